Background: an optimization exercise with open tools, aiming at small area, a short achievable clock period and few clock cycles per item. Do not read the settings as production practice. Where RTL was checked, it was by simulation tests only, not by an equivalence proof against the original. Runs are listed by start time; runs that overlapped did not see each other's results, and the first one shown may already differ from the original design. Some runs may be left out. An edit can pass the tests and still lose a function that they never use. Only the layout flow was run in run 2; the RTL was not checked for function there.

==> flow/design.v <==
package ssb_pkg;
    localparam int ACCEL_W = 16;
    localparam int POS_W   = 24;
    localparam int WEIGHT_W = 16;
    localparam int MAG_W   = 16;
    localparam int SIGN_W  = 6;
    localparam int DIV_STEPS = 23;
    localparam int DIV_CNT_W = $clog2(DIV_STEPS);
    localparam logic [WEIGHT_W-1:0] WEIGHT_RESET = 16'd6554;
    localparam logic signed [16:0]  UNITY_Q12    = 17'sd4096;
    localparam logic [SIGN_W-1:0]   SIGN_PLUS    = 6'd43;
    localparam logic [SIGN_W-1:0]   SIGN_MINUS   = 6'd45;
    typedef logic signed [POS_W-1:0] pos_t;
    typedef logic [ACCEL_W-1:0]      load_t;
endpackage
module slip_skid_ball_filter (
    input  logic        clk,
    input  logic        rst_n,
    input  logic        in_valid,
    output logic        in_ready,
    input  logic signed [15:0] lateral_accel,
    input  logic signed [15:0] vertical_accel,
    output logic        out_valid,
    input  logic        out_ready,
    output logic signed [23:0] ball_position,
    output logic [5:0]  sign_code,
    output logic [15:0] magnitude_hundredths,
    input  logic        cfg_wr_en,
    input  logic [15:0] cfg_wr_data
);
    localparam logic [2:0] ST_IDLE  = 3'd0;
    localparam logic [2:0] ST_DIV   = 3'd1;
    localparam logic [2:0] ST_DIFF  = 3'd2;
    localparam logic [2:0] ST_MUL   = 3'd3;
    localparam logic [2:0] ST_BLEND = 3'd4;
    localparam logic [2:0] ST_ABS   = 3'd5;
    localparam logic [2:0] ST_SCALE = 3'd6;
    logic [2:0] state_reg, state_next;
    logic [ssb_pkg::DIV_CNT_W-1:0] cnt_reg, cnt_next;
    logic [15:0] weight_reg;
    ssb_pkg::pos_t smooth_reg, smooth_next;
    logic        neg_reg;
    ssb_pkg::load_t load_reg;
    logic [15:0] rem_reg;
    logic [22:0] low_reg;
    logic signed [24:0] diff_reg;
    logic signed [41:0] prod_reg;
    logic [23:0] abs_reg;
    logic        out_valid_reg;
    ssb_pkg::pos_t pos_out_reg;
    logic [5:0]  sign_out_reg;
    logic [15:0] mag_out_reg;
    logic        in_fire;
    logic [15:0] lat_mag;
    logic [18:0] lat_mag10;
    logic signed [16:0] neg_vert;
    ssb_pkg::load_t load_in;
    logic [16:0] trial;
    logic        trial_ge;
    logic [15:0] rem_step;
    logic signed [23:0] raw_pos;
    logic signed [41:0] rounded;
    logic signed [25:0] blend_sum;
    logic [30:0] scaled;
    logic        out_free;
    assign in_ready = (state_reg == ST_IDLE);
    assign in_fire  = in_valid && in_ready;
    assign out_free = !out_valid_reg || out_ready;
    always_comb
    begin
        lat_mag   = lateral_accel[15] ? 16'(-lateral_accel) : 16'(lateral_accel);
        lat_mag10 = ({3'b000, lat_mag} << 3) + ({3'b000, lat_mag} << 1);
        neg_vert  = -$signed({vertical_accel[15], vertical_accel});
        load_in   = (neg_vert < ssb_pkg::UNITY_Q12) ? 16'(ssb_pkg::UNITY_Q12)
                                                     : 16'(neg_vert);
    end
    always_comb
    begin
        trial    = {rem_reg, low_reg[22]};
        trial_ge = (trial >= {1'b0, load_reg});
        rem_step = trial_ge ? 16'(trial - {1'b0, load_reg}) : trial[15:0];
    end
    always_comb
    begin
        raw_pos   = neg_reg ? 24'(-{1'b0, low_reg}) : 24'({1'b0, low_reg});
        rounded   = prod_reg + 42'sd32768;
        blend_sum = {{2{smooth_reg[23]}}, smooth_reg} + rounded[41:16];
        scaled    = ({7'd0, abs_reg} << 6) + ({7'd0, abs_reg} << 5)
                  + ({7'd0, abs_reg} << 2);
    end
    always_comb
    begin
        state_next  = state_reg;
        cnt_next    = cnt_reg;
        smooth_next = smooth_reg;
        case (state_reg)
            ST_IDLE:
            begin
                if (in_fire)
                begin
                    state_next = ST_DIV;
                    cnt_next   = '0;
                end
            end
            ST_DIV:
            begin
                cnt_next = cnt_reg + 1'b1;
                if (cnt_reg == ssb_pkg::DIV_CNT_W'(ssb_pkg::DIV_STEPS - 1))
                    state_next = ST_DIFF;
            end
            ST_DIFF:  state_next = ST_MUL;
            ST_MUL:   state_next = ST_BLEND;
            ST_BLEND:
            begin
                smooth_next = blend_sum[23:0];
                state_next  = ST_ABS;
            end
            ST_ABS:   state_next = ST_SCALE;
            ST_SCALE:
            begin
                if (out_free)
                    state_next = ST_IDLE;
            end
            default:  state_next = ST_IDLE;
        endcase
    end
    always_ff @(posedge clk or negedge rst_n)
    begin
        if (!rst_n)
        begin
            state_reg     <= ST_IDLE;
            cnt_reg       <= '0;
            weight_reg    <= ssb_pkg::WEIGHT_RESET;
            smooth_reg    <= '0;
            out_valid_reg <= 1'b0;
        end
        else
        begin
            state_reg  <= state_next;
            cnt_reg    <= cnt_next;
            smooth_reg <= smooth_next;
            if (cfg_wr_en)
                weight_reg <= cfg_wr_data;
            if (state_reg == ST_SCALE && out_free)
                out_valid_reg <= 1'b1;
            else if (out_ready)
                out_valid_reg <= 1'b0;
        end
    end
    always_ff @(posedge clk)
    begin
        case (state_reg)
            ST_IDLE:
            begin
                if (in_fire)
                begin
                    neg_reg  <= lateral_accel[15];
                    load_reg <= load_in;
                    rem_reg  <= {4'd0, lat_mag10[18:7]};
                    low_reg  <= {lat_mag10[6:0], 16'd0};
                end
            end
            ST_DIV:
            begin
                rem_reg <= rem_step;
                low_reg <= {low_reg[21:0], trial_ge};
            end
            ST_DIFF:
                diff_reg <= {raw_pos[23], raw_pos} - {smooth_reg[23], smooth_reg};
            ST_MUL:
                prod_reg <= diff_reg * $signed({1'b0, weight_reg});
            ST_ABS:
                abs_reg <= smooth_reg[23] ? 24'(-smooth_reg) : 24'(smooth_reg);
            ST_SCALE:
            begin
                if (out_free)
                begin
                    pos_out_reg  <= smooth_reg;
                    sign_out_reg <= smooth_reg[23] ? ssb_pkg::SIGN_MINUS
                                                   : ssb_pkg::SIGN_PLUS;
                    mag_out_reg  <= {1'b0, scaled[30:16]};
                end
            end
            default:
            begin
            end
        endcase
    end
    assign out_valid            = out_valid_reg;
    assign ball_position        = pos_out_reg;
    assign sign_code            = sign_out_reg;
    assign magnitude_hundredths = mag_out_reg;
endmodule
==> flow/run.sh <==
#!/bin/bash
# synth_recipe.tcl (not shown) runs the flow's synth.tcl, then flattens the netlist and writes it again
# the make line also repeats each setting of config.mk as NAME=value (left out here)
make -C /OpenROAD-flow-scripts/flow DESIGN_CONFIG=/design/flow/config.mk WORK_HOME=/design/flow/orfs CLKGATE_MAP_FILE= SYNTH_SCRIPT=/design/flow/synth_recipe.tcl finish
==> flow/config.mk <==
export PLATFORM = sky130hd
export DESIGN_NAME = slip_skid_ball_filter
export DESIGN_NICKNAME = slip_skid_ball_filter
export VERILOG_FILES = /design/flow/design.v
export SDC_FILE = /design/flow/constraint.sdc
export NUM_CORES = 4
export LEC_CHECK = 0
export CAP_MARGIN = 20
export CORE_MARGIN = 2
export CORE_UTILIZATION = 40
export SLEW_MARGIN = 20
==> flow/constraint.sdc <==
create_clock -name core_clock -period 8.0 [get_ports {clk}]
set_input_delay 1.6000 -clock core_clock [delete_from_list [all_inputs] [get_ports {clk}]]
set_output_delay 1.6000 -clock core_clock [all_outputs]
set_load 0.01 [all_outputs]
==> flow_results.org, run 1 <==
** Route
- For this run, design rule violations remaining after detail routing come to 0.
- Count of vias placed by the detailed router :: 19,650
- Final antenna-violating net count :: 0
- After the first detailed-routing iteration, the DRC count stood at 1,097.
- Final routed wire length divided by cell count :: 17.03 um
- Wires add up to 65.51 mm.
- After detailed routing, the number of vias per cell comes to 5.107.
- The pre-antenna-repair detailed-routing pass consisted of 5 iterations.

** Critical path
- On the worst path, the slowest cell contributes a delay of 1.03 ns.
- The signal on the critical path passes through nand2_1 > fa_1 > fa_1 > fa_1 > inv_1 > fa_1 > fa_1 > inv_1 > fa_1 > inv_1 > ha_1 > and3_1 > and3_1 > o311ai_1 > a21boi_0 > buf_4 > a41o_1 > a21oi_1 > nor2b_1 > o21ai_0 > a21oi_1.
- On the critical path, the stage with the largest delay is an instance of dfrtp_1.
- Along the worst path, the maximum fanout reaches 21.
- Cell with the most instances on the worst path :: fa_1
- STA classifies the critical path startpoint as a register.
- Req. time, crit path :: 8.29 ns
- Count of cells along the worst register-to-register path :: 21
- The critical path in this run is classified as register to register.
- Worst Setup End Kind :: register
- Crit path DAT :: 7.79 ns

** Placed design
- The count of buffers added on input and output ports is 95.
- Summed over all nets, the half-perimeter wirelength after detailed placement is 52.29 mm.
- Placed instance count :: 3,798
- Placed Instance Area :: 0.02961 sq mm
- Global placer's final weighted congestion :: 0.8433

** Clocking
- In this run the number of H-tree levels came out at 1.
- Hold buffer count at CTS :: 0
- The clock drives 219 sinks.
- Source-to-sink clock delay at the later pin of the worst-skew pair :: 0.55 ns
- CTS tree :: built
- Clock Root Buffer :: clkbuf_16
- In this run, CTS created clock tree buffers numbering 26.
- Total of cells resized after clock tree synthesis :: 0
- In this run the post-CTS setup repair buffer count came out at 0.
- Counting along the longest clock path gives a buffer depth of 3.
- Clock Pin Slew Worst Setup and Hold Paths :: 0.06 ns

** STA
- Final max-slew violation count :: 0
- Worst slew pin tran :: 1.059 ns
- In this run the tightest slew margin relative to its limit is 29.42%.
- Clock skew on the completed layout was measured at 0.01522 ns.
- RSZ-0062 raised after global routing :: false
- Count of endpoints failing setup in the final report :: 0
- In the final timing run, aggregate negative setup slack is 0 ns.
- The number of failing hold endpoints at the final stage was 0.
- Derived from the worst setup path, the maximum achievable clock frequency is 0.1334 GHz.
- After layout, the worst path uses 93.70% of the clock period.
- Post-route minimum period :: 7.496 ns

** Layout
- Final Instance Count excl. Fillers :: 3,847
- The net count of the finished layout is 3,556.
- The finished cells cover 0.03048 sq mm.
- Area growth from synthesis to layout :: 9.937%
- The library cell used most frequently in the layout, excluding fill and tap cells, is inv_1.
- Cells with a size suffix above 1 make up 4.115% of the layout.
- In the layout the commonest cells are inv_1, fa_1, nand2_1.
- The number of antenna diodes in the final layout is 0.
- After filler insertion, the fill cell instance count of the layout stands at 6,574.

** Global route
- The number of antenna violations at the first check in global routing is 1.
- Remaining global-route overflow :: 0
- First-pass GRT wire length :: 108.5 mm
- GRT Util Overall :: 18.97%
- Vias in the first global route :: 21,080
- Pin count of the biggest net entering global routing :: 50

** Synth
- The synthesized netlist devotes 6.476% of its cell area to XOR and XNOR gates.
- In this run, synthesis produced a sequential element count of 219.
- Cell area after synthesis :: 0.02773 sq mm
- Area share of and/or/nand/nor cells after synthesis :: 14.23%
- Synth unique cells :: 74
- Ys flop type :: edfxtp_1
- After Yosys synthesis, full adders, half adders and majority gates account for 38.25% of the synthesized area.
- Post-synthesis sequential area ratio :: 22.87%
- Number of enable flip-flop cells after synthesis :: 170
- The top cell type by area accounts for 28.95% of the synthesized area.
- After synthesis, the share of flip-flops with an asynchronous set or reset is 22.37%.
- Average size of a mapped cell :: 9.738 sq um
- Main combinational cell family by area after synthesis :: adder cells
- Multiplexer cells account for 1.061% of the synthesized area.
- Largest cells by area after synthesis :: fa_1, edfxtp_1, ha_1
- Compound-Gate Fraction of Synth Area :: 8.547%
- The biggest area contributor in the post-synthesis netlist is fa_1.
- The cell count after synthesis came out at 2,847.
- Total number of yosys warnings :: 1

** Die
- Effective utilization at floorplan :: 40.42%
- Die footprint :: 0.07144 sq mm
- Die Span Y :: 267.3 um
- The region available for standard cell placement spans 0.06859 sq mm.
- Row generation in the floorplan step produced 96 rows.
- 101 I/O pins were placed.
- Die outline width :: 267.3 um

** Hold path
- Path type of the worst min-delay path :: register to register
- Cell depth of the worst hold path :: 1

** Run status
- Status :: timing/DRC/antenna clean

** Job
- Number of violations of the max-capacitance limit :: 0
-- final cells by class --
type	instances	area [sq um]	share of cell area, %
multi-input cells	2008	19050	62.49
flip-flops and latches	219	6340	20.80
inverters	528	1982	6.502
well taps	931	1165	3.822
repair buffers	113	1089	3.571
clock buffers	29	681.9	2.237
clock inverters	19	175.2	0.5747
-- cell usage after synthesis (45+ instances only) --
master,number
a21o_1,45
a21oi_1,90
and2_1,181
clkbuf_1,86
edfxtp_1,170
fa_1,401
ha_1,206
inv_1,528
nand2_1,339
nor2_1,84
o21ai_0,89
xnor2_1,149
xor2_1,56
-- critical path, delay by kind of cell (launching register included) --
| family | cells | cell delay [ns] |
|---|---|---|
| fa+ha+maj | 7 | 3.46 |
| simple gates | 4 | 0.68 |
| flops | 1 | 1.03 |
| buf+inv | 4 | 0.36 |
| compound gates | 6 | 1.71 |
-- kinds of logic (layout without fill, tap and decap cells) --
family,count (synthesis),after routing
and+or+nand+nor,800,800
other,2,5
DFF,219,219
adders and majority gates,607,607
xor gates and xnor gates,205,205
AOI/OAI and AO/OA,364,364
muxes,27,27
buffers and inverters,623,689
-- path summary, 6_finish.rpt --
kind,slack (ns),start,endpoint
worst max-delay path,0.50,weight_reg[2],prod_reg[37]
worst min-delay path,0.56,cnt_reg[2],cnt_reg[2]
worst max register to register,0.50,weight_reg[2],prod_reg[37]
worst min register to register,0.56,cnt_reg[2],cnt_reg[2]
max in group asynchronous,6.31,rst_n,weight_reg[0]
min in group asynchronous,1.18,rst_n,out_valid_reg
-- per-stage QoR --
step / setup slack [ns] / hold WS (ns) / utilization (%)
final: 0.5038 / 0.5564 / 44.44
after CTS: 0.6252 / 0.5456 / 44.42
after global placement: 0.7668 / 0.5369 / 43.17
after global routing: 0.07584 / 0.5917 / 44.44
after detailed placement: 0.6470 / 0.5347 / 43.17
after floorplan: 1.397 / 0.4512 / -
-- metal layers --
metal / GRT usage, % / vias to the layer above / share of wire [%]
met5: 0 / - / 0
li1: - / 9206 / -
met4: 3.841 / 0 / 2.0
met3: 2.243 / 97 / 3.8
met1: 24.36 / 9945 / 43
met2: 34.32 / 399 / 51
Testbench counts, summed over its fixed seeds: cycles 139,224, items 4,800.
Power of run 1 is not shown: default switching activity piles up to over one toggle a cycle in this logic, so the estimate is an artifact.
==> inputs of run 2 (changes only) <==
==> flow/design.v (replaced) <==
package ssb_pkg;
    localparam int DIV_STEPS = 23;
    localparam int DIV_CNT_W = $clog2(DIV_STEPS);
    localparam int MUL_STEPS = 16;
    localparam int MAG_STEPS = 5;
    localparam logic [4:0] MAG_MULT = 5'd25;
    localparam logic [15:0] WEIGHT_RESET = 16'd6554;
endpackage
module slip_skid_ball_filter (
    input  logic        clk,
    input  logic        rst_n,
    input  logic        in_valid,
    output logic        in_ready,
    input  logic signed [15:0] lateral_accel,
    input  logic signed [15:0] vertical_accel,
    output logic        out_valid,
    input  logic        out_ready,
    output logic signed [23:0] ball_position,
    output logic [5:0]  sign_code,
    output logic [15:0] magnitude_hundredths,
    input  logic        cfg_wr_en,
    input  logic [15:0] cfg_wr_data
);
    logic                          d_busy;
    logic [4:0]                    d_cnt;       
    logic                          b_mul;       
    logic                          b_mag;       
    logic [3:0]                    b_cnt;
    logic                          out_valid_reg;
    logic [15:0]        weight_reg;
    logic signed [23:0] smooth_reg;
    logic               d_neg;
    logic [15:0]        d_vload;       
    logic [15:0]        d_rem;         
    logic [22:0]        d_low;         
    logic               b_neg;         
    logic [22:0]        b_qx;
    logic               b_bit;         
    logic signed [24:0] b_acc;
    logic               lat_s;
    logic [15:0]        lat_x;
    logic [18:0]        lat_mag10;
    logic [15:0]        vload_in;
    logic d_last, b_free, b_mul_last, b_mag_last, handoff, commit;
    logic [15:0]        st_trial, st_rem;
    logic               st_q;
    logic signed [24:0] op;
    logic signed [25:0] acc_sum;
    logic signed [24:0] acc_next;
    logic               next_bit;
    assign d_last     = d_busy && (d_cnt == 5'd23);
    assign b_mul_last = b_mul && (b_cnt == 4'(ssb_pkg::MUL_STEPS - 1));
    assign b_mag_last = b_mag && (b_cnt == 4'(ssb_pkg::MAG_STEPS - 1));
    assign b_free     = !(b_mul || b_mag) && !out_valid_reg;
    assign handoff    = d_last && b_free;
    assign commit     = b_mul_last && !out_valid_reg;
    assign in_ready   = !d_busy || handoff;
    always_comb
    begin
        lat_s     = lateral_accel[15];
        lat_x     = lateral_accel ^ {16{lat_s}};
        lat_mag10 = {d_low[15:0], 3'b000} + {2'b00, d_low[15:0], 1'b0}
                  + {15'd0, d_neg, 1'b0, d_neg, 1'b0};
        vload_in  = (vertical_accel <= -16'sd4096) ? vertical_accel : 16'hF000;
    end
    always_comb
    begin
        st_trial = {d_rem[14:0], d_low[22]};
        st_rem   = st_trial + (d_vload ^ {16{d_rem[15]}}) + {15'd0, d_rem[15]};
        st_q     = ~st_rem[15];
    end
    always_comb
    begin
        if (b_bit)
            op = {{2{b_neg & b_mul}}, b_qx ^ {23{b_neg}}};
        else if (b_mul)
            op = {smooth_reg[23], smooth_reg};
        else
            op = '0;
        acc_sum  = {b_acc[24], b_acc} + {op[24], op} + {25'd0, b_bit & b_neg};
        acc_next = acc_sum[25:1];
        if (b_mul)
            next_bit = weight_reg[b_cnt + 4'd1];
        else
            next_bit = ssb_pkg::MAG_MULT[b_cnt + 4'd1];
    end
    always_ff @(posedge clk or negedge rst_n)
    begin
        if (!rst_n)
        begin
            d_busy        <= 1'b0;
            d_cnt         <= '0;
            b_mul         <= 1'b0;
            b_mag         <= 1'b0;
            b_cnt         <= '0;
            out_valid_reg <= 1'b0;
            weight_reg    <= ssb_pkg::WEIGHT_RESET;
            smooth_reg    <= '0;
        end
        else
        begin
            if (in_ready)
            begin
                d_busy <= in_valid;
                d_cnt  <= '0;
            end
            else if (!d_last)
                d_cnt <= d_cnt + 1'b1;
            if (handoff)
            begin
                b_mul <= 1'b1;
                b_mag <= 1'b0;
                b_cnt <= '0;
            end
            else if (commit)
            begin
                b_mul <= 1'b0;
                b_mag <= 1'b1;
                b_cnt <= '0;
            end
            else if (b_mag_last)
                b_mag <= 1'b0;
            else if ((b_mul && !b_mul_last) || b_mag)
                b_cnt <= b_cnt + 1'b1;
            if (commit)
                smooth_reg <= acc_next[23:0];
            if (b_mag_last)
                out_valid_reg <= 1'b1;
            else if (out_ready)
                out_valid_reg <= 1'b0;
            if (cfg_wr_en)
                weight_reg <= cfg_wr_data;
        end
    end
    always_ff @(posedge clk)
    begin
        if (in_ready)
        begin
            d_neg   <= lat_s;
            d_vload <= vload_in;
            d_low   <= {7'd0, lat_x};
        end
        else if (d_busy && d_cnt == 5'd0)
        begin
            d_rem   <= {4'd0, lat_mag10[18:7]};
            d_low   <= {lat_mag10[6:0], 16'd0};
        end
        else if (d_busy && !(d_last && !handoff))
        begin
            d_rem <= st_rem;
            d_low <= {d_low[21:0], st_q};
        end
        if (handoff)
        begin
            b_neg <= d_neg;
            b_qx  <= {d_low[21:0], st_q};
            b_bit <= weight_reg[0];
            b_acc <= {smooth_reg[23], smooth_reg} + 25'sd32768;
        end
        else if (commit)
        begin
            b_neg <= acc_next[23];
            b_qx  <= acc_next[22:0];
            b_bit <= ssb_pkg::MAG_MULT[0];
            b_acc <= '0;
        end
        else if ((b_mul && !b_mul_last) || b_mag)
        begin
            b_bit <= next_bit;
            b_acc <= acc_next;
        end
    end
    assign out_valid            = out_valid_reg;
    assign ball_position        = smooth_reg;
    assign sign_code            = smooth_reg[23] ? 6'd45 : 6'd43;
    assign magnitude_hundredths = {2'b00, b_acc[22:9]};
endmodule
==> run 2 against run 1 <==
  * Flip-flop and latch count fell by 60
  * Via count decreased by 59%
  * Cell count is 62% lower
  * Die area shrank 61%
  * Sequential share of layout area rose by 15 points
  * Non-clock buffer count shrank 7
  * Critical path depth shrank 15
  * Final area decreased by 60%
  * Clock skew decreased by 0.0032 ns
  * Wire length fell by 60%
  * Synthesized area is 62% lower
  * Still clean on timing, DRC and antenna
==> flow_results.org, run 2 <==
** STA
- Final hold vios :: 0 (unchanged)
- Final worst slack :: 2.955 ns (+2.451 ns)
- Setup repair after global routing left no endpoint under its margin.
- Clock skew :: 0.01201 ns (-0.003211 ns)
- Post-Route Setup TNS :: 0 ns (unchanged)
- Count of endpoints failing setup in the final report :: 0 (unchanged)
- The post-route clock period utilization is 63.06% (-31 points).
- The worst slew slack as a fraction of its limit came to 37.35% (+7.9 points).
- Highest attainable clock frequency :: 0.1982 GHz (+49%)
- The max-slew violation total from the final report was 0 (unchanged).
- Worst slew pin tran :: 0.9369 ns (-0.1219 ns)
- Post-route minimum period :: 5.045 ns (-2.451 ns)
- The smallest hold slack is 0.4910 ns (-0.06542 ns).

** Placed design
- The weighted congestion reported at the end of routability-driven placement came to 0.9346 (+11%).
- DP Worst Slack :: 3.423 ns (+2.776 ns)
- The count of buffers from port buffering came to 94 (-1.1%).
- The final HPWL from detailed placement was 18.93 mm (-64%).

** Die
- The area of the core came to 0.02598 sq mm (-62%).
- The starting density of the core is 40.71% (+0.29 points).
- Number of placement rows :: 59 (-39%)
- Die Span Y :: 166.6 um (-38%)
- The area enclosed by the die boundary is 0.02776 sq mm (-61%).
- Number of top-level pins :: 101 (unchanged)
- Die outline width :: 166.6 um (-38%)

** Route
- The met2 wire length is 12.53 mm (-63%).
- Number of optimization iterations in the first detailed-route pass :: 5 (unchanged)
- Count of vias placed by the detailed router :: 8,071 (-59%)
- The detailed router's first-iteration violation count is 603 (-45%).
- The average wire per cell in the routed design was 17.67 um (+3.8%).
- Top layer reached by signal wires :: met4
- Met3 layer wire length in the routed design :: 850 um (-66%)
- The residual DRC count came to 0 (unchanged).
- The remaining antenna violation count after routing came to 0 (unchanged).
- Final wirelength :: 26.12 mm (-60%)
- Routed metal-1 wire length :: 12.23 mm (-56%)
- The per-cell via count in the routed design was 5.461 (+6.9%).

** Layout
- Area of combinational cells with multiple inputs :: 0.005698 sq mm (-70%)
- Share of post-route cells with drive strength above 1 :: 9.027% (+4.9 points)
- Number of nets in the layout :: 1,258 (-65%)
- Area growth from synthesis to layout :: 16.22%
- Filler Cell Count :: 2,444 (-63%)
- Commonest cells after routing, fill and taps aside :: nand2_1, edfxtp_1, clkdlybuf4s50_1
- Area taken by flip-flops and latches :: 0.004448 sq mm (-30%)
- The final core area utilization was 47.31% (+2.9 points).
- Most common library cell in the layout ignoring fill and taps :: nand2_1
- The register with the most flip-flops in the layout has 25 of them.

** Critical path
- The signal arrival time at the worst endpoint was 3.44 ns (-4.35 ns).
- Req. time, crit path :: 6.40 ns (-1.89 ns)
- Critical-path maximum fanout :: 56 (+170%)
- Source of the worst register-to-register timing path :: b_mul
- Setup crit end :: in_ready
- Critical path launch point type :: register
- Worst Setup End Kind :: output pin
- The biggest cell delay along the critical path came to 0.65 ns (-0.38 ns).
- Walking the worst path, the cells encountered are nor2b_1 > nand4_2 > or2_2 > nand2_2 > buf_4 > clkdlybuf4s50_1.
- The endpoint identified for the worst register-to-register timing path is b_neg.
- CP max-delay cell :: or2_2
- The minimum setup slack among reg-to-reg paths was 3.93 ns (+3.43 ns).
- Worst setup startpoint :: d_busy
- The cell count of the worst reg-to-reg path was 15 (-29%).
- By startpoint and endpoint, the worst setup path is classified as register to output pin.

** Synth
- Share of Yosys cell area claimed by the top area cell type :: 28.10% (-0.85 points)
- Total number of yosys warnings :: 1 (unchanged)
- The synthesized flop and latch total came to 159 (-27%).
- Of all cell types, the one taking the most synthesized area is edfxtp_1.
- Largest cells by area after synthesis :: edfxtp_1, dfrtp_1, ha_1
- The sequential element share of the synthesized area came to 42.05% (+19 points).
- The mean post-synth cell area is 9.905 sq um (+1.7%).
- The number of instances in the synthesized netlist came to 1,068 (-62%).
- Ys flop type :: edfxtp_1
- Number of enable flip-flop cells after synthesis :: 99 (-42%)
- The commonest cells after synthesis are nand2_1, edfxtp_1, a21oi_1, ha_1, xor2_1.
- The post-synthesis instance area is 0.01058 sq mm (-62%).
- The async set or reset register ratio after synthesis was 33.33% (+11 points).
- The count of different cell masters after synthesis is 75 (+1.4%).
- The most common cell in the synthesized netlist is nand2_1.

** Clocking
- The latest clock arrival within the worst-skew pair was 0.43 ns (-0.12 ns).
- Hold buffer count at CTS :: 0 (unchanged)
- The H-tree depth was 4 (+3).
- The number of cells upsized or downsized after cts was 0 (unchanged).
- The number of sinks driven by the clock tree was 159 (-27%).
- The total CTS buffers was 17 (-35%).
- The clock transition at the register clock pins on the worst setup and hold paths after CTS came to 0.07 ns (about the same).
- Post-CTS setup buffer count :: 0 (unchanged)
- TritonCTS built the clock tree.
- Clock Root Buffer :: clkbuf_16
- Max Buffers Root-to-Sink :: 2 (-1)

** Global route
- GRT Util Overall :: 18.96% (about the same)
- The pin count of the biggest net entering global routing is 57 (+14%).
- The number of antenna violations at the first check in global routing came to 2 (+1).
- The wire length of the first global-routing pass was 42.10 mm (-61%).
- Vias in the first global route :: 7,909 (-62%)
- The total congestion overflow after global routing came to 0 (unchanged).

** Hold path
- Path type of the worst min-delay path :: register to register

** Run status
- Status :: timing/DRC/antenna clean

** Job
- The max-cap check violation count is 0 (unchanged).
==> run 2: final cells by class <==
type / instances / share of cell area, %
Clock inverter: 13 / 1.028
Timing Repair Buffer: 106 / 8.508
Sequential cell: 159 / 36.18
Clock buffer: 19 / 3.694
Multi-Input combinational cell: 818 / 46.35
Antenna cell: 2 / 0.04071
Inverter: 26 / 0.7938
Tap cell: 335 / 3.409
==> run 2: worst min-delay path by stage <==
stage	from	endpoint	slack [ns]	depth (start not counted)
CTS	d_low[18]	d_low[18]	0.49	2
global route	d_low[18]	d_low[18]	0.51	2
floorplan	d_low[17]	d_low[17]	0.45	2
detailed placement	d_low[18]	d_low[18]	0.48	2
global placement	d_low[17]	d_low[17]	0.48	2
finish	d_low[18]	d_low[18]	0.49	2
==> run 2: kinds of logic after synthesis <==
group / after synthesis / share of synthesized area (%)
flip-flops: 159 / 42.05
AO/OA/AOI/OAI: 287 / 18.10
multiplexers: 33 / 3.643
AND/OR/NAND/NOR: 303 / 13.29
XOR/XNOR: 111 / 9.190
other: 2 / 0.07099
buffers and inverters: 96 / 4.341
adder cells (fa/ha/maj): 77 / 9.320
==> run 2: critical path, delay by kind of cell (launching register included) <==
family | cells | cell delay [ns]
flip-flops | 1 | 0.49
buffers and inverters | 2 | 1.16
AND/OR/NAND/NOR | 4 | 1.33
==> run 2: per-stage QoR <==
stage	std cells	cell area [sq um]
after detailed placement	1443	11680
after global placement	1443	11680
after floorplan	1073	10600
after global routing	1478	12290
final	1478	12290
after CTS	1475	12260
==> run 2: metal layers <==
layer  GRT usage (%)  up-vias
met2           31.89      169
met1           25.52     3886
li1                -     3986
met5               0        -
met3           2.733       30
met4           5.510        0
Power of run 2 is not shown: the default activity estimate is doubtful for this run.
==> inputs of run 3 (changes only) <==
--- a/flow/design.v
+++ b/flow/design.v
@@ -1,4 +1,2 @@
 package ssb_pkg;
-    localparam int DIV_STEPS = 23;
-    localparam int DIV_CNT_W = $clog2(DIV_STEPS);
     localparam int MUL_STEPS = 16;
@@ -23,8 +21,10 @@
 );
-    logic                          d_busy;
-    logic [4:0]                    d_cnt;       
-    logic                          b_mul;       
-    logic                          b_mag;       
-    logic [3:0]                    b_cnt;
-    logic                          out_valid_reg;
+    logic        rdy_reg;                   
+    logic        d_busy, d_busy_n;
+    logic [4:0]  d_cnt, d_cnt_n;            
+    logic        b_mul, b_mul_n;            
+    logic        b_mag, b_mag_n;            
+    logic [3:0]  b_cnt, b_cnt_n;
+    logic        out_valid_reg, out_valid_n;
+    logic        rdy_n;
     logic [15:0]        weight_reg;
@@ -43,3 +43,3 @@
     logic [15:0]        vload_in;
-    logic d_last, b_free, b_mul_last, b_mag_last, handoff, commit;
+    logic d_last, b_mul_last, b_mag_last, handoff, commit;
     logic [15:0]        st_trial, st_rem;
@@ -53,6 +53,5 @@
     assign b_mag_last = b_mag && (b_cnt == 4'(ssb_pkg::MAG_STEPS - 1));
-    assign b_free     = !(b_mul || b_mag) && !out_valid_reg;
-    assign handoff    = d_last && b_free;
+    assign handoff    = d_busy && rdy_reg;
     assign commit     = b_mul_last && !out_valid_reg;
-    assign in_ready   = !d_busy || handoff;
+    assign in_ready   = rdy_reg;
     always_comb
@@ -86,2 +85,41 @@
     end
+    always_comb
+    begin
+        d_busy_n = d_busy;
+        d_cnt_n  = d_cnt;
+        if (rdy_reg)
+        begin
+            d_busy_n = in_valid;
+            d_cnt_n  = '0;
+        end
+        else if (!d_last)
+            d_cnt_n = d_cnt + 1'b1;
+        b_mul_n = b_mul;
+        b_mag_n = b_mag;
+        b_cnt_n = b_cnt;
+        if (handoff)
+        begin
+            b_mul_n = 1'b1;
+            b_mag_n = 1'b0;
+            b_cnt_n = '0;
+        end
+        else if (commit)
+        begin
+            b_mul_n = 1'b0;
+            b_mag_n = 1'b1;
+            b_cnt_n = '0;
+        end
+        else if (b_mag_last)
+            b_mag_n = 1'b0;
+        else if ((b_mul && !b_mul_last) || b_mag)
+            b_cnt_n = b_cnt + 1'b1;
+        if (b_mag_last)
+            out_valid_n = 1'b1;
+        else if (out_ready)
+            out_valid_n = 1'b0;
+        else
+            out_valid_n = out_valid_reg;
+        rdy_n = !d_busy_n
+             || (d_cnt_n == 5'd23 && !b_mul_n && !b_mag_n && !out_valid_n);
+    end
     always_ff @(posedge clk or negedge rst_n)
@@ -90,2 +128,3 @@
         begin
+            rdy_reg       <= 1'b1;
             d_busy        <= 1'b0;
@@ -101,31 +140,11 @@
         begin
-            if (in_ready)
-            begin
-                d_busy <= in_valid;
-                d_cnt  <= '0;
-            end
-            else if (!d_last)
-                d_cnt <= d_cnt + 1'b1;
-            if (handoff)
-            begin
-                b_mul <= 1'b1;
-                b_mag <= 1'b0;
-                b_cnt <= '0;
-            end
-            else if (commit)
-            begin
-                b_mul <= 1'b0;
-                b_mag <= 1'b1;
-                b_cnt <= '0;
-            end
-            else if (b_mag_last)
-                b_mag <= 1'b0;
-            else if ((b_mul && !b_mul_last) || b_mag)
-                b_cnt <= b_cnt + 1'b1;
+            rdy_reg       <= rdy_n;
+            d_busy        <= d_busy_n;
+            d_cnt         <= d_cnt_n;
+            b_mul         <= b_mul_n;
+            b_mag         <= b_mag_n;
+            b_cnt         <= b_cnt_n;
+            out_valid_reg <= out_valid_n;
             if (commit)
                 smooth_reg <= acc_next[23:0];
-            if (b_mag_last)
-                out_valid_reg <= 1'b1;
-            else if (out_ready)
-                out_valid_reg <= 1'b0;
             if (cfg_wr_en)
@@ -136,3 +155,3 @@
     begin
-        if (in_ready)
+        if (rdy_reg)
         begin
@@ -142,3 +161,3 @@
         end
-        else if (d_busy && d_cnt == 5'd0)
+        else if (d_cnt == 5'd0)
         begin
@@ -147,3 +166,3 @@
         end
-        else if (d_busy && !(d_last && !handoff))
+        else if (!d_last)
         begin
--- a/flow/config.mk
+++ b/flow/config.mk
@@ -10,2 +10,3 @@
 export CORE_UTILIZATION = 40
+export CTS_BUF_LIST = sky130_fd_sc_hd__clkbuf_4 sky130_fd_sc_hd__clkbuf_8
 export SLEW_MARGIN = 20
==> run 3 against run 2 <==
  * Still clean
  * Critical path type is now register to register
  * Synthesized cell count grew 7.5%
  * Register-to-register slack is essentially flat
  * Critical endpoint is now b_acc[19]
  * Final area grew 1.5%
==> flow_results.org, run 3 <==
** Job
- The max-cap check violation count came to 0 (unchanged).

** STA
- Worst slew slack as a fraction of its limit :: 40.59% (+3.2 points)
- The slew at the pin closest to its max-slew limit is 0.8890 ns (-0.04788 ns).
- The final setup skew came to 0.01946 ns (+0.007450 ns).
- The max-slew violation total from the final report was 0 (unchanged).
- Post-route minimum period :: 4.076 ns (-0.9693 ns)
- The setup TNS after final layout was 0 ns (unchanged).
- The maximum achievable frequency was 0.2454 GHz (+24%).
- The post-route clock period utilization came to 50.95% (-12 points).
- RSZ-0062 raised after global routing :: false
- Final hold vios :: 0 (unchanged)
- The number of setup violations in the final report was 0 (unchanged).

** Synth
- The most common cell in the synthesized netlist is nand2_1.
- Commonest cells in the netlist :: nand2_1, edfxtp_1, o21ai_0, ha_1, xor2_1
- The number of instances in the synthesized netlist is 1,148 (+7.5%).
- The mean post-synth cell area came to 9.538 sq um (-3.7%).
- The number of flops mapped to enable cells by yosys came to 99 (unchanged).
- Post-synthesis sequential area ratio :: 40.86% (-1.2 points)
- The count of different cell masters after synthesis came to 74 (-1.3%).
- Largest cells by area after synthesis :: edfxtp_1, dfrtp_1, ha_1
- Cell area after synthesis :: 0.01095 sq mm (+3.5%)
- Among all flip-flop cells after synthesis, the most frequent one is edfxtp_1.
- Synth Register Bits :: 160 (+0.63%)
- The async set or reset register ratio after synthesis came to 33.75% (+0.42 points).
- The number of warnings printed during yosys synthesis came to 1 (unchanged).
- The share of the synthesized area in the top cell type is 27.15% (-0.95 points).
- Synth area leader :: edfxtp_1

** Layout
- The final net count was 1,334 (+6.0%).
- Filler Cell Count :: 2,560 (+4.7%)
- From synthesis to final layout, the design area changed by 14.00%.
- The antenna diode instance count is 0 (-2).
- Most common library cell in the layout ignoring fill and taps :: nand2_1
- Leaving out fill and tap cells, the most frequent cells in the layout are nand2_1, edfxtp_1, clkdlybuf4s50_1.
- The number of flip-flops in the largest register came to 25 (unchanged).
- Share of post-route cells with drive strength above 1 :: 7.149% (-1.9 points)

** Global route
- Antenna violations before repair :: 0 (-2)
- The global-route total usage across every layer was 19.31% (+0.35 points).
- Vias in the first global route :: 8,451 (+6.9%)
- The total congestion overflow after global routing is 0 (unchanged).
- First-pass GRT wire length :: 44.06 mm (+4.7%)
- The pin count of the biggest net entering global routing is 68 (+19%).

** Critical path
- The worst setup path is launched from a register.
- Crit. path cell count :: 12 (+6)
- Critical-path maximum fanout :: 14 (-75%)
- Family with the most delay on the worst path :: compound AO/OA/AOI/OAI gates
- The number of buffers and inverters on the critical path came to 1 (-1).
- The minimum setup slack among reg-to-reg paths is 3.92 ns (about the same).
- Count of cells along the worst register-to-register path :: 12 (-3)
- The critical path in this run is classified as register to register.
- Source of the worst register-to-register timing path :: b_neg
- In this run the worst setup path begins at b_neg.
- CP max-delay cell :: edfxtp_1
- The most critical setup path has its endpoint at b_acc[19].
- Req. time, crit path :: 8.19 ns (+1.79 ns)
- The endpoint identified for the worst register-to-register timing path is b_acc[19].
- The worst setup path is captured at a register.
- Cells traversed along the worst timing path :: buf_4 > xor2_1 > a22o_1 > ha_1 > a31oi_4 > fa_1 > nand2b_1 > a211oi_1 > o2111ai_1 > a21boi_0 > o21a_1 > o32ai_1
- Crit path DAT :: 4.26 ns (+0.82 ns)
- Maximum single-stage delay on the critical path :: 0.82 ns (+0.17 ns)

** Run status
- Status :: timing/DRC/antenna clean

** Route
- Avg Vias per Cell :: 5.591 (+2.4%)
- The number of vias after detailed routing came to 8,711 (+7.9%).
- Final routed wire length divided by cell count :: 17.51 um (-0.91%)
- Final wirelength :: 27.28 mm (+4.5%)
- The remaining antenna violation count after routing came to 0 (unchanged).
- The residual DRC count was 0 (unchanged).
- Initial detailed-routing violation count :: 573 (-5.0%)
- Number of optimization iterations in the first detailed-route pass :: 5 (unchanged)

** Clocking
- Total clock buffers created by CTS :: 17 (unchanged)
- The H-tree depth was 4 (unchanged).
- Total of cells resized after clock tree synthesis :: 0 (unchanged)
- The clock transition at the register clock pins on the worst setup and hold paths after CTS was 0.10 ns (+0.03 ns).
- The number of buffers on the longest clock path was 2 (unchanged).
- CTS tree :: built
- Hold buffer count at CTS :: 0 (unchanged)
- The setup fix buffers added after clock tree synthesis is 0 (unchanged).
- Clock Root Buffer :: clkbuf_8
- Source-to-sink clock delay at the later pin of the worst-skew pair :: 0.47 ns (+0.04 ns)
- The number of sinks driven by the clock tree is 160 (+0.63%).

** Die
- The die span in y is 169.5 um (+1.7%).
- Number of top-level pins :: 101 (unchanged)
- The row count is 60 (+1.7%).
- Die footprint :: 0.02871 sq mm (+3.4%)
- The area of the core was 0.02695 sq mm (+3.7%).
- Die outline width :: 169.5 um (+1.7%)
- Effective utilization at floorplan :: 40.63% (-0.085 points)

** Placed design
- Placed wire-length estimate after detailed placement :: 19.62 mm (+3.7%)
- Global placer's final weighted congestion :: 0.9275 (-0.76%)
- Input/output buffers :: 94 (unchanged)

** Hold path
- Path type of the worst min-delay path :: register to register
## run 3: layout make-up
cell class / instances / area, sq um / area share (%)
clock inverter: 14 / 157.7 / 1.263
inverter: 25 / 93.84 / 0.7518
timing repair buffer: 108 / 1049 / 8.400
tap: 341 / 426.7 / 3.418
clock buffer: 18 / 247.7 / 1.985
multi-input combinational: 892 / 6033 / 48.34
sequential: 160 / 4474 / 35.85
## run 3: routing by layer
layer	share of wire (%)	track usage, %
met4	1.7	5.611
met1	46	25.25
met5	0	0
met2	49	33.38
met3	4.1	2.659
## run 3: per-stage QoR
step                      hold WS (ns)  worst slack, ns  instance area [sq um]  util [%]  std cells
after floorplan                 0.4454            4.710                  10970         -       1153
after detailed placement        0.4759            3.934                  12060     44.75       1525
after CTS                       0.4892            3.924                  12470     46.26       1557
final                           0.4891            3.924                  12480     46.31       1558
after global placement          0.4709            4.032                  12060     44.75       1525
after global routing            0.5318            3.679                  12480     46.31       1558
## run 3: kinds of logic (layout without fill, tap and decap cells)
group / Yosys count / after routing / share of synthesized area (%)
buf+inv: 101 / 165 / 4.274
xor+xnor: 99 / 99 / 7.919
simple gates: 361 / 361 / 15.32
fa+ha+maj: 77 / 77 / 9.005
other cells: 2 / 7 / 0.06859
flops: 160 / 160 / 40.86
mux: 32 / 32 / 3.417
compound gates: 316 / 316 / 19.13
## run 3: worst min path at each step
| stage | from | end | slack (ns) | cells past startpoint |
|---|---|---|---|---|
| finish | d_low[20] | d_low[20] | 0.49 | 2 |
| CTS | d_low[20] | d_low[20] | 0.49 | 2 |
| global route | weight_reg[14] | weight_reg[14] | 0.53 | 1 |
| detailed placement | d_low[20] | d_low[20] | 0.48 | 2 |
| floorplan | d_low[20] | d_low[20] | 0.45 | 2 |
| global placement | d_low[16] | d_low[16] | 0.47 | 2 |
## run 3: worst reg2reg max path: cells and delay by family, from the launching register on
kind            cells  cell delay (ns)
compound gates      7             1.57
xor+xnor            1             0.11
fa+ha+maj           2             0.72
buf+inv             1             0.39
flops               1             0.82
simple gates        1             0.19
Testbench counts for the RTL of run 3, summed over its fixed seeds: cycles 115,752, items 4,800.
Power of run 3 is not shown: the default activity estimate is doubtful for this run.
==> inputs of run 4 (changes only) <==
--- a/flow/config.mk
+++ b/flow/config.mk
@@ -11,2 +11,3 @@
 export CTS_BUF_LIST = sky130_fd_sc_hd__clkbuf_4 sky130_fd_sc_hd__clkbuf_8
+export SETUP_SLACK_MARGIN = 5.0
 export SLEW_MARGIN = 20
==> run 4 against run 3 <==
  * Global-route usage is 1.4 points higher
  * Critical endpoint is now b_qx[22]
  * Critical path depth unchanged
  * Still clean
  * First-iteration DRC count grew 5.2%
  * Synthesized cell count stayed put
==> flow_results.org, run 4 <==
** Clocking
- The total of hold buffers inserted after clock tree synthesis was 0 (unchanged).
- Number of clock sinks :: 160 (unchanged)
- The latest clock arrival within the worst-skew pair came to 0.47 ns (about the same).
- The total CTS buffers came to 17 (unchanged).
- CTS tree :: built
- Clock Pin Slew Worst Setup and Hold Paths :: 0.11 ns (about the same)
- Max Buffers Root-to-Sink :: 2 (unchanged)
- CTS placed an instance of clkbuf_8 at the clock tree root.
- H-tree depth :: 4 (unchanged)

** Route
- The number of vias after detailed routing was 9,244 (+6.1%).
- The total length of routed wires was 30.30 mm (+11%).
- Number of optimization iterations in the first detailed-route pass :: 5 (unchanged)
- Initial detailed-routing violation count :: 603 (+5.2%)
- The average wire per cell in the routed design came to 18.38 um (+4.9%).
- Final antenna-violating net count :: 0 (unchanged)
- Avg Vias per Cell :: 5.606 (+0.26%)
- The residual DRC count came to 0 (unchanged).

** Synth
- Average size of a mapped cell :: 9.538 sq um (unchanged)
- The async set or reset register ratio after synthesis came to 33.75% (unchanged).
- The mux cell area share after synthesis was 3.417% (unchanged).
- The post-synthesis instance area is 0.01095 sq mm (unchanged).
- Xor and xnor area share after synthesis :: 7.919% (unchanged)
- The number of warnings printed during yosys synthesis is 1 (unchanged).
- The count of different cell masters after synthesis came to 74 (unchanged).
- The most used flip-flop cell after synthesis is edfxtp_1.
- Number of enable flip-flop cells after synthesis :: 99 (unchanged)
- Post-Synthesis Cells :: 1,148 (unchanged)
- Largest cells by area after synthesis :: edfxtp_1, dfrtp_1, ha_1
- Post-synthesis sequential area ratio :: 40.86% (unchanged)
- Area share of and/or/nand/nor cells after synthesis :: 15.32% (unchanged)
- Share of Yosys cell area claimed by the top area cell type :: 27.15% (unchanged)
- Count leader, synth :: nand2_1
- Main combinational cell family by area after synthesis :: compound AO/OA/AOI/OAI gates
- The synthesized flop and latch total is 160 (unchanged).
- The area fraction in compound gates after synthesis came to 19.13% (unchanged).
- Synth area leader :: edfxtp_1
- The adder and majority cell fraction of the synthesized area is 9.005% (unchanged).
- Commonest cells in the netlist :: nand2_1, edfxtp_1, o21ai_0, ha_1, xor2_1

** STA
- Final max-slew violation count :: 0 (unchanged)
- Final hold vios :: 0 (unchanged)
- The maximum achievable frequency was 0.3030 GHz (+23%).
- The final setup skew is 0.02406 ns (+0.004601 ns).
- The number of setup violations in the final report came to 0 (unchanged).
- RSZ-0062 raised after global routing :: true
- Worst slew pin tran :: 0.9196 ns (+0.03058 ns)
- Post-route minimum period :: 3.301 ns (-0.7751 ns)
- The worst slew slack as a fraction of its limit is 38.55% (-2.0 points).
- Post-Route Setup TNS :: 0 ns (unchanged)
- Final Cycle Share :: 41.26% (-9.7 points)

** Placed design
- The weighted congestion reported at the end of routability-driven placement is 0.9152 (-1.3%).
- Input/output buffers :: 94 (unchanged)
- The final HPWL from detailed placement came to 19.35 mm (-1.4%).

** Die
- Area of the core :: 0.02695 sq mm (unchanged)
- Die footprint :: 0.02871 sq mm (unchanged)
- Die Span Y :: 169.5 um (unchanged)
- The die span in x is 169.5 um (unchanged).
- The number of top-level pins was 101 (unchanged).
- The row count was 60 (unchanged).
- The starting density of the core was 40.63% (unchanged).

** Layout
- Area growth from synthesis to layout :: 28.10%
- The library cell used most frequently in the layout, excluding fill and tap cells, is nand2_1.
- The final net count is 1,425 (+6.8%).
- # diodes :: 0 (unchanged)
- In the layout the commonest cells are nand2_1, edfxtp_1, buf_4.
- The number of flip-flops in the largest register came to 25 (unchanged).
- The final core area utilization was 52.04% (+5.7 points).
- Share of post-route cells with drive strength above 1 :: 22.09% (+15 points)

** Global route
- Antenna violations before repair :: 0 (unchanged)
- Pin count of the biggest net entering global routing :: 65 (-4.4%)
- Vias in the first global route :: 8,872 (+5.0%)
- The global-route total usage across every layer is 20.72% (+1.4 points).
- First-pass GRT wire length :: 46.86 mm (+6.4%)
- Remaining global-route overflow :: 0 (unchanged)

** Critical path
- Req. time, crit path :: 8.34 ns (+0.15 ns)
- Walking the worst path, the cells encountered are buf_6 > buf_4 > buf_16 > xor2_2 > a22o_1 > ha_4 > nand2_1 > o21ai_1 > nor3_2 > a211o_4 > or4_4 > nand3_2.
- Worst Setup End Kind :: register
- Critical path buffers and inverters :: 3 (+2)
- Broken down by cell family, the worst path's largest delay share belongs to compound AO/OA/AOI/OAI gates.
- The maximum net fanout on the critical path was 7 (-7).
- The critical path is of the register to register type.
- The slowest stage of the critical path is the or4_4 cell.
- Crit path DAT :: 3.64 ns (-0.62 ns)
- STA classifies the critical path startpoint as a register.
- The biggest cell delay along the critical path came to 0.50 ns (-0.32 ns).

** Hold path
- In this run the worst hold path is classified as register to register.

** Job
- Number of violations of the max-capacitance limit :: 0 (unchanged)

** Run status
- Status :: timing/DRC/antenna clean
run 4: cell counts after synthesis:
No cell type changed its count.
run 4: cell type report:
type | instances | area, sq um
tap | 341 | 426.7
inverter | 25 | 96.34
sequential | 160 | 4488
clock inverter | 13 | 152.6
multi-input combinational | 892 | 6715
timing repair buffer | 199 | 1898
fill | 2427 | 12920
clock buffer | 19 | 249.0
run 4: what timing repair did:
| item | in CTS | in global routing |
|---|---|---|
| setup endpoints to repair | 182 | 82 |
| cloned | 6 | 0 |
| pin swaps | 46 | 55 |
| resized for setup | 135 | 97 |
| setup buffers | 61 | 25 |
run 4: cells by family after synthesis:
group / after synthesis
xor gates and xnor gates: 99
AOI/OAI and AO/OA: 316
and+or+nand+nor: 361
adders and majority gates: 77
other: 2
buffers and inverters: 101
DFF: 160
muxes: 32
run 4: path summary, 6_finish.rpt:
check / cells after the start / start / slack (ns) / to
max: 12 / b_neg / 4.70 / b_qx[22]
min: 2 / d_low[20] / 0.48 / d_low[20]
max reg2reg: 12 / b_neg / 4.70 / b_qx[22]
min reg2reg: 2 / d_low[20] / 0.48 / d_low[20]
max in group asynchronous: 2 / rst_n / 6.15 / b_mul
min in group asynchronous: 2 / rst_n / 1.26 / smooth_reg[9]
run 4: stage by stage:
step | std cells | instance area (sq um) | setup slack, ns | hold WS [ns]
floorplan | 1153 | 10990 | 5.000 | 0.4454
global placement | 1525 | 12070 | 4.310 | 0.4680
detailed placement | 1525 | 12070 | 4.218 | 0.4711
CTS | 1624 | 13500 | 4.766 | 0.4845
global route | 1649 | 14030 | 4.619 | 0.5336
finish | 1649 | 14030 | 4.699 | 0.4844
run 4: per-layer routing:
metal	global-route usage, %	vias up	part of all wire (%)
li1	-	4475	-
met1	26.92	4458	44
met2	36.01	271	49
met3	3.078	40	4.6
met4	5.723	0	1.8
met5	0	-	0
run 4: worst reg2reg max path, stage by stage, from the launching register on:
cell      delay [ns]
edfxtp_1        0.38
buf_6           0.15
buf_4           0.15
buf_16          0.13
xor2_2          0.17
a22o_1          0.24
ha_4            0.32
nand2_1         0.06
o21ai_1         0.44
nor3_2          0.15
a211o_4         0.41
or4_4           0.50
nand3_2         0.08
Power of run 4 is not shown: the default activity estimate is doubtful for this run.
==> inputs of run 5 (changes only) <==
--- a/flow/config.mk
+++ b/flow/config.mk
@@ -10,4 +10,4 @@
 export CORE_UTILIZATION = 40
-export CTS_BUF_LIST = sky130_fd_sc_hd__clkbuf_4 sky130_fd_sc_hd__clkbuf_8
 export SETUP_SLACK_MARGIN = 5.0
 export SLEW_MARGIN = 20
+export TNS_END_PERCENT = 100
==> run 5 against run 4 <==
  * Still clean
  * Critical path depth unchanged
  * Global-route usage decreased by 0.37 points
  * Synthesized area unchanged
  * Sequential share of layout area about the same
  * Critical path type unchanged
  * Largest cell class unchanged
==> flow_results.org, run 5 <==
** Critical path
- Following the worst setup path forward leads to its endpoint at b_acc[23].
- STA classifies the critical path endpoint as a register.
- Critical register-to-register path endpoint :: b_acc[23]
- Req. time, crit path :: 8.13 ns (-0.21 ns)
- Kind of critical path :: register to register
- The instance count on the critical path was 12 (unchanged).
- The kind of cell with the highest combined delay along the critical path is compound AO/OA/AOI/OAI gates.
- CP max-delay cell :: edfxtp_1
- The critical path goes through buf_12 > xor2_2 > a22o_4 > ha_4 > a31oi_4 > fa_2 > nand2b_4 > a211oi_4 > o2111ai_2 > a21oi_2 > o21a_1 > o32ai_2.
- Critical path buffers and inverters :: 1 (-2)
- The biggest cell delay along the critical path came to 0.44 ns (-0.06 ns).
- The signal arrival time at the worst endpoint came to 3.38 ns (-0.26 ns).
- The minimum setup slack among reg-to-reg paths is 4.75 ns (+0.05 ns).
- Worst setup startpoint :: b_neg
- Critical-path maximum fanout :: 6 (-1)
- STA classifies the critical path startpoint as a register.
- The worst register-to-register path begins at b_neg.
- Count of cells along the worst register-to-register path :: 12 (unchanged)

** STA
- Final hold vios :: 0 (unchanged)
- Post-route minimum period :: 3.252 ns (-0.04901 ns)
- Post-Route Setup TNS :: 0 ns (unchanged)
- The max-slew violation total from the final report is 0 (unchanged).
- The slew at the pin closest to its max-slew limit was 0.9446 ns (+0.02503 ns).
- Worst slew slack as a fraction of its limit :: 36.88% (-1.7 points)
- Highest attainable clock frequency :: 0.3075 GHz (+1.5%)
- RSZ-0062 raised after global routing :: true
- The final setup skew came to 0.01401 ns (-0.01005 ns).
- The post-route clock period utilization was 40.65% (-0.61 points).
- Count of endpoints failing setup in the final report :: 0 (unchanged)

** Layout
- # diodes :: 0 (unchanged)
- Filler Cell Count :: 2,408 (-0.78%)
- In the layout the commonest cells are nand2_1, edfxtp_1, buf_4.
- Area growth from synthesis to layout :: 28.09% (about the same)
- Share of post-route cells with drive strength above 1 :: 20.49% (-1.6 points)
- The number of flip-flops in the largest register was 25 (unchanged).
- The final net count came to 1,410 (-1.1%).
- Most common library cell in the layout ignoring fill and taps :: nand2_1

** Die
- The number of top-level pins was 101 (unchanged).
- The starting density of the core is 40.63% (unchanged).
- The row count came to 60 (unchanged).
- The die span in x was 169.5 um (unchanged).
- The area enclosed by the die boundary was 0.02871 sq mm (unchanged).
- Die Span Y :: 169.5 um (unchanged)
- Area of the core :: 0.02695 sq mm (unchanged)

** Synth
- Number of enable flip-flop cells after synthesis :: 99 (unchanged)
- The number of warnings printed during yosys synthesis is 1 (unchanged).
- Ys flop type :: edfxtp_1
- After synthesis, the cell types taking the most area are edfxtp_1, dfrtp_1, ha_1.
- The number of instances in the synthesized netlist is 1,148 (unchanged).
- The share of the synthesized area in the top cell type is 27.15% (unchanged).
- Share of async-settable or async-resettable flops after synthesis :: 33.75% (unchanged)
- The synthesized flop and latch total was 160 (unchanged).
- Count leader, synth :: nand2_1
- The mean post-synth cell area was 9.538 sq um (unchanged).
- The sequential element share of the synthesized area was 40.86% (unchanged).
- Summed over all instances, the cell type with the most area after synthesis is edfxtp_1.
- The post-synthesis instance area came to 0.01095 sq mm (unchanged).
- Commonest cells in the netlist :: nand2_1, edfxtp_1, o21ai_0, ha_1, xor2_1
- Synth unique cells :: 74 (unchanged)

** Global route
- Antenna violations before repair :: 0 (unchanged)
- The wire length of the first global-routing pass was 46.15 mm (-1.5%).
- Remaining global-route overflow :: 0 (unchanged)
- Vias in the first global route :: 8,773 (-1.1%)
- The global-route total usage across every layer is 20.35% (-0.37 points).
- Pin count of the biggest net entering global routing :: 65 (unchanged)

** Route
- The remaining antenna violation count after routing was 0 (unchanged).
- Final routed wire length divided by cell count :: 18.31 um (-0.38%)
- The residual DRC count was 0 (unchanged).
- Avg Vias per Cell :: 5.696 (+1.6%)
- The number of vias after detailed routing came to 9,308 (+0.69%).
- The total length of routed wires is 29.91 mm (-1.3%).
- The detailed-routing iteration count for the pre-antenna-repair pass came to 5 (unchanged).
- The detailed router's first-iteration violation count came to 551 (-8.6%).

** Placed design
- Placed wire-length estimate after detailed placement :: 19.35 mm (unchanged)
- Global placer's final weighted congestion :: 0.9152 (unchanged)
- Input/output buffers :: 94 (unchanged)

** Clocking
- Hold buffer count at CTS :: 0 (unchanged)
- Total clock buffers created by CTS :: 17 (unchanged)
- Clock Pin Slew Worst Setup and Hold Paths :: 0.07 ns (-0.04 ns)
- The number of buffers on the longest clock path came to 2 (unchanged).
- Clock tree synthesis selected as its root buffer the cell clkbuf_16.
- The latest clock arrival within the worst-skew pair came to 0.43 ns (-0.04 ns).
- The number of sinks driven by the clock tree is 160 (unchanged).
- TritonCTS built the clock tree.
- The H-tree depth is 4 (unchanged).

** Hold path
- In this run the worst hold path is classified as register to register.

** Job
- The max-cap check violation count came to 0 (unchanged).

** Run status
- The flow ran to the end and the layout has no timing, DRC or antenna violations.
==> run 5: kinds of logic (layout without fill, tap and decap cells) <==
| logic type | count (synthesis) | count (layout) | synth area share (%) |
|---|---|---|---|
| AOI/OAI and AO/OA | 316 | 316 | 19.13 |
| xor gates and xnor gates | 99 | 99 | 7.919 |
| adders and majority gates | 77 | 77 | 9.005 |
| buffers and inverters | 101 | 241 | 4.274 |
| DFF | 160 | 160 | 40.86 |
| muxes | 32 | 32 | 3.417 |
| other | 2 | 7 | 0.06859 |
| and+or+nand+nor | 361 | 361 | 15.32 |
==> run 5: timing repair <==
action	in CTS	in global routing
hold endpoints to repair	0	0
pin swaps	19	50
gates resized for setup	84	110
setup endpoints to repair	166	114
setup buffers	37	35
cloned	5	0
==> run 5: how the worst min path moves through the flow <==
stage / cells past startpoint / from / end
after floorplan: 2 / d_low[20] / d_low[20]
after global placement: 2 / d_low[20] / d_low[20]
after detailed placement: 2 / d_low[20] / d_low[20]
after CTS: 2 / d_low[20] / d_low[20]
after global routing: 1 / weight_reg[5] / weight_reg[5]
final: 2 / d_low[20] / d_low[20]
==> run 5: area by class of cell <==
cell class | instances | area, sq um | area share [%]
Tap cell | 341 | 426.7 | 3.042
Timing Repair Buffer | 184 | 1778 | 12.68
Clock buffer | 19 | 432.9 | 3.087
Clock inverter | 13 | 152.6 | 1.088
Sequential cell | 160 | 4488 | 32.00
Multi-Input combinational cell | 892 | 6650 | 47.42
Inverter | 25 | 96.34 | 0.6869
==> run 5: per-layer routing <==
| metal | GRT usage [%] | share of wire (%) |
|---|---|---|
| met1 | 26.67 | 44 |
| met2 | 34.82 | 49 |
| met3 | 3.125 | 5.2 |
| met4 | 5.983 | 2.3 |
| met5 | 0 | 0 |
==> run 5: worst register-to-register path, stage by stage (launching register included) <==
cell and delay [ns]:
edfxtp_1 0.44, buf_12 0.17, xor2_2 0.14, a22o_4 0.23
ha_4 0.27, a31oi_4 0.08, fa_2 0.38, nand2b_4 0.17
a211oi_4 0.28, o2111ai_2 0.22, a21oi_2 0.27, o21a_1 0.21
o32ai_2 0.10
==> run 5: metrics by stage <==
stage,setup slack (ns),hold WS (ns),utilization [%],cells,cell area (sq um)
floorplan,5.000,0.4454,-,1153,10990
global placement,4.310,0.4680,44.79,1525,12070
detailed placement,4.218,0.4711,44.79,1525,12070
CTS,4.771,0.4808,49.42,1599,13320
global route,4.665,0.5276,52.04,1634,14020
finish,4.748,0.4803,52.04,1634,14020
Power of run 5 is not shown: the default activity estimate is doubtful for this run.
==> inputs of run 6 (changes only) <==
--- a/flow/config.mk
+++ b/flow/config.mk
@@ -10,4 +10,3 @@
 export CORE_UTILIZATION = 40
-export SETUP_SLACK_MARGIN = 5.0
+export SETUP_SLACK_MARGIN = 4.5
 export SLEW_MARGIN = 20
-export TNS_END_PERCENT = 100
==> run 6 against run 5 <==
  * Die area stayed put
  * Synthesized area stayed put
  * Non-clock buffer count is 63 lower
  * Clock skew hardly changed
  * Setup slack worse by 0.14 ns
  * Via count is 5.8% lower
  * Global-route usage is 0.82 points lower
  * Utilization is 4.1 points lower
==> flow_results.org, run 6 <==
** Run status
- Status :: timing/DRC/antenna clean

** Synth
- The count of different cell masters after synthesis was 74 (unchanged).
- The mean post-synth cell area is 9.538 sq um (unchanged).
- Yosys attributes the largest share of cell area to edfxtp_1, dfrtp_1, ha_1.
- Ys flop type :: edfxtp_1
- The number of warnings printed during yosys synthesis came to 1 (unchanged).
- Synth area leader :: edfxtp_1
- Counting instances in the post-synthesis netlist gives the leading cell types as nand2_1, edfxtp_1, o21ai_0, ha_1, xor2_1.
- Post-Synthesis Cells :: 1,148 (unchanged)
- The sequential element share of the synthesized area came to 40.86% (unchanged).
- The synthesized flop and latch total was 160 (unchanged).
- Share of Yosys cell area claimed by the top area cell type :: 27.15% (unchanged)
- nand2_1 is the most common cell in the netlist.
- Share of async-settable or async-resettable flops after synthesis :: 33.75% (unchanged)
- Cell area after synthesis :: 0.01095 sq mm (unchanged)
- Number of enable flip-flop cells after synthesis :: 99 (unchanged)

** Layout
- Compared with the post-synthesis result, the final layout area differs by 18.08%.
- The area of the multi-input gates came to 0.006122 sq mm (-7.9%).
- # diodes :: 0 (unchanged)
- The proportion of layout cells with a drive suffix above 1 came to 9.350% (-11 points).
- Commonest cells after routing, fill and taps aside :: nand2_1, edfxtp_1, clkdlybuf4s50_1
- The count of placed standard cells in the final layout, fillers left out is 1,571 (-3.9%).
- Area taken by flip-flops and latches :: 0.004476 sq mm (-0.28%)
- Number of flip-flops under the largest register name :: 25 (unchanged)
- Filler Cell Count :: 2,521 (+4.7%)
- Number of nets in the layout :: 1,347 (-4.5%)
- The final core area utilization is 47.97% (-4.1 points).
- Most common library cell in the layout ignoring fill and taps :: nand2_1

** Die
- The area enclosed by the die boundary was 0.02871 sq mm (unchanged).
- The starting density of the core came to 40.63% (unchanged).
- The die span in y came to 169.5 um (unchanged).
- Number of top-level pins :: 101 (unchanged)
- The die span in x was 169.5 um (unchanged).
- The area of the core came to 0.02695 sq mm (unchanged).
- The row count came to 60 (unchanged).

** Critical path
- The biggest cell delay along the critical path was 0.60 ns (+0.16 ns).
- The worst setup path is captured at an output pin.
- The critical path is of the register to output pin type.
- Critical path buffers and inverters :: 2 (+1)
- The required time reported for the critical path endpoint came to 6.40 ns (-1.73 ns).
- Critical-path maximum fanout :: 34 (+28)
- Crit path DAT :: 1.79 ns (-1.59 ns)
- Critical path launch point type :: register
- Traced cell by cell, the critical path runs through buf_12 > clkdlybuf4s50_1.
- CP max-delay cell :: dfstp_2
- On the critical path the largest part of the delay comes from buffers and inverters.

** STA
- Worst slew slack as a fraction of its limit :: 40.30% (+3.4 points)
- The number of failing hold endpoints at the final stage is 0 (unchanged).
- Highest attainable clock frequency :: 0.2951 GHz (-4.0%)
- RSZ-0062 raised after global routing :: false
- Final hold slack :: 0.4867 ns (+0.006326 ns)
- Worst slew pin tran :: 0.8926 ns (-0.05194 ns)
- The setup TNS after final layout came to 0 ns (unchanged).
- Count of endpoints failing setup in the final report :: 0 (unchanged)
- The clock period minus worst slack is 3.389 ns (+0.1370 ns).
- Clock skew :: 0.01437 ns (+0.0003554 ns)
- Final max-slew violation count :: 0 (unchanged)
- Final Cycle Share :: 42.36% (+1.7 points)

** Global route
- The number of antenna violations at the first check in global routing is 0 (unchanged).
- Vias in the first global route :: 8,505 (-3.1%)
- GRT Util Overall :: 19.53% (-0.82 points)
- Pin count of the biggest net entering global routing :: 68 (+4.6%)
- Remaining global-route overflow :: 0 (unchanged)
- First-pass GRT wire length :: 44.45 mm (-3.7%)

** Placed design
- Placed instance count :: 1,525 (unchanged)
- Global placer's final weighted congestion :: 0.9275 (+1.3%)
- The final HPWL from detailed placement was 19.62 mm (+1.4%).
- The count of buffers from port buffering was 94 (unchanged).

** Clocking
- TritonCTS built the clock tree.
- The total CTS buffers was 17 (unchanged).
- Source-to-sink clock delay at the later pin of the worst-skew pair :: 0.44 ns (about the same)
- The H-tree depth came to 4 (unchanged).
- The number of buffers on the longest clock path came to 2 (unchanged).
- Clock Pin Slew Worst Setup and Hold Paths :: 0.06 ns (about the same)
- The number of sinks driven by the clock tree was 160 (unchanged).
- Clock Root Buffer :: clkbuf_16

** Route
- The residual DRC count is 0 (unchanged).
- The number of vias after detailed routing was 8,766 (-5.8%).
- The average wire per cell in the routed design came to 17.80 um (-2.8%).
- The detailed-routing iteration count for the pre-antenna-repair pass was 6 (+1).
- Initial detailed-routing violation count :: 575 (+4.4%)
- The per-cell via count in the routed design was 5.580 (-2.0%).
- The remaining antenna violation count after routing was 0 (unchanged).
- Final wirelength :: 27.96 mm (-6.5%)

** Hold path
- Path type of the worst min-delay path :: register to register

** Job
- Number of violations of the max-capacitance limit :: 0 (unchanged)
run 6: cell counts after synthesis:
Identical to the previous run, type by type.
run 6: path summary, 6_finish.rpt:
check,from,end,slack [ns],depth (start not counted)
worst max-delay path,rdy_reg,in_ready,4.61,2
worst min-delay path,d_low[16],d_low[16],0.49,2
worst max register to register,b_bit,b_acc[19],4.66,14
worst min register to register,d_low[16],d_low[16],0.49,2
max in group asynchronous,rst_n,b_mul,6.11,2
min in group asynchronous,rst_n,smooth_reg[9],1.31,2
run 6: worst min-delay path, stage by stage, from the launching register on:
cell	delay, ns
dfxtp_1	0.33
nand2_1	0.06
a21oi_1	0.05
run 6: per-stage QoR:
step	setup WS [ns]	area [sq um]
after floorplan	4.710	10970
after global placement	4.032	12060
after detailed placement	3.934	12060
after CTS	4.475	12750
after global routing	4.453	12930
final	4.611	12930
run 6: kinds of logic after synthesis:
kind of cell | after synthesis | share of synthesized area, %
and+or+nand+nor | 361 | 15.32
DFF | 160 | 40.86
buffers and inverters | 101 | 4.274
other | 2 | 0.06859
muxes | 32 | 3.417
adders and majority gates | 77 | 9.005
AOI/OAI and AO/OA | 316 | 19.13
xor gates and xnor gates | 99 | 7.919
run 6: routing by layer:
metal / up-vias / wire length (um) / GRT usage (%)
met5: - / 0 / 0
met4: 0 / 523 / 6.466
met3: 30 / 1090 / 2.752
met2: 220 / 13620 / 33.40
met1: 4201 / 12730 / 25.47
li1: 4315 / - / -
run 6: cell type report:
cell class                      instances  share of cell area [%]
Timing Repair Buffer                  121                   9.387
Clock buffer                           18                   3.397
Clock inverter                         14                   1.219
Inverter                               25                  0.7258
Multi-Input combinational cell        892                   47.35
Sequential cell                       160                   34.62
Tap cell                              341                   3.300
run 6: repair_timing:
item / in CTS / in global routing
endpoints found under the setup margin: 50 / 36
gates cloned: 0 / 2
setup buffers: 5 / 6
hold buffers: 0 / 0
pin swaps: 3 / 7
gates resized for setup: 13 / 15
Power of run 6 is not shown: the default activity estimate is doubtful for this run.
==> inputs of run 7 (changes only) <==
--- a/flow/design.v
+++ b/flow/design.v
@@ -38,2 +38,3 @@
     logic               b_bit;         
+    logic               b_sel_s;       
     logic signed [24:0] b_acc;
@@ -72,8 +73,4 @@
     begin
-        if (b_bit)
-            op = {{2{b_neg & b_mul}}, b_qx ^ {23{b_neg}}};
-        else if (b_mul)
-            op = {smooth_reg[23], smooth_reg};
-        else
-            op = '0;
+        op = ({{2{b_neg & b_mul}}, b_qx ^ {23{b_neg}}} & {25{b_bit}})
+           | ({smooth_reg[23], smooth_reg} & {25{b_sel_s}});
         acc_sum  = {b_acc[24], b_acc} + {op[24], op} + {25'd0, b_bit & b_neg};
@@ -176,2 +173,3 @@
             b_bit <= weight_reg[0];
+            b_sel_s <= !weight_reg[0];
             b_acc <= {smooth_reg[23], smooth_reg} + 25'sd32768;
@@ -183,2 +181,3 @@
             b_bit <= ssb_pkg::MAG_MULT[0];
+            b_sel_s <= 1'b0;
             b_acc <= '0;
@@ -188,2 +187,3 @@
             b_bit <= next_bit;
+            b_sel_s <= b_mul && !next_bit;
             b_acc <= acc_next;
--- a/flow/config.mk
+++ b/flow/config.mk
@@ -9,3 +9,3 @@
 export CORE_MARGIN = 2
-export CORE_UTILIZATION = 40
+export CORE_UTILIZATION = 50
 export SETUP_SLACK_MARGIN = 4.5
==> run 7 against run 6 <==
  * Still clean on timing, DRC and antenna
  * Die area fell by 22%
  * Setup slack got worse by 0.012 ns
  * Synthesized cell count fell by 3.2%
  * Wire length fell by 7.6%
  * Via count down 5.1%
  * Worst hold slack barely moved
  * Global-route usage is 4.0 points higher
  * Register-to-register slack got worse by 0.05 ns
  * Critical path type unchanged
  * Largest cell class unchanged
==> flow_results.org, run 7 <==
** Run status
- Status :: timing/DRC/antenna clean

** Die
- The die span in x came to 150.0 um (-11%).
- The die span in y came to 150.0 um (-11%).
- The starting density of the core is 50.89% (+10 points).
- The area enclosed by the die boundary was 0.02251 sq mm (-22%).
- The row count is 53 (-12%).
- Area of the core :: 0.02096 sq mm (-22%)
- The number of top-level pins came to 101 (unchanged).

** Route
- The number of vias after detailed routing came to 8,322 (-5.1%).
- Final antenna-violating net count :: 0 (unchanged)
- The average wire per cell in the routed design is 17.72 um (-0.41%).
- Avg Vias per Cell :: 5.712 (+2.4%)
- Number of optimization iterations in the first detailed-route pass :: 5 (-1)
- The total length of routed wires is 25.83 mm (-7.6%).
- DRC viols :: 0 (unchanged)
- Initial detailed-routing violation count :: 479 (-17%)

** Synth
- For this run, the leading register cell type out of synthesis is edfxtp_1.
- Synth unique cells :: 71 (-4.1%)
- Share of async-settable or async-resettable flops after synthesis :: 33.54% (-0.21 points)
- Largest cells by area after synthesis :: edfxtp_1, dfrtp_1, ha_1
- The mean post-synth cell area came to 9.599 sq um (+0.64%).
- The share of the synthesized area in the top cell type came to 28.16% (+1.0 points).
- Count leader, synth :: nand2_1
- The number of instances in the synthesized netlist came to 1,111 (-3.2%).
- The mux cell area share after synthesis is 3.168% (-0.25 points).
- The number of warnings printed during yosys synthesis was 1 (unchanged).
- The number of flops mapped to enable cells by yosys is 100 (+1.0%).
- The biggest area contributor in the post-synthesis netlist is edfxtp_1.
- The post-synthesis simple-gate area fraction is 14.55% (-0.78 points).
- The adder and majority cell fraction of the synthesized area came to 9.246% (+0.24 points).
- The xor and xnor area share after synthesis was 9.527% (+1.6 points).
- After synthesis, the largest family of logic cells by area is compound AO/OA/AOI/OAI gates.
- Compound-Gate Fraction of Synth Area :: 17.01% (-2.1 points)
- Commonest cells in the netlist :: nand2_1, edfxtp_1, o21ai_0, xor2_1
- Cell area after synthesis :: 0.01066 sq mm (-2.6%)
- Synth Register Bits :: 161 (+0.63%)
- Post-synthesis sequential area ratio :: 42.24% (+1.4 points)

** Layout
- The library cells used most frequently in the layout, excluding fill and tap cells, are nand2_1, edfxtp_1, clkdlybuf4s50_1.
- The final net count was 1,299 (-3.6%).
- # diodes :: 0 (unchanged)
- Area growth from synthesis to layout :: 16.44%
- Share of post-route cells with drive strength above 1 :: 8.883% (-0.47 points)
- The number of flip-flops in the largest register is 25 (unchanged).
- The number of filler cells placed in the layout is 1,879 (-25%).
- Leaving out fill and tap cells, the most frequent cell in the layout is nand2_1.

** Placed design
- The placement-stage worst setup slack came to 4.214 ns (+0.2801 ns).
- Placed wire-length estimate after detailed placement :: 18.21 mm (-7.2%)
- Input/output buffers :: 94 (unchanged)
- The weighted congestion reported at the end of routability-driven placement came to 0.8982 (-3.2%).

** STA
- Post-Route Setup TNS :: 0 ns (unchanged)
- The maximum achievable frequency came to 0.2940 GHz (-0.36%).
- Worst slew pin tran :: 1.019 ns (+0.1268 ns)
- Worst slew slack as a fraction of its limit :: 31.82% (-8.5 points)
- Setup repair after global routing could not meet its margin everywhere.
- Final Cycle Share :: 42.51% (+0.15 points)
- The max-slew violation total from the final report is 0 (unchanged).
- The slack of the critical path came to 4.599 ns (-0.01220 ns).
- Clock skew :: 0.008572 ns (-0.005793 ns)
- Count of endpoints failing setup in the final report :: 0 (unchanged)
- Final hold vios :: 0 (unchanged)
- Post-route minimum period :: 3.401 ns (+0.01220 ns)

** Clocking
- The latest clock arrival within the worst-skew pair came to 0.44 ns (about the same).
- CTS tree :: built
- The total of hold buffers inserted after clock tree synthesis is 0 (unchanged).
- The clock transition at the register clock pins on the worst setup and hold paths after CTS was 0.07 ns (about the same).
- The number of buffers on the longest clock path was 2 (unchanged).
- H-tree depth :: 4 (unchanged)
- Total clock buffers created by CTS :: 17 (unchanged)
- The number of sinks driven by the clock tree came to 161 (+0.63%).
- Clock Root Buffer :: clkbuf_16

** Critical path
- Critical path launch point type :: register
- The minimum setup slack among reg-to-reg paths came to 4.61 ns (-0.05 ns).
- The maximum net fanout on the critical path came to 33 (-2.9%).
- Critical register-to-register path endpoint :: b_acc[23]
- Crit path DAT :: 1.80 ns (about the same)
- The cell count of the worst reg-to-reg path is 13 (-1).
- The worst setup path is captured at an output pin.
- The setup path with the least slack is of type register to output pin.
- The required time reported for the critical path endpoint was 6.40 ns (about the same).
- The worst register-to-register path begins at b_neg.

** Global route
- The pin count of the biggest net entering global routing is 66 (-2.9%).
- GRT Util Overall :: 23.53% (+4.0 points)
- The number of global-route vias before repair came to 7,946 (-6.6%).
- The total congestion overflow after global routing came to 0 (unchanged).
- The number of antenna violations at the first check in global routing was 0 (unchanged).
- First-pass GRT wire length :: 41.30 mm (-7.1%)

** Hold path
- Endpoint of the worst hold path :: d_low[16]
- Cell depth of the worst hold path :: 2 (unchanged)
- Hold path startpoint :: d_low[16]
- Path type of the worst min-delay path :: register to register

** Job
- The max-cap check violation count came to 0 (unchanged).
-- run 7: changes by cell type after synthesis, sizes merged, moves of 6 or more --
cell / previous run / this run
a211o: 8 / 0
a21o: 26 / 12
a21oi: 57 / 64
and3: 12 / 3
inv: 25 / 17
nand2: 164 / 155
nor2: 61 / 74
nor3: 16 / 22
o21a: 15 / 5
o21ai: 91 / 101
o31ai: 15 / 8
xor2: 71 / 83
-- run 7: how the worst max path moves through the flow --
stage,depth (start not counted),endpoint,startpoint,slack (ns)
detailed placement,13,b_acc[23],b_neg,4.21
CTS,13,b_acc[23],b_neg,4.49
global placement,13,b_acc[23],b_neg,4.26
global route,11,b_qx[14],b_neg,4.49
floorplan,12,b_qx[18],b_neg,4.84
finish,2,in_ready,rdy_reg,4.60
-- run 7: stage by stage --
| stage | instances | hold WS, ns | cell area (sq um) | util, % |
|---|---|---|---|---|
| after floorplan | 1116 | 0.4456 | 10680 | - |
| after global placement | 1420 | 0.4787 | 11690 | 55.79 |
| after detailed placement | 1420 | 0.4783 | 11690 | 55.79 |
| after CTS | 1453 | 0.4884 | 12300 | 58.71 |
| after global routing | 1457 | 0.5093 | 12420 | 59.25 |
| final | 1457 | 0.4868 | 12420 | 59.25 |
-- run 7: final cells by class --
type	count	area (sq um)	area share, %
Clock buffer	20	467.9	3.769
Clock inverter	12	112.6	0.9069
Multi-Input combinational cell	860	5793	46.65
Inverter	17	63.81	0.5139
Sequential cell	161	4504	36.28
Tap cell	275	344.1	2.771
Timing Repair Buffer	112	1131	9.109
-- run 7: critical path: stages, from the launching register on --
cell and delay, ns:
dfstp_2 0.60, buf_12 0.20, clkdlybuf4s50_1 0.56
-- run 7: per-layer routing --
layer	GRT usage [%]	share of wire, %	vias up	wire length (um)
li1	-	-	4094	-
met1	31.48	46	4010	11760
met2	39.79	49	190	12680
met3	3.780	3.9	28	1001
met4	6.179	1.5	0	390
met5	0	0	-	0
-- run 7: logic make-up (layout without fill, tap and decap cells) --
family	count (synthesis)	in the layout
AO/OA/AOI/OAI	286	286
XOR/XNOR	116	116
adder cells (fa/ha/maj)	77	77
buffers and inverters	95	161
flip-flops	161	161
multiplexers	28	28
other	2	7
AND/OR/NAND/NOR	346	346
-- run 7: what timing repair did --
item                       in CTS  in global routing
setup endpoints to repair      26                 18
setup buffers                   1                  2
cloned                          0                  2
gates resized for setup         7                 10
pin swaps                       2                  7
Power of run 7 is not shown: the default activity estimate is doubtful for this run.

[afterwards: timing with drivers on the ports]
No port has a modelled driver above. Below, the same layouts with a new extraction and two added sets of constraints.
Step 1: set_driving_cell puts a clkbuf_16 on clk and a buf_2 on each other input, an assumption about the parent block.
Step 2 adds t to the input delays and takes it off the output delays; t is the mean of the earliest and latest rising clock arrival at the registers after step 1. Input paths then give back, and output paths get back, about the clock's delay inside the block.
a / b / c = no drivers / after step 1 / after step 2; a / b = the first two.
| run | t (ns) | setup WS [ns] | worst setup path after step 2 | slew at the worst register clock pin (ns) | cell pins on the clock port's net |
|---|---|---|---|---|---|
| run 1 | 0.597 | 0.504 / 0.504 / 0.504 | register to register | 0.07 / 0.07 | 1 |
| run 2 | 0.472 | 2.955 / 2.907 / 3.379 | register to output | 0.07 / 0.07 | 1 |
| run 3 | 0.501 | 3.924 / 3.924 / 3.924 | register to register | 0.10 / 0.10 | 1 |
| run 4 | 0.497 | 4.699 / 4.699 / 4.627 | input to register | 0.11 / 0.11 | 1 |
| run 5 | 0.474 | 4.748 / 4.748 / 4.668 | input to register | 0.08 / 0.08 | 1 |
| run 6 | 0.478 | 4.611 / 4.562 / 4.527 | input to register | 0.07 / 0.07 | 1 |
| run 7 | 0.478 | 4.599 / 4.553 / 4.560 | input to register | 0.07 / 0.07 | 1 |
After both steps every run listed still meets setup and hold. The setup slack of run 6, which loses most, moves by -0.049 ns with the drivers and by -0.084 ns with both steps.
